This design comes from an exercise in tuning for small area on the open sky130 flow, not from production work.
At most, simulation tests tie the RTL to the original design; equivalence was not proved.
Runs are listed by start time; runs that overlapped did not see each other's results, and the first one shown may already differ from the original design.
Not every run is shown, and edits may drop behaviour that the tests do not exercise.
For run 2, only the layout was checked, not whether the RTL still works.
Power figures rest on the tool's default switching activity, not on a simulated workload. The clock port is modelled as an ideal driver; clocking choices that lean on that would not hold on a real chip.

===== design.v =====
package npc_pkg;
  typedef enum logic [2:0] {
    CTRL_SEQ  = 3'b000,
    CTRL_RSV  = 3'b001,
    CTRL_JAL  = 3'b010,
    CTRL_JALR = 3'b011,
    CTRL_BEQ  = 3'b100,
    CTRL_BNE  = 3'b101,
    CTRL_BLT  = 3'b110,
    CTRL_BGE  = 3'b111
  } ctrl_npc_e;
  localparam logic [1:0] CTR_SNT = 2'b00;
  localparam logic [1:0] CTR_WNT = 2'b01;
  localparam logic [1:0] CTR_WT  = 2'b10;
  localparam logic [1:0] CTR_ST  = 2'b11;
endpackage
import npc_pkg::*;
module npc_btb #(
  parameter int DATAWIDTH   = 32,
  parameter int BTB_ENTRIES = 16
) (
  input  logic                 clk,
  input  logic                 rst_n,
  input  logic [DATAWIDTH-1:2] lk_pc,
  output logic                 lk_taken,
  output logic [DATAWIDTH-1:0] lk_target,
  input  logic                 up_en,
  input  logic [DATAWIDTH-1:2] up_pc,
  input  logic                 up_taken,
  input  logic [DATAWIDTH-1:0] up_target
);
  function automatic logic [1:0] ctr_next(input logic [1:0] ctr, input logic taken);
    if (taken) ctr_next = (ctr == CTR_ST) ? CTR_ST : ctr + 2'd1;
    else       ctr_next = (ctr == CTR_SNT) ? CTR_SNT : ctr - 2'd1;
  endfunction
  localparam int IDX_W = $clog2(BTB_ENTRIES);
  localparam int TAG_W = DATAWIDTH - 2 - IDX_W;
  logic [BTB_ENTRIES-1:0]                vld_q, vld_d;
  logic [BTB_ENTRIES-1:0][TAG_W-1:0]     tag_q, tag_d;
  logic [BTB_ENTRIES-1:0][1:0]           ctr_q, ctr_d;
  logic [BTB_ENTRIES-1:0][DATAWIDTH-1:0] tgt_q, tgt_d;
  logic [IDX_W-1:0] lk_idx, up_idx;
  logic [TAG_W-1:0] lk_tag, up_tag;
  logic             lk_hit, up_hit;
  assign lk_idx = lk_pc[IDX_W+1:2];
  assign lk_tag = lk_pc[DATAWIDTH-1:IDX_W+2];
  assign up_idx = up_pc[IDX_W+1:2];
  assign up_tag = up_pc[DATAWIDTH-1:IDX_W+2];
  assign lk_hit    = vld_q[lk_idx] && (tag_q[lk_idx] == lk_tag);
  assign lk_taken  = lk_hit && ctr_q[lk_idx][1];
  assign lk_target = tgt_q[lk_idx];
  assign up_hit    = vld_q[up_idx] && (tag_q[up_idx] == up_tag);
  always_comb begin
    vld_d = vld_q;
    tag_d = tag_q;
    ctr_d = ctr_q;
    tgt_d = tgt_q;
    if (up_en) begin
      if (up_hit) begin
        ctr_d[up_idx] = ctr_next(ctr_q[up_idx], up_taken);
        if (up_taken) tgt_d[up_idx] = up_target;
      end else if (up_taken) begin
        vld_d[up_idx] = 1'b1;
        tag_d[up_idx] = up_tag;
        ctr_d[up_idx] = CTR_WT;
        tgt_d[up_idx] = up_target;
      end
    end
  end
  always_ff @(posedge clk or negedge rst_n) begin
    if (!rst_n) begin
      vld_q <= '0;
      tag_q <= '0;
      ctr_q <= {BTB_ENTRIES{CTR_WNT}};
      tgt_q <= '0;
    end else begin
      vld_q <= vld_d;
      tag_q <= tag_d;
      ctr_q <= ctr_d;
      tgt_q <= tgt_d;
    end
  end
endmodule
import npc_pkg::*;
module npc_bp #(
  parameter int                  DATAWIDTH   = 32,
  parameter int                  BTB_ENTRIES = 32,
  parameter logic [DATAWIDTH-1:0] RESET_PC   = 32'h0000_0000,
  parameter int                  CNT_WIDTH   = 16
) (
  input  logic                 clk,
  input  logic                 rst_n,
  input  logic                 stall,
  output logic [DATAWIDTH-1:0] pc,
  output logic [DATAWIDTH-1:0] pred_npc,
  output logic                 pred_taken,
  input  logic                 ex_valid,
  input  logic [DATAWIDTH-1:0] ex_pc,
  input  logic [DATAWIDTH-1:0] ex_pred_npc,
  input  logic [2:0]           ex_ctrl_NPC,
  input  logic [1:0]           ex_flags,
  input  logic [DATAWIDTH-1:0] ex_imm,
  input  logic [DATAWIDTH-1:0] ex_result_ALU,
  output logic [DATAWIDTH-1:0] ex_pc_add4,
  output logic                 flush,
  output logic [CNT_WIDTH-1:0] mispredict_cnt
);
  logic [DATAWIDTH-1:0] pc_q, pc_d;
  logic [CNT_WIDTH-1:0] cnt_q, cnt_d;
  logic [DATAWIDTH-1:0] btb_target, act_npc;
  logic                 btb_taken, act_taken, is_cti;
  logic [2:0]           ctrl;
  npc_btb #(
    .DATAWIDTH  (DATAWIDTH),
    .BTB_ENTRIES(BTB_ENTRIES)
  ) u_btb (
    .clk      (clk),
    .rst_n    (rst_n),
    .lk_pc    (pc_q[DATAWIDTH-1:2]),
    .lk_taken (btb_taken),
    .lk_target(btb_target),
    .up_en    (ex_valid && is_cti),
    .up_pc    (ex_pc[DATAWIDTH-1:2]),
    .up_taken (act_taken),
    .up_target(act_npc)
  );
  assign pc             = pc_q;
  assign pred_taken     = btb_taken;
  assign pred_npc       = btb_taken ? btb_target : pc_q + DATAWIDTH'(4);
  assign ex_pc_add4     = ex_pc + DATAWIDTH'(4);
  assign mispredict_cnt = cnt_q;
  assign ctrl           = ex_ctrl_NPC;
  always_comb begin
    is_cti    = 1'b0;
    act_taken = 1'b0;
    case (ctrl)
      CTRL_JAL, CTRL_JALR: begin is_cti = 1'b1; act_taken = 1'b1;          end
      CTRL_BEQ:            begin is_cti = 1'b1; act_taken =  ex_flags[0];  end
      CTRL_BNE:            begin is_cti = 1'b1; act_taken = !ex_flags[0];  end
      CTRL_BLT:            begin is_cti = 1'b1; act_taken =  ex_flags[1];  end
      CTRL_BGE:            begin is_cti = 1'b1; act_taken = !ex_flags[1];  end
      default:             ;
    endcase
    if (ctrl == CTRL_JALR) act_npc = ex_result_ALU & {{(DATAWIDTH-1){1'b1}}, 1'b0};
    else if (act_taken)    act_npc = ex_pc + ex_imm;
    else                   act_npc = ex_pc_add4;
    flush = ex_valid && (act_npc != ex_pred_npc);
    if (flush)      pc_d = act_npc;
    else if (stall) pc_d = pc_q;
    else            pc_d = pred_npc;
    cnt_d = cnt_q;
    if (flush && (cnt_q != '1)) cnt_d = cnt_q + CNT_WIDTH'(1);
  end
  always_ff @(posedge clk or negedge rst_n) begin
    if (!rst_n) begin
      pc_q  <= RESET_PC;
      cnt_q <= '0;
    end else begin
      pc_q  <= pc_d;
      cnt_q <= cnt_d;
    end
  end
endmodule

===== run.sh =====
#!/bin/bash
# synth_recipe.tcl (not shown) runs the flow's synth.tcl, then flattens the netlist and writes it again
# the make line also repeats each setting of config.mk as NAME=value (left out here)
make -C /OpenROAD-flow-scripts/flow DESIGN_CONFIG=/design/flow/config.mk WORK_HOME=/design/flow/orfs CLKGATE_MAP_FILE= SYNTH_SCRIPT=/design/flow/synth_recipe.tcl finish

===== config.mk =====
export PLATFORM = sky130hd
export DESIGN_NAME = npc_bp
export DESIGN_NICKNAME = npc_bp
export VERILOG_FILES = /design/flow/design.v
export SDC_FILE = /design/flow/constraint.sdc
export NUM_CORES = 4
export LEC_CHECK = 0
export CAP_MARGIN = 20
export CORE_MARGIN = 2
export CORE_UTILIZATION = 40
export SLEW_MARGIN = 20

===== constraint.sdc =====
create_clock -name core_clock -period 9.0 [get_ports {clk}]
set_input_delay 1.8000 -clock core_clock [delete_from_list [all_inputs] [get_ports {clk}]]
set_output_delay 1.8000 -clock core_clock [all_outputs]
set_load 0.01 [all_outputs]

==> impl_metrics.json, run 1 <==
{
  "utilization": 0.460,
  "hold_buffers": 0,
  "core_area_um2": 246000,
  "p_leak_nw": 49.3,
  "finalNetCount": 8540,
  "hold_path.class": "reg2reg",
  "p_total_w": 0.0269,
  "fin_setup_tns_ps": 0,
  "peakVddDrop_mv": 0.199,
  "timing.final.ws_setup_ps": 204,
  "ys_warn_count": 2,
  "critPathCaptureType": "primary output",
  "fmax_ghz": 0.114,
  "cts_resized": 0,
  "status": "no timing/DRC/antenna violations",
  "timing.critical_path.from_type": "primary input",
  "crit_slowest_cell": "clkdlybuf4s50_1",
  "drv_cap": 0,
  "syn_inst": 8414,
  "grt_busiest_layer": "met2",
  "syn_area_um2": 99400,
  "wirelength_um": 376000,
  "cts-root-buf": "clkbuf_16",
  "min_period_ps": 8800,
  "rsz0062_at_grt": "no",
  "clk_pin_slew_ps": 50,
  "ys_ff_latch": 1968,
  "gp_congestion": 0.959,
  "overflow": 0,
  "first_global_vias": 73600,
  "clockBufferDepth": 3,
  "met3_usage": 0.0672,
  "worstPathCellList": "clkdlybuf4s50_1 -> inv_1 -> a31oi_1 -> nand2_1 -> a222oi_1 -> xnor2_1 -> or4b_1 -> nor4_1 -> nand4_1 -> or4_4 -> o21ai_4 -> inv_1 -> clkdlybuf4s50_1",
  "slowest_delay_ps": 870,
  "critical_path_class": "in2out",
  "drt_first_pass_iters": 5,
  "fp-row-count": 182,
  "finalSetupViolations": 0,
  "antenna_found_initial": 22,
  "drive_gt1_frac": 0.232,
  "grtUsageTotal": 0.294,
  "clock-skew-final_ps": 138,
  "num_vias": 75100,
  "post_drt_wl_per_cell_um": 31.6,
  "area_growth_pct": 14.1,
  "multi_input_area_um2": 46600,
  "cts_sinks": 1968,
  "die_w_um": 502,
  "clock_latency_ps": 910,
  "critPathTopFamily": "buffers and inverters",
  "hold_viol": 0,
  "slew_violations": 0,
  "drt-initial-drc-count": 9438,
  "port_buffers": 249,
  "dieArea_um2": 252000,
  "grt_max_degree": 185,
  "relSlewSlack": 0.236,
  "hpwl_um": 244000,
  "hold_slack_ps": 455,
  "regArea_um2": 49300,
  "avgViaCountPerCell": 6.32,
  "cts_buffers": 210,
  "grt_util_met2": 0.432,
  "antenna_left": 0,
  "ys.flop_type": "dfrtp_1",
  "fp.dieH_um": 502,
  "fillers": 22200,
  "finalCritPeriodShare": 0.977,
  "grt_pass1_wl_um": 539000,
  "postCtsSetupBuffers": 0,
  "preCtsSetupSlack_ps": 384,
  "synth-seq-area-share": 0.496,
  "synth_fp_nets": 8590,
  "final_common_cell": "dfrtp_1",
  "cts_tree": "built",
  "crit_required_ps": 7200,
  "ios": 251,
  "ys_async_sr_fraction": 1.00,
  "route.detailed.drc": 0,
  "critPathMaxFanout": 9,
  "synth_edf_count": 0,
  "powerDensity_nw_per_um2": 237,
  "crit_buf_inv": 4,
  "met1_usage": 0.396,
  "layout_common_cells": "1931 x dfrtp_1, 1326 x nand2_1, 1200 x o21ai_0",
  "cp_data_arrival_time_ps": 7000,
  "avgSynthCellArea_um2": 11.8,
  "cts.htree.levels": 4,
  "ys_types": 98,
  "tightest_slew_ps": 1140,
  "start_util": 0.403
}
## per-stage QoR
stage | cell area, um^2 | cells
after floorplan | 99400 | 8414
after global placement | 106000 | 11500
after detailed placement | 106000 | 11500
after CTS | 113000 | 11900
after global routing | 113000 | 11900
final | 113000 | 11900
## registers in the layout, indices dropped and copies added (netlist names)
name         count
u_btb.ctr_q     64
pc_q            32
u_btb.vld_q     32
u_btb.tag_q    800
cnt_q           16
u_btb.tgt_q   1024
## worst paths after layout
check	endpoint	slack, ps	depth (start not counted)	start
max	flush	200	13	ex_ctrl_NPC[0]
min in group asynchronous	u_btb.tag_q[62]	780	1	rst_n
max reg2reg	pc_q[12]	3220	14	pc_q[2]
min reg2reg	u_btb.ctr_q[0]	460	2	u_btb.ctr_q[0]
max in group asynchronous	u_btb.tgt_q[841]	5890	3	rst_n
min	u_btb.ctr_q[0]	460	2	u_btb.ctr_q[0]
## per-layer routing
metal | routed length, um | vias to the layer above
met5 | 34 | -
met4 | 26900 | 6
met3 | 37500 | 917
met2 | 165000 | 4247
met1 | 147000 | 39000
li1 | - | 31000
## worst min-delay path: cells and delay by family (launching register included)
kind / cells / cell delay [ps]
flops: 1 / 360
simple gates: 2 / 80
## cell usage after synthesis, drive strengths merged, types with 41 or more instances
cell type     n  area share
o21ai      1220       0.062
nand4        58      0.0038
nand2      1356       0.051
mux2i       133       0.013
nand2b       41      0.0026
clkbuf      576       0.022
a21oi       122      0.0061
xor2         63      0.0056
a22o        414       0.036
a22oi        58      0.0044
o22ai        47      0.0030
mux4        744        0.17
xnor2        97      0.0085
nor3         43      0.0022
dfrtp      1936        0.49
buf         266       0.015
mux2        392       0.044
nand3       108      0.0055
nor2        157      0.0061
inv          52      0.0020
## where the power goes
part / leakage [nW] / internal [W] / switching (W) / total, W
logic: 19.3 / 0.00289 / 0.00343 / 0.00633
clock network: 3.63 / 0.00530 / 0.00389 / 0.00919
registers: 26.4 / 0.0103 / 0.00108 / 0.0114
total: 49.3 / 0.0185 / 0.00840 / 0.0269
## cell families (layout without fill, tap and decap cells)
family / after synthesis / count (layout) / synth area share
compound gates: 2130 / 2130 / 0.134
xor+xnor: 161 / 161 / 0.0143
fa+ha+maj: 41 / 41 / 0.00519
buf+inv: 901 / 1037 / 0.0392
flops: 1968 / 1968 / 0.496
mux: 1269 / 1269 / 0.227
other cells: 0 / 20 / 0
simple gates: 1944 / 1944 / 0.0838
## final cells by class
cell class                 count  area share
clock buffer                 311      0.0545
multi-input combinational   5545       0.411
timing repair buffer         583      0.0499
inverter                      56     0.00192
tap                         3312      0.0365
clock inverter                87      0.0104
sequential                  1968       0.435
antenna                       20    0.000441
==> run 2: changes to the inputs <==
--- a/design.v
+++ b/design.v
@@ -24,2 +24,3 @@
   input  logic [DATAWIDTH-1:2] lk_pc,
+  input  logic [BTB_ENTRIES-1:0] lk_oh,
   output logic                 lk_taken,
@@ -31,15 +32,10 @@
 );
-  function automatic logic [1:0] ctr_next(input logic [1:0] ctr, input logic taken);
-    if (taken) ctr_next = (ctr == CTR_ST) ? CTR_ST : ctr + 2'd1;
-    else       ctr_next = (ctr == CTR_SNT) ? CTR_SNT : ctr - 2'd1;
-  endfunction
   localparam int IDX_W = $clog2(BTB_ENTRIES);
   localparam int TAG_W = DATAWIDTH - 2 - IDX_W;
-  logic [BTB_ENTRIES-1:0]                vld_q, vld_d;
-  logic [BTB_ENTRIES-1:0][TAG_W-1:0]     tag_q, tag_d;
-  logic [BTB_ENTRIES-1:0][1:0]           ctr_q, ctr_d;
-  logic [BTB_ENTRIES-1:0][DATAWIDTH-1:0] tgt_q, tgt_d;
+  logic [BTB_ENTRIES-1:0]                vld_q;
+  logic [BTB_ENTRIES-1:0][TAG_W-1:0]     tag_q;
+  logic [BTB_ENTRIES-1:0][1:0]           ctr_q;
+  logic [BTB_ENTRIES-1:0][DATAWIDTH-1:0] tgt_q;
   logic [IDX_W-1:0] lk_idx, up_idx;
   logic [TAG_W-1:0] lk_tag, up_tag;
-  logic             lk_hit, up_hit;
   assign lk_idx = lk_pc[IDX_W+1:2];
@@ -48,36 +44,107 @@
   assign up_tag = up_pc[DATAWIDTH-1:IDX_W+2];
-  assign lk_hit    = vld_q[lk_idx] && (tag_q[lk_idx] == lk_tag);
-  assign lk_taken  = lk_hit && ctr_q[lk_idx][1];
-  assign lk_target = tgt_q[lk_idx];
-  assign up_hit    = vld_q[up_idx] && (tag_q[up_idx] == up_tag);
-  always_comb begin
-    vld_d = vld_q;
-    tag_d = tag_q;
-    ctr_d = ctr_q;
-    tgt_d = tgt_q;
-    if (up_en) begin
-      if (up_hit) begin
-        ctr_d[up_idx] = ctr_next(ctr_q[up_idx], up_taken);
-        if (up_taken) tgt_d[up_idx] = up_target;
-      end else if (up_taken) begin
-        vld_d[up_idx] = 1'b1;
-        tag_d[up_idx] = up_tag;
-        ctr_d[up_idx] = CTR_WT;
-        tgt_d[up_idx] = up_target;
+  logic [BTB_ENTRIES-1:0] lk_sel, up_sel;
+  always_comb begin
+    for (int i = 0; i < BTB_ENTRIES; i++) begin
+      lk_sel[i] = lk_oh[i];
+      up_sel[i] = (up_idx == IDX_W'(i));
+    end
+  end
+  logic                 lk_vld, lk_ctr1;
+  logic [TAG_W-1:0]     lk_tagr;
+  logic [DATAWIDTH-1:0] lk_tgt;
+  logic                 up_vld;
+  logic [TAG_W-1:0]     up_tagr;
+  logic [1:0]           up_ctr;
+  logic [BTB_ENTRIES-1:0] c_ctr0, c_ctr1;
+  logic [TAG_W-1:0][BTB_ENTRIES-1:0] c_tag;
+  logic [DATAWIDTH-1:0][BTB_ENTRIES-1:0] c_tgt;
+  always_comb begin
+    for (int i = 0; i < BTB_ENTRIES; i++) begin
+      c_ctr0[i] = ctr_q[i][0];
+      c_ctr1[i] = ctr_q[i][1];
+      for (int b = 0; b < TAG_W; b++) c_tag[b][i] = tag_q[i][b];
+      for (int b = 0; b < DATAWIDTH; b++) c_tgt[b][i] = tgt_q[i][b];
+    end
+  end
+  npc_ohmux #(BTB_ENTRIES) u_lk_vld (.sel(lk_sel), .d(vld_q),  .q(lk_vld));
+  npc_ohmux #(BTB_ENTRIES) u_lk_ctr (.sel(lk_sel), .d(c_ctr1), .q(lk_ctr1));
+  npc_ohmux #(BTB_ENTRIES) u_up_vld (.sel(up_sel), .d(vld_q),  .q(up_vld));
+  npc_ohmux #(BTB_ENTRIES) u_up_c0  (.sel(up_sel), .d(c_ctr0), .q(up_ctr[0]));
+  npc_ohmux #(BTB_ENTRIES) u_up_c1  (.sel(up_sel), .d(c_ctr1), .q(up_ctr[1]));
+  for (genvar b = 0; b < TAG_W; b++) begin : g_tag
+    npc_ohmux #(BTB_ENTRIES) u_lk (.sel(lk_sel), .d(c_tag[b]), .q(lk_tagr[b]));
+    npc_ohmux #(BTB_ENTRIES) u_up (.sel(up_sel), .d(c_tag[b]), .q(up_tagr[b]));
+  end
+  for (genvar b = 0; b < DATAWIDTH; b++) begin : g_tgt
+    npc_ohmux #(BTB_ENTRIES) u_lk (.sel(lk_sel), .d(c_tgt[b]), .q(lk_tgt[b]));
+  end
+  assign lk_taken  = lk_vld && (lk_tagr == lk_tag) && lk_ctr1;
+  assign lk_target = lk_tgt;
+  logic       up_hit;
+  logic [1:0] ctr_new;
+  assign up_hit = up_vld && (up_tagr == up_tag);
+  always_comb begin
+    if (!up_hit)       ctr_new = CTR_WT;
+    else if (up_taken) ctr_new = (up_ctr == CTR_ST)  ? CTR_ST  : up_ctr + 2'd1;
+    else               ctr_new = (up_ctr == CTR_SNT) ? CTR_SNT : up_ctr - 2'd1;
+  end
+  logic wr_t, wr_c;
+  assign wr_t = up_en && up_taken;
+  assign wr_c = up_en && (up_taken || up_hit);
+  always_ff @(posedge clk or negedge rst_n) begin
+    if (!rst_n) vld_q <= '0;
+    else        vld_q <= vld_q | ({BTB_ENTRIES{wr_t}} & up_sel);
+  end
+  always_ff @(posedge clk) begin
+    for (int i = 0; i < BTB_ENTRIES; i++) begin
+      if (wr_t && up_sel[i]) begin
+        tag_q[i] <= up_tag;
+        tgt_q[i] <= up_target;
       end
-    end
-  end
-  always_ff @(posedge clk or negedge rst_n) begin
-    if (!rst_n) begin
-      vld_q <= '0;
-      tag_q <= '0;
-      ctr_q <= {BTB_ENTRIES{CTR_WNT}};
-      tgt_q <= '0;
-    end else begin
-      vld_q <= vld_d;
-      tag_q <= tag_d;
-      ctr_q <= ctr_d;
-      tgt_q <= tgt_d;
-    end
-  end
+      if (wr_c && up_sel[i]) ctr_q[i] <= ctr_new;
+    end
+  end
+endmodule
+module npc_ohmux #(
+  parameter int N = 32
+) (
+  input  logic [N-1:0] sel,
+  input  logic [N-1:0] d,
+  output logic         q
+);
+  localparam int G3 = N / 3;
+  localparam int R  = N % 3;
+  localparam int G  = G3 + (R != 0);
+  logic [G-1:0] t_n;
+  for (genvar g = 0; g < G3; g++) begin : g_aoi
+    npc_aoi222 u_aoi (.s(sel[3*g +: 3]), .d(d[3*g +: 3]), .y_n(t_n[g]));
+  end
+  if (R == 2) begin : g_r2
+    npc_aoi22 u_aoi (.s(sel[N-1 -: 2]), .d(d[N-1 -: 2]), .y_n(t_n[G-1]));
+  end else if (R == 1) begin : g_r1
+    assign t_n[G-1] = ~(sel[N-1] & d[N-1]);
+  end
+  npc_nand_or #(G) u_or (.a_n(t_n), .y(q));
+endmodule
+module npc_aoi222 (
+  input  logic [2:0] s,
+  input  logic [2:0] d,
+  output logic       y_n
+);
+  assign y_n = ~|(s & d);
+endmodule
+module npc_aoi22 (
+  input  logic [1:0] s,
+  input  logic [1:0] d,
+  output logic       y_n
+);
+  assign y_n = ~|(s & d);
+endmodule
+module npc_nand_or #(
+  parameter int N = 11
+) (
+  input  logic [N-1:0] a_n,
+  output logic         y
+);
+  assign y = ~&a_n;
 endmodule
@@ -112,2 +179,3 @@
   logic [2:0]           ctrl;
+  logic [BTB_ENTRIES-1:0] oh_q;
   npc_btb #(
@@ -119,2 +187,3 @@
     .lk_pc    (pc_q[DATAWIDTH-1:2]),
+    .lk_oh    (oh_q),
     .lk_taken (btb_taken),
@@ -128,4 +197,7 @@
   assign pred_taken     = btb_taken;
-  assign pred_npc       = btb_taken ? btb_target : pc_q + DATAWIDTH'(4);
-  assign ex_pc_add4     = ex_pc + DATAWIDTH'(4);
+  logic [DATAWIDTH-1:0] pc_add4, br_tgt;
+  npc_inc4 #(DATAWIDTH) u_inc_pc (.a(pc_q),  .y(pc_add4));
+  npc_inc4 #(DATAWIDTH) u_inc_ex (.a(ex_pc), .y(ex_pc_add4));
+  npc_add  #(DATAWIDTH) u_add_br (.a(ex_pc), .b(ex_imm), .y(br_tgt));
+  assign pred_npc       = btb_taken ? btb_target : pc_add4;
   assign mispredict_cnt = cnt_q;
@@ -144,3 +216,3 @@
     if (ctrl == CTRL_JALR) act_npc = ex_result_ALU & {{(DATAWIDTH-1){1'b1}}, 1'b0};
-    else if (act_taken)    act_npc = ex_pc + ex_imm;
+    else if (act_taken)    act_npc = br_tgt;
     else                   act_npc = ex_pc_add4;
@@ -162,2 +234,12 @@
   end
-endmodule
+  always_ff @(posedge clk or negedge rst_n) begin
+    if (!rst_n) oh_q <= BTB_ENTRIES'(1) << RESET_PC[$clog2(BTB_ENTRIES)+1:2];
+    else        oh_q <= BTB_ENTRIES'(1) << pc_d[$clog2(BTB_ENTRIES)+1:2];
+  end
+endmodule
+module npc_inc4 #(parameter int W = 32) (input logic [W-1:0] a, output logic [W-1:0] y);
+  assign y = a + W'(4);
+endmodule
+module npc_add #(parameter int W = 32) (input logic [W-1:0] a, input logic [W-1:0] b, output logic [W-1:0] y);
+  assign y = a + b;
+endmodule
--- a/config.mk
+++ b/config.mk
@@ -11 +11,2 @@
 export SLEW_MARGIN = 20
+export SYNTH_HIERARCHICAL = 1
==> run 2 against run 1 <==
  * Still clean on timing, DRC and antenna
  * Final cell count down 32%
  * Wire length is 8.7% lower
  * Total power fell by 16%
  * Synthesized cell count is 46% lower
  * Sequential power fell by 4%
  * Worst setup slack worse by 130 ps
  * Critical endpoint unchanged
  * Largest power group unchanged
==> impl_metrics.json, run 2 <==
{
  "utilization": 0.476,
  "status": "no timing/DRC/antenna violations",
  "regArea_um2": 59600,
  "synth_top_area_cell": "edfxtp_1",
  "rsz0062_at_grt": "no",
  "intPower_w": 0.0164,
  "min_period_ps": 8930,
  "fin_setup_tns_ps": 0,
  "fp.dieH_um": 451,
  "drt_first_pass_iters": 13,
  "p_sw_w": 0.00633,
  "synth_edf_count": 1888,
  "finalNetCount": 5409,
  "p_total_w": 0.0227,
  "critPathMaxFanout": 5,
  "finalCritPeriodShare": 0.992,
  "drive_gt1_frac": 0.168,
  "critical_path_class": "in2out",
  "syn_area_um2": 79900,
  "final_common_cell": "edfxtp_1",
  "cp_data_arrival_time_ps": 7130,
  "port_buffers": 249,
  "yosysTopAreaCellShare": 0.710,
  "multi_input_area_um2": 20300,
  "cts.htree.levels": 4,
  "fp-row-count": 164,
  "first_global_vias": 54600,
  "grtUsageTotal": 0.327,
  "ys_async_sr_fraction": 0.0560,
  "seqPwrFrac": 0.482,
  "slew_violations": 0,
  "finalSetupViolations": 0,
  "hold_buffers": 0,
  "ys.flop_type": "edfxtp_1",
  "clock_power_share": 0.371,
  "critPathCaptureType": "primary output",
  "largestRegisters": "u_btb.tgt_q (1024), u_btb.tag_q (800), u_btb.ctr_q (64)",
  "cts_sinks": 2000,
  "peakVddDrop_mv": 0.203,
  "dieArea_um2": 203000,
  "start_util": 0.401,
  "yosys-top-cells-area": "edfxtp_1 71%, a222oi_1 11%, dfrtp_1 3.5%",
  "overflow": 0,
  "clk_pin_slew_ps": 60,
  "finalNonFillerCells": 8083,
  "cts-root-buf": "clkbuf_16",
  "largest_register": "u_btb.tgt_q",
  "hold_viol": 0,
  "cts_buffers": 201,
  "drv_cap": 0,
  "ios": 251,
  "p_leak_nw": 30.1,
  "synth_fp_nets": 4755,
  "layout_common_cells": "1888 x edfxtp_1, 881 x a222oi_1, 277 x buf_4",
  "route.detailed.drc": 0,
  "core_area_um2": 199000,
  "cts_tree": "built",
  "grt_pass1_wl_um": 454000,
  "crit_required_ps": 7200,
  "timing.critical_path.from_type": "primary input",
  "yosys.cell_count.top_type": "edfxtp_1",
  "place_inst": 7688,
  "relSlewSlack": 0.113,
  "area_growth_pct": 18.6,
  "syn_inst": 4583,
  "avgSynthCellArea_um2": 17.4,
  "synth-seq-area-share": 0.745,
  "hold_path.class": "reg2reg",
  "fmax_ghz": 0.112,
  "p_comb_frac": 0.147,
  "post_drt_wl_per_cell_um": 42.4,
  "tightest_slew_ps": 1330,
  "clock-skew-final_ps": 64.8,
  "die_w_um": 451,
  "ys_ff_latch": 2000,
  "ys_warn_count": 8,
  "antenna_found_initial": 27,
  "clock_latency_ps": 890,
  "wirelength_um": 343000,
  "antenna_left": 0,
  "largest_reg_flops": 1024,
  "clockBufferDepth": 3,
  "grt_max_degree": 94,
  "hpwl_um": 205000,
  "drt-initial-drc-count": 14000,
  "ys_types": 94,
  "avgViaCountPerCell": 7.13,
  "num_vias": 57700,
  "gp_congestion": 1.01,
  "netSwitchingFraction": 0.279,
  "synth_common_cells": "1888 x edfxtp_1, 881 x a222oi_1, 212 x nand4_1, 174 x nand3_1, 121 x nor2_1",
  "powerDensity_nw_per_um2": 239,
  "fillers": 17000
}
## run 2: cell count changes in the layout (fill, tap and decap cells not counted), moves of 57 or more
| cell | previous run | this run |
|---|---|---|
| nand4_1 | 57 | 212 |
| mux2_2 | 366 | 41 |
| or3_1 | 14 | 93 |
| a222oi_1 | 2 | 881 |
| a22oi_1 | 58 | 1 |
| a22o_1 | 414 | 0 |
| a22oi_2 | 0 | 87 |
| mux2i_1 | 132 | 45 |
| mux4_2 | 724 | 0 |
| nand2_1 | 1326 | 112 |
| dfrtp_1 | 1931 | 80 |
| o21ai_0 | 1200 | 42 |
| edfxtp_1 | 0 | 1888 |
| nand3_1 | 105 | 174 |
## run 2: cell families (layout without fill, tap and decap cells)
| group | after synthesis | count (layout) | synth area share |
|---|---|---|---|
| other | 0 | 17 | 0 |
| and+or+nand+nor | 947 | 947 | 0.0656 |
| DFF | 2000 | 2000 | 0.745 |
| xor gates and xnor gates | 172 | 172 | 0.0191 |
| adders and majority gates | 36 | 36 | 0.00570 |
| AOI/OAI and AO/OA | 1211 | 1211 | 0.146 |
| buffers and inverters | 131 | 958 | 0.00783 |
| muxes | 86 | 86 | 0.0114 |
## run 2: cell type report
class / instances / area share
multi-input cells: 2452 / 0.214
flip-flops and latches: 2000 / 0.629
inverters: 49 / 0.00194
diodes: 17 / 0.000449
well taps: 2656 / 0.0351
clock inverters: 114 / 0.0125
clock buffers: 262 / 0.0571
repair buffers: 533 / 0.0495
## run 2: path summary, 6_finish.rpt
path / start / to / slack, ps / cells past startpoint
hold / removal: u_btb.vld_q[10] / u_btb.vld_q[10] / 500 / 1
hold reg to reg: u_btb.vld_q[10] / u_btb.vld_q[10] / 500 / 1
setup / recovery: ex_pc[5] / flush / 70 / 19
setup reg to reg: oh_q[3] / oh_q[19] / 2940 / 14
max in group asynchronous: rst_n / oh_q[6] / 6540 / 2
min in group asynchronous: rst_n / u_btb.vld_q[29] / 870 / 1
## run 2: worst max-delay path, cell delays in order
cell	delay (ps)
clkdlybuf4s50_1	640
ha_2	500
o21ai_0	160
a21o_1	250
a211o_1	300
a2111o_1	480
a31oi_1	240
xor2_2	320
buf_4	200
mux2i_1	60
a21oi_1	170
o221ai_1	170
a21oi_2	260
xor2_1	90
nor3_1	230
o211ai_1	170
o41ai_4	510
inv_1	80
clkdlybuf4s50_1	490
## run 2: timing repair
item,4_1_cts,5_1_grt
resized for setup,0,14
endpoints found under the setup margin,0,1
setup buffers,0,0
## run 2: routing by layer
layer	vias up	track usage	part of all wire
met4	10	0.237	0.088
li1	22200	-	-
met3	1136	0.0969	0.14
met5	-	0.00166	0.00024
met2	5052	0.501	0.45
met1	29200	0.394	0.33
## run 2: modules after synthesis, one instance, submodules excluded, a selection
| module | times used | cells inside | area [um^2] | flip-flops and latches |
|---|---|---|---|---|
| npc_aoi222 | 870 | 1 | 10.0 | 0 |
| npc_bp | 1 | 643 | 5710 | 80 |
| npc_aoi22 | 87 | 1 | 12.5 | 0 |
## run 2: stage by stage
step | cell area, um^2 | hold WS [ps] | worst slack, ps
6_report | 94700 | 498 | 74.7
5_1_grt | 94700 | 516 | 3.16
4_1_cts | 94600 | 493 | 37.1
3_5_place_dp | 88000 | 478 | 73.2
3_3_place_gp | 88000 | 471 | 24.4
2_1_floorplan | 79900 | 454 | 704
## run 2: power by group through the flow
stage	Clock (W)	Sequential, W	Combinational (W)
detailed placement	0	0.0111	0.00316
global route	0.00878	0.0109	0.00340
floorplan	0	0.0110	0.00142
CTS	0.00844	0.0109	0.00318
global placement	0	0.0111	0.00314
finish	0.00841	0.0109	0.00334
==> run 3: changes to the inputs <==
--- a/design.v
+++ b/design.v
@@ -116,4 +116,3 @@
   localparam int R  = N % 3;
-  localparam int G  = G3 + (R != 0);
-  logic [G-1:0] t_n;
+  logic [G3-1:0] t_n;
   for (genvar g = 0; g < G3; g++) begin : g_aoi
@@ -121,8 +120,7 @@
   end
-  if (R == 2) begin : g_r2
-    npc_aoi22 u_aoi (.s(sel[N-1 -: 2]), .d(d[N-1 -: 2]), .y_n(t_n[G-1]));
-  end else if (R == 1) begin : g_r1
-    assign t_n[G-1] = ~(sel[N-1] & d[N-1]);
-  end
-  npc_nand_or #(G) u_or (.a_n(t_n), .y(q));
+  logic [R-1:0] r_n;
+  for (genvar r = 0; r < R; r++) begin : g_rem
+    npc_nand2 u_nd (.a(sel[3*G3 + r]), .b(d[3*G3 + r]), .y_n(r_n[r]));
+  end
+  npc_nand_or #(G3 + R) u_or (.a_n({r_n, t_n}), .y(q));
 endmodule
@@ -135,8 +133,8 @@
 endmodule
-module npc_aoi22 (
-  input  logic [1:0] s,
-  input  logic [1:0] d,
-  output logic       y_n
-);
-  assign y_n = ~|(s & d);
+module npc_nand2 (
+  input  logic a,
+  input  logic b,
+  output logic y_n
+);
+  assign y_n = ~(a & b);
 endmodule
@@ -174,7 +172,8 @@
 );
-  logic [DATAWIDTH-1:0] pc_q, pc_d;
-  logic [CNT_WIDTH-1:0] cnt_q, cnt_d;
-  logic [DATAWIDTH-1:0] btb_target, act_npc;
-  logic                 btb_taken, act_taken, is_cti;
-  logic [2:0]           ctrl;
+  localparam int IDX_W = $clog2(BTB_ENTRIES);
+  logic [DATAWIDTH-1:0]   pc_q, pc_d;
+  logic [CNT_WIDTH-1:0]   cnt_q, cnt_d, cnt_inc;
+  logic [DATAWIDTH-1:0]   btb_target, act_npc, pc_add4, br_tgt;
+  logic                   btb_taken, act_taken, is_cti;
+  logic [2:0]             ctrl;
   logic [BTB_ENTRIES-1:0] oh_q;
@@ -195,5 +194,2 @@
   );
-  assign pc             = pc_q;
-  assign pred_taken     = btb_taken;
-  logic [DATAWIDTH-1:0] pc_add4, br_tgt;
   npc_inc4 #(DATAWIDTH) u_inc_pc (.a(pc_q),  .y(pc_add4));
@@ -201,2 +197,5 @@
   npc_add  #(DATAWIDTH) u_add_br (.a(ex_pc), .b(ex_imm), .y(br_tgt));
+  npc_inc1 #(CNT_WIDTH) u_inc_cnt (.a(cnt_q), .y(cnt_inc));
+  assign pc             = pc_q;
+  assign pred_taken     = btb_taken;
   assign pred_npc       = btb_taken ? btb_target : pc_add4;
@@ -223,3 +222,3 @@
     cnt_d = cnt_q;
-    if (flush && (cnt_q != '1)) cnt_d = cnt_q + CNT_WIDTH'(1);
+    if (flush && (cnt_q != '1)) cnt_d = cnt_inc;
   end
@@ -235,11 +234,78 @@
   always_ff @(posedge clk or negedge rst_n) begin
-    if (!rst_n) oh_q <= BTB_ENTRIES'(1) << RESET_PC[$clog2(BTB_ENTRIES)+1:2];
-    else        oh_q <= BTB_ENTRIES'(1) << pc_d[$clog2(BTB_ENTRIES)+1:2];
-  end
-endmodule
-module npc_inc4 #(parameter int W = 32) (input logic [W-1:0] a, output logic [W-1:0] y);
-  assign y = a + W'(4);
-endmodule
-module npc_add #(parameter int W = 32) (input logic [W-1:0] a, input logic [W-1:0] b, output logic [W-1:0] y);
-  assign y = a + b;
-endmodule
+    if (!rst_n) oh_q <= BTB_ENTRIES'(1) << RESET_PC[IDX_W+1:2];
+    else        oh_q <= BTB_ENTRIES'(1) << pc_d[IDX_W+1:2];
+  end
+endmodule
+module npc_inc4 #(
+  parameter int W = 32
+) (
+  input  logic [W-1:0] a,
+  output logic [W-1:0] y
+);
+  localparam int NB = (W - 2 + 3) / 4;
+  logic [W-1:0]  c;
+  logic [NB-1:0] ba;
+  always_comb begin
+    c = '0;
+    for (int k = 0; k < NB; k++) begin
+      ba[k] = 1'b1;
+      for (int i = 2 + 4*k; i < 2 + 4*k + 4; i++)
+        if (i < W) ba[k] = ba[k] & a[i];
+    end
+    for (int k = 0; k < NB; k++) begin
+      logic bc;
+      bc = 1'b1;
+      for (int j = 0; j < k; j++) bc = bc & ba[j];
+      for (int i = 2 + 4*k; i < 2 + 4*k + 4; i++) begin
+        if (i < W) begin
+          c[i] = bc;
+          for (int m = 2 + 4*k; m < i; m++) c[i] = c[i] & a[m];
+        end
+      end
+    end
+  end
+  assign y[1:0] = a[1:0];
+  assign y[W-1:2] = a[W-1:2] ^ c[W-1:2];
+endmodule
+module npc_inc1 #(
+  parameter int W = 16
+) (
+  input  logic [W-1:0] a,
+  output logic [W-1:0] y
+);
+  logic [W:0] c;
+  assign c[0] = 1'b1;
+  for (genvar i = 0; i < W; i++) begin : g_bit
+    assign y[i]   = a[i] ^ c[i];
+    assign c[i+1] = a[i] & c[i];
+  end
+endmodule
+module npc_add #(
+  parameter int W = 32
+) (
+  input  logic [W-1:0] a,
+  input  logic [W-1:0] b,
+  output logic [W-1:0] y
+);
+  logic [W-1:0] g, p, gc;
+  assign g = a & b;
+  assign p = a ^ b;
+  always_comb begin
+    logic [W-1:0] gg, pp;
+    gg = g;
+    pp = p;
+    for (int l = 1; l < W; l = l * 2)
+      for (int i = 2*l - 1; i < W; i += 2*l) begin
+        gg[i] = gg[i] | (pp[i] & gg[i-l]);
+        pp[i] = pp[i] & pp[i-l];
+      end
+    for (int l = W / 4; l >= 1; l = l / 2)
+      for (int i = 3*l - 1; i < W; i += 2*l) begin
+        gg[i] = gg[i] | (pp[i] & gg[i-l]);
+        pp[i] = pp[i] & pp[i-l];
+      end
+    gc = gg;
+  end
+  assign y[0] = p[0];
+  assign y[W-1:1] = p[W-1:1] ^ gc[W-2:0];
+endmodule
==> flow/run.sh (new file) <==
#!/bin/bash
# Standard ORFS layout (standard.sh) with two changes: clock-tree
# synthesis uses clkbuf_16 with larger sink clusters and no dummy loads, and
# the port buffers are plain buf_2 cells. Each tool's output is kept in a log
# file in the work folder.
set -euo pipefail
export CTS_ARGS="-sink_clustering_enable -repair_clock_nets -dont_use_dummy_load -buf_list sky130_fd_sc_hd__clkbuf_16 -sink_clustering_size 20 -sink_clustering_max_diameter 60"
export BUFFER_PORTS_ARGS="-buffer_cell sky130_fd_sc_hd__buf_2"
bash standard.sh > standard_make.log 2>&1 || { tail -50 standard_make.log; exit 1; }
==> standard.sh (new file) <==
#!/bin/bash
# synth_recipe.tcl (not shown) runs the flow's synth.tcl, then flattens the netlist and writes it again
# the make line also repeats each setting of config.mk as NAME=value (left out here)
make -C /OpenROAD-flow-scripts/flow DESIGN_CONFIG=/design/flow/config.mk WORK_HOME=/design/flow/orfs CLKGATE_MAP_FILE= SYNTH_SCRIPT=/design/flow/synth_recipe.tcl "${@:-finish}"
--- a/config.mk
+++ b/config.mk
@@ -8,4 +8,7 @@
 export CAP_MARGIN = 20
+export CELL_PAD_IN_SITES_DETAIL_PLACEMENT = 1
+export CELL_PAD_IN_SITES_GLOBAL_PLACEMENT = 1
 export CORE_MARGIN = 2
 export CORE_UTILIZATION = 40
+export PLACE_DENSITY = 0.45
 export SLEW_MARGIN = 20
removed: run.sh
==> run 3 against run 2 <==
  * Die area decreased by 0.88%
  * Total power shrank 6.4%
  * Worst setup slack gained 350 ps
  * Register-to-register slack got worse by 670 ps
  * Critical path depth is the same
  * Sequential share of layout area rose by 2.9 points
  * Still clean on timing, DRC and antenna
  * First-iteration DRC count fell by 11%
  * Clock-buffer cell count decreased by 97
==> impl_metrics.json, run 3 <==
{
  "status": "no timing/DRC/antenna violations",
  "cts.htree.levels": 4,
  "rsz0062_at_grt": "no",
  "ys_types": 79,
  "peakVddDrop_mv": 0.190,
  "grt_max_degree": 59,
  "die_w_um": 449,
  "cp_data_arrival_time_ps": 6770,
  "crit_buf_inv": 3,
  "p_total_w": 0.0212,
  "whs_endpoint": "u_btb.vld_q[22]",
  "grtUsageTotal": 0.366,
  "ios": 251,
  "synth-seq-area-share": 0.751,
  "syn_inst": 4522,
  "antenna_found_initial": 54,
  "yosys.cell_count.top_type": "edfxtp_1",
  "min_period_ps": 8570,
  "finalNetCount": 5406,
  "hold_depth": 1,
  "dpl_cell_area_um2": 86400,
  "critPathTopFamily": "compound AO/OA/AOI/OAI gates",
  "worstHoldStart": "u_btb.vld_q[22]",
  "first_global_vias": 55100,
  "fp.dieH_um": 449,
  "start_util": 0.402,
  "dieArea_um2": 202000,
  "synth_fp_nets": 4762,
  "post_drt_wl_per_cell_um": 48.3,
  "final_common_cell": "edfxtp_1",
  "wirelength_um": 378000,
  "ys.flop_type": "edfxtp_1",
  "avgSynthCellArea_um2": 17.5,
  "largestRegisters": "u_btb.tgt_q (1024), u_btb.tag_q (800), u_btb.ctr_q (64)",
  "ff2ff_path_depth": 14,
  "ys_warn_count": 10,
  "hold_path.class": "reg2reg",
  "ys_async_sr_fraction": 0.0560,
  "powerDensity_nw_per_um2": 234,
  "critPathCaptureType": "primary output",
  "fp-row-count": 163,
  "slowest_delay_ps": 510,
  "hold_viol": 0,
  "synth_common_cells": "1888 x edfxtp_1, 870 x a222oi_1, 322 x nand2_1, 295 x nand4_1, 111 x dfrtp_1",
  "cts-root-buf": "clkbuf_16",
  "gp_congestion": 0.921,
  "fillers": 18800,
  "regToRegEndpoint": "oh_q[17]",
  "drt_first_pass_iters": 15,
  "clk_pin_slew_ps": 60,
  "antenna_left": 0,
  "core_area_um2": 197000,
  "crit_required_ps": 7200,
  "syn_area_um2": 79200,
  "r2r_slack_ps": 2270,
  "layout_common_cells": "1888 x edfxtp_1, 870 x a222oi_1, 320 x nand2_1",
  "cts_tree": "built",
  "fmax_ghz": 0.117,
  "synth_top_area_cell": "edfxtp_1",
  "worstPathCellList": "buf_2 -> ha_1 -> fa_1 -> a211oi_1 -> o211ai_2 -> a21oi_1 -> o211a_1 -> a32oi_1 -> fa_1 -> xor2_1 -> a21oi_1 -> nor4_1 -> a311o_1 -> o31a_1 -> nor4_1 -> o2111ai_1 -> o21ai_4 -> inv_2 -> buf_2",
  "drt-initial-drc-count": 12400,
  "clockBufferDepth": 3,
  "overflow": 0,
  "hpwl_um": 242000,
  "postCtsSetupBuffers": 0,
  "relSlewSlack": 0.185,
  "largest_register": "u_btb.tgt_q",
  "ys_ff_latch": 2000,
  "route.detailed.drc": 0,
  "area_growth_pct": 14.4,
  "cts_buffers": 165,
  "drv_cap": 0,
  "timing.critical_path.from_type": "primary input",
  "finalCritPeriodShare": 0.952,
  "clock-skew-final_ps": 80.7,
  "port_buffers": 249,
  "cts_resized": 0,
  "reg2reg_from": "oh_q[5]",
  "synth_edf_count": 1888,
  "tightest_slew_ps": 1220,
  "largest_reg_flops": 1024,
  "critPathMaxFanout": 4,
  "fin_setup_tns_ps": 0,
  "num_vias": 56200,
  "stdcell_area_um2": 90600,
  "p_leak_nw": 29.5,
  "critPathLaunch": "ex_pc[0]",
  "finalSetupViolations": 0,
  "grt_pass1_wl_um": 498000,
  "yosys-top-cells-area": "edfxtp_1 72%, a222oi_1 11%, dfrtp_1 3.5%",
  "critical_path_class": "in2out",
  "slew_violations": 0,
  "drive_gt1_frac": 0.194,
  "yosysTopAreaCellShare": 0.716,
  "avgViaCountPerCell": 7.18,
  "crit_slowest_cell": "fa_1",
  "clock_latency_ps": 890,
  "hold_buffers": 0,
  "cts_sinks": 2000
}
-- run 3: cell types whose count changed after synthesis, sizes merged, moves of 26 or more --
| cell | change |
|---|---|
| xnor2 | -48 |
| nand2 | +209 |
| nor2 | -29 |
| a21oi | -41 |
| o21ai | -30 |
| nand3 | -159 |
| ha | +53 |
| nand4 | +83 |
| a22oi | -88 |
| inv | +26 |
| mux2 | +58 |
-- run 3: where the power goes --
group	total [W]	internal, W	leakage [nW]	switching [W]
sequential	0.0110	0.0105	18.4	0.000496
clock	0.00642	0.00322	2.03	0.00321
combinational	0.00378	0.00116	9.04	0.00262
total	0.0212	0.0149	29.5	0.00632
-- run 3: kinds of logic (layout without fill, tap and decap cells) --
family / count (synthesis) / after routing / synth area share
AOI/OAI and AO/OA: 1022 / 1022 / 0.124
xor gates and xnor gates: 109 / 109 / 0.0121
adders and majority gates: 104 / 104 / 0.0179
buffers and inverters: 136 / 778 / 0.00747
DFF: 2000 / 2000 / 0.751
muxes: 158 / 158 / 0.0215
other: 0 / 20 / 0
and+or+nand+nor: 993 / 993 / 0.0660
-- run 3: worst register-to-register path: stages, from the launching register on --
cell      delay [ps]
dfrtp_4          690
buf_4            460
a222oi_1         510
nand4_1          320
or3_1            490
xor2_1           160
nor4_1           660
nand4_1          380
nor4_2           240
buf_4            590
mux2_2           560
mux2i_1          520
nor2b_1          740
nand2_1          120
mux2i_1          190
-- run 3: metrics by stage --
stage	setup slack [ps]	std cells	hold WS, ps	util
after floorplan	810	4522	454	-
after global placement	448	7638	477	0.438
after detailed placement	492	7638	486	0.438
after CTS	462	7803	498	0.459
after global routing	275	7815	519	0.460
final	429	7824	495	0.460
-- run 3: modules after synthesis, one instance, submodules excluded, excerpt --
module	cells	copies in the design
npc_bp	667	1
npc_aoi222	1	870
npc_nand2	1	174
-- run 3: routing by layer --
layer | global-route usage | vias up | part of all wire
met2 | 0.553 | 4079 | 0.44
li1 | - | 21600 | -
met4 | 0.224 | 16 | 0.070
met1 | 0.481 | 29700 | 0.37
met5 | 0 | - | 0.00030
met3 | 0.0848 | 802 | 0.11
-- run 3: worst max-delay path by stage --
stage	end	slack [ps]	depth (start not counted)
after floorplan	flush	810	18
after global placement	flush	450	18
after detailed placement	flush	490	18
after CTS	flush	460	18
after global routing	flush	270	19
final	flush	430	19
-- run 3: final cells by class --
class                      count  area, um^2  area share
sequential                  2000       59600       0.658
multi-input combinational   2386       19700       0.217
clock buffer                 165        4130      0.0456
timing repair buffer         540        3520      0.0389
tap                         2640        3300      0.0365
inverter                      73         274     0.00302
antenna                       20        50.0    0.000552
==> run 4: changes to the inputs <==
==> run.sh (new file) <==
#!/bin/bash
# synth_recipe.tcl (not shown) runs the flow's synth.tcl, then flattens the netlist and writes it again
# the make line also repeats each setting of config.mk as NAME=value (left out here)
make -C /OpenROAD-flow-scripts/flow DESIGN_CONFIG=/design/flow/config.mk WORK_HOME=/design/flow/orfs CLKGATE_MAP_FILE= SYNTH_SCRIPT=/design/flow/synth_recipe.tcl finish
--- a/config.mk
+++ b/config.mk
@@ -12,2 +12,5 @@
 export CORE_UTILIZATION = 40
+export CTS_BUF_LIST = sky130_fd_sc_hd__clkbuf_16
+export CTS_CLUSTER_DIAMETER = 60
+export CTS_CLUSTER_SIZE = 20
 export PLACE_DENSITY = 0.45
removed: flow/run.sh
removed: standard.sh
==> run 4 against run 3 <==
  * Largest power group unchanged
  * Largest cell class unchanged
  * Critical path depth unchanged
  * Die area unchanged
  * Critical endpoint unchanged
  * Highest routed layer unchanged
  * Wire length down 1.4%
  * Critical path type unchanged
  * Sequential power about the same
==> impl_metrics.json, run 4 <==
{
  "crit_required_ps": 7200,
  "fin_setup_tns_ps": 0,
  "critPathCaptureType": "primary output",
  "utilization": 0.475,
  "gp_congestion": 0.972,
  "finalSetupViolations": 0,
  "cts_buffers": 159,
  "first_global_vias": 55600,
  "antenna_found_initial": 17,
  "clockBufferDepth": 3,
  "dieArea_um2": 202000,
  "drv_cap": 0,
  "timing.critical_path.from_type": "primary input",
  "fp.dieH_um": 449,
  "port_buffers": 249,
  "fillers": 18700,
  "route.detailed.drc": 0,
  "synth-seq-area-share": 0.751,
  "yosysTopAreaCellShare": 0.716,
  "relSlewSlack": 0.174,
  "yosys.cell_count.top_type": "edfxtp_1",
  "ios": 251,
  "wirelength_um": 373000,
  "die_w_um": 449,
  "critPathMaxFanout": 4,
  "hpwl_um": 239000,
  "hold_buffers": 0,
  "critical_path_class": "in2out",
  "clock-skew-final_ps": 31.8,
  "ys_ff_latch": 2000,
  "rsz0062_at_grt": "no",
  "start_util": 0.402,
  "area_growth_pct": 18.1,
  "ys_async_sr_fraction": 0.0560,
  "cts-root-buf": "clkbuf_16",
  "num_vias": 56000,
  "grt_max_degree": 60,
  "clk_pin_slew_ps": 90,
  "drt-initial-drc-count": 11400,
  "avgSynthCellArea_um2": 17.5,
  "status": "no timing/DRC/antenna violations",
  "largest_reg_flops": 1024,
  "min_period_ps": 8820,
  "avgViaCountPerCell": 7.02,
  "syn_inst": 4522,
  "core_area_um2": 197000,
  "slew_violations": 0,
  "peakVddDrop_mv": 0.203,
  "synth_fp_nets": 4762,
  "regToRegEndpoint": "oh_q[12]",
  "ys_types": 79,
  "fp-row-count": 163,
  "worstHoldStart": "u_btb.vld_q[6]",
  "hold_path.class": "reg2reg",
  "finalCritPeriodShare": 0.980,
  "hold_depth": 1,
  "tightest_slew_ps": 1240,
  "r2r_slack_ps": 2320,
  "fmax_ghz": 0.113,
  "largest_register": "u_btb.tgt_q",
  "finalNetCount": 5446,
  "reg2reg_from": "oh_q[12]",
  "overflow": 0,
  "grtUsageTotal": 0.360,
  "whs_endpoint": "u_btb.vld_q[6]",
  "cts_sinks": 2000,
  "p_leak_nw": 30.3,
  "antenna_left": 0,
  "critPathLaunch": "ex_pc[0]",
  "synth_top_area_cell": "edfxtp_1",
  "drive_gt1_frac": 0.172,
  "powerDensity_nw_per_um2": 240,
  "syn_area_um2": 79200,
  "hold_viol": 0,
  "largestRegisters": "u_btb.tgt_q (1024), u_btb.tag_q (800), u_btb.ctr_q (64)",
  "ff2ff_path_depth": 15,
  "layout_common_cells": "1888 x edfxtp_1, 870 x a222oi_1, 332 x buf_4",
  "cts_tree": "built",
  "drt_first_pass_iters": 9,
  "cp_data_arrival_time_ps": 7020,
  "synth_common_cells": "1888 x edfxtp_1, 870 x a222oi_1, 322 x nand2_1, 295 x nand4_1, 111 x dfrtp_1",
  "regArea_um2": 59600,
  "yosys-top-cells-area": "edfxtp_1 72%, a222oi_1 11%, dfrtp_1 3.5%",
  "synth_edf_count": 1888,
  "ys_warn_count": 10,
  "multi_input_area_um2": 19700,
  "final_common_cell": "edfxtp_1",
  "grt_pass1_wl_um": 493000,
  "ys.flop_type": "edfxtp_1",
  "clock_latency_ps": 850,
  "post_drt_wl_per_cell_um": 46.7,
  "cts.htree.levels": 4
}
==> run 4: cell counts after synthesis <==
No cell type changed its count.
==> run 4: power by group <==
group          internal [W]  switching (W)  total (W)  leakage [nW]
clock network       0.00373        0.00380    0.00753          2.70
registers            0.0105       0.000540     0.0111          18.4
logic               0.00133        0.00256    0.00389          9.20
total                0.0156        0.00690     0.0225          30.3
==> run 4: what timing repair did <==
item,4_1_cts,5_1_grt
gates resized for setup,6,3
gates cloned,0,0
endpoints found under the setup margin,1,1
pin swaps,3,3
setup buffers,1,0
==> run 4: metal layers <==
metal / wire length, um / part of all wire / track usage / up-vias
li1: - / - / - / 21800
met1: 139000 / 0.37 / 0.464 / 29700
met2: 171000 / 0.46 / 0.567 / 3751
met3: 36200 / 0.097 / 0.0670 / 798
met4: 26600 / 0.071 / 0.219 / 6
met5: 41 / 0.00011 / 0 / -
==> run 4: layout make-up <==
cell class | count | area share
antenna | 3 | 0.0000803
clock buffer | 162 | 0.0434
clock inverter | 132 | 0.0154
inverter | 73 | 0.00296
multi-input combinational | 2386 | 0.211
sequential | 2000 | 0.638
tap | 2640 | 0.0353
timing repair buffer | 586 | 0.0542
==> run 4: cell families (layout without fill, tap and decap cells) <==
logic type	after synthesis	after routing	synth area share
and+or+nand+nor	993	993	0.0660
adders and majority gates	104	104	0.0179
other	0	3	0
xor gates and xnor gates	109	109	0.0121
muxes	158	158	0.0215
DFF	2000	2000	0.751
buffers and inverters	136	953	0.00747
AOI/OAI and AO/OA	1022	1022	0.124
==> run 4: Yosys stat by module, one instance, submodules excluded, a selection <==
module / cell area (um^2) / times used / cells inside / flops+latches
npc_aoi222: 10.0 / 870 / 1 / 0
npc_bp: 6040 / 1 / 667 / 80
npc_nand2: 3.75 / 174 / 1 / 0
==> run 4: how the worst max path moves through the flow <==
stage / slack, ps / to
floorplan: 810 / flush
global placement: -390 / flush
detailed placement: -360 / flush
CTS: 40 / flush
global route: 70 / flush
finish: 180 / flush
==> run 4: metrics by stage <==
| stage | setup WS (ps) | power, W | hold WS [ps] | std cells | cell area (um^2) |
|---|---|---|---|---|---|
| floorplan | 810 | 0.0126 | 454 | 4522 | 79200 |
| global placement | -388 | 0.0150 | 471 | 7684 | 87900 |
| detailed placement | -356 | 0.0151 | 482 | 7684 | 87900 |
| CTS | 44.9 | 0.0225 | 500 | 7979 | 93500 |
| global route | 66.2 | 0.0230 | 518 | 7980 | 93500 |
| finish | 177 | 0.0225 | 503 | 7982 | 93500 |
==> run 4: worst max-delay path, cell delays in order <==
cell,delay [ps]
clkdlybuf4s50_1,440
ha_2,250
fa_2,420
a211oi_2,270
buf_4,170
o211ai_4,100
a21o_2,230
nand2b_1,160
a21oi_2,140
fa_1,470
inv_1,130
o22ai_1,70
or4_1,470
a22o_1,210
or4_1,500
a2111o_1,480
o21ai_4,250
inv_4,120
dlygate4sd2_1,310
==> run 5: changes to the inputs <==
--- a/design.v
+++ b/design.v
@@ -24,3 +24,2 @@
   input  logic [DATAWIDTH-1:2] lk_pc,
-  input  logic [BTB_ENTRIES-1:0] lk_oh,
   output logic                 lk_taken,
@@ -47,3 +46,3 @@
     for (int i = 0; i < BTB_ENTRIES; i++) begin
-      lk_sel[i] = lk_oh[i];
+      lk_sel[i] = (lk_idx == IDX_W'(i));
       up_sel[i] = (up_idx == IDX_W'(i));
@@ -172,3 +171,2 @@
 );
-  localparam int IDX_W = $clog2(BTB_ENTRIES);
   logic [DATAWIDTH-1:0]   pc_q, pc_d;
@@ -178,3 +176,2 @@
   logic [2:0]             ctrl;
-  logic [BTB_ENTRIES-1:0] oh_q;
   npc_btb #(
@@ -186,3 +183,2 @@
     .lk_pc    (pc_q[DATAWIDTH-1:2]),
-    .lk_oh    (oh_q),
     .lk_taken (btb_taken),
@@ -196,3 +192,5 @@
   npc_inc4 #(DATAWIDTH) u_inc_ex (.a(ex_pc), .y(ex_pc_add4));
-  npc_add  #(DATAWIDTH) u_add_br (.a(ex_pc), .b(ex_imm), .y(br_tgt));
+  logic [DATAWIDTH-1:0] addend;
+  assign addend = act_taken ? ex_imm : DATAWIDTH'(4);
+  npc_add  #(DATAWIDTH) u_add_br (.a(ex_pc), .b(addend), .y(br_tgt));
   npc_inc1 #(CNT_WIDTH) u_inc_cnt (.a(cnt_q), .y(cnt_inc));
@@ -215,4 +213,3 @@
     if (ctrl == CTRL_JALR) act_npc = ex_result_ALU & {{(DATAWIDTH-1){1'b1}}, 1'b0};
-    else if (act_taken)    act_npc = br_tgt;
-    else                   act_npc = ex_pc_add4;
+    else                   act_npc = br_tgt;
     flush = ex_valid && (act_npc != ex_pred_npc);
@@ -233,6 +230,2 @@
   end
-  always_ff @(posedge clk or negedge rst_n) begin
-    if (!rst_n) oh_q <= BTB_ENTRIES'(1) << RESET_PC[IDX_W+1:2];
-    else        oh_q <= BTB_ENTRIES'(1) << pc_d[IDX_W+1:2];
-  end
 endmodule
==> flow/run.sh (new file) <==
#!/bin/bash
# Standard ORFS layout (standard.sh) with two changes: clock-tree
# synthesis uses clkbuf_16 with larger sink clusters and no dummy loads, and
# the port buffers are plain buf_2 cells. Each tool's output is kept in a log
# file in the work folder.
set -euo pipefail
export CTS_ARGS="-sink_clustering_enable -repair_clock_nets -dont_use_dummy_load -buf_list sky130_fd_sc_hd__clkbuf_16 -sink_clustering_size 30 -sink_clustering_max_diameter 100"
export BUFFER_PORTS_ARGS="-buffer_cell sky130_fd_sc_hd__buf_2"
bash standard.sh > standard_make.log 2>&1 || { tail -50 standard_make.log; exit 1; }
==> standard.sh (new file) <==
#!/bin/bash
# synth_recipe.tcl (not shown) runs the flow's synth.tcl, then flattens the netlist and writes it again
# the make line also repeats each setting of config.mk as NAME=value (left out here)
make -C /OpenROAD-flow-scripts/flow DESIGN_CONFIG=/design/flow/config.mk WORK_HOME=/design/flow/orfs CLKGATE_MAP_FILE= SYNTH_SCRIPT=/design/flow/synth_recipe.tcl "${@:-finish}"
--- a/config.mk
+++ b/config.mk
@@ -7,3 +7,3 @@
 export LEC_CHECK = 0
-export CAP_MARGIN = 20
+export CAP_MARGIN = 10
 export CELL_PAD_IN_SITES_DETAIL_PLACEMENT = 1
@@ -12,7 +12,4 @@
 export CORE_UTILIZATION = 40
-export CTS_BUF_LIST = sky130_fd_sc_hd__clkbuf_16
-export CTS_CLUSTER_DIAMETER = 60
-export CTS_CLUSTER_SIZE = 20
-export PLACE_DENSITY = 0.45
-export SLEW_MARGIN = 20
+export PLACE_DENSITY = 0.5
+export SLEW_MARGIN = 10
 export SYNTH_HIERARCHICAL = 1
removed: run.sh
==> run 5 against run 4 <==
  * First-iteration DRC count shrank 3.8%
  * Fmax grew 0.24%
  * Clock power shrank 41%
  * Synthesized area shrank 2.2%
  * Non-clock buffer count shrank 57
  * Largest power group unchanged
  * Sequential power shrank 5%
==> impl_metrics.json, run 5 <==
{
  "ys_ff_latch": 1968,
  "syn_area_um2": 77500,
  "gp_congestion": 0.891,
  "synth_top_area_cell": "edfxtp_1",
  "grtUsageTotal": 0.353,
  "start_util": 0.402,
  "status": "no timing/DRC/antenna violations",
  "place_inst": 7371,
  "fp-row-count": 161,
  "multi_input_area_um2": 19000,
  "wirelength_um": 356000,
  "powerDensity_nw_per_um2": 217,
  "drv_cap": 0,
  "hold_buffers": 0,
  "clockBufferDepth": 3,
  "avgViaCountPerCell": 7.11,
  "drt-initial-drc-count": 11000,
  "finalNetCount": 5169,
  "layout_common_cells": "1888 x edfxtp_1, 872 x a222oi_1, 295 x nand4_1",
  "drt_first_pass_iters": 14,
  "synth_common_cells": "1888 x edfxtp_1, 872 x a222oi_1, 295 x nand4_1, 294 x nand2_1, 96 x nor2_1",
  "cts_buffers": 81,
  "synth-seq-area-share": 0.758,
  "ys.flop_type": "edfxtp_1",
  "largest_reg_flops": 1024,
  "crit_slowest_cell": "fa_1",
  "crit_required_ps": 7200,
  "drive_gt1_frac": 0.175,
  "die_w_um": 444,
  "relSlewSlack": 0.117,
  "first_global_vias": 52200,
  "antenna_left": 0,
  "route.detailed.drc": 0,
  "fillers": 18300,
  "peakVddDrop_mv": 0.163,
  "critPathCaptureType": "primary output",
  "cpMostUsedCell": "buf_4",
  "slowest_delay_ps": 500,
  "timing.critical_path.from_type": "primary input",
  "final_common_cell": "edfxtp_1",
  "fp.dieH_um": 444,
  "cp_data_arrival_time_ps": 7000,
  "antenna_found_initial": 39,
  "syn_inst": 4377,
  "fmax_ghz": 0.114,
  "hpwl_um": 229000,
  "num_vias": 53400,
  "dieArea_um2": 197000,
  "utilization": 0.451,
  "yosys.cell_count.top_type": "edfxtp_1",
  "grt_max_degree": 65,
  "cts.htree.levels": 3,
  "ys_async_sr_fraction": 0.0407,
  "ios": 251,
  "tightest_slew_ps": 1320,
  "cts_tree": "built",
  "slew_violations": 0,
  "clock_latency_ps": 790,
  "largest_register": "u_btb.tgt_q",
  "avgSynthCellArea_um2": 17.7,
  "hold_path.class": "reg2reg",
  "finalSetupViolations": 0,
  "post_drt_wl_per_cell_um": 47.4,
  "critical_path_class": "in2out",
  "core_area_um2": 193000,
  "clk_pin_slew_ps": 80,
  "finalNonFillerCells": 7513,
  "p_leak_nw": 27.7,
  "critPathMaxFanout": 6,
  "p_total_w": 0.0189,
  "area_growth_pct": 12.1,
  "ys_types": 70,
  "finalCritPeriodShare": 0.978,
  "regArea_um2": 58700,
  "synth_fp_nets": 4617,
  "cts-root-buf": "clkbuf_16",
  "grt_pass1_wl_um": 470000,
  "overflow": 0,
  "cts_sinks": 1968,
  "clock-skew-final_ps": 110,
  "yosysTopAreaCellShare": 0.732,
  "min_period_ps": 8800,
  "ys_warn_count": 10,
  "synth_edf_count": 1888,
  "yosys-top-cells-area": "edfxtp_1 73%, a222oi_1 11%, dfrtp_1 2.6%",
  "port_buffers": 249,
  "hold_viol": 0,
  "postCtsSetupBuffers": 0,
  "largestRegisters": "u_btb.tgt_q (1024), u_btb.tag_q (800), u_btb.ctr_q (64)",
  "rsz0062_at_grt": "no"
}
[run 5: area by class of cell]
cell class	count	share of cell area
repair buffers	529	0.0412
clock buffers	81	0.0233
well taps	2526	0.0364
inverters	71	0.00307
flip-flops and latches	1968	0.676
multi-input cells	2278	0.218
diodes	60	0.00173
[run 5: power by group]
part	total (W)	switching [W]	internal (W)
clock network	0.00444	0.00282	0.00163
registers	0.0106	0.000182	0.0104
logic	0.00379	0.00280	0.000997
[run 5: logic make-up after synthesis]
group,Yosys count,synth area share
muxes,89,0.0128
DFF,1968,0.758
adders and majority gates,104,0.0183
xor gates and xnor gates,101,0.0114
and+or+nand+nor,984,0.0677
AOI/OAI and AO/OA,1000,0.125
buffers and inverters,131,0.00749
[run 5: per-layer routing]
| layer | vias up | part of all wire | track usage |
|---|---|---|---|
| li1 | 20800 | - | - |
| met1 | 28600 | 0.38 | 0.460 |
| met2 | 3353 | 0.47 | 0.569 |
| met3 | 645 | 0.096 | 0.0639 |
| met4 | 10 | 0.061 | 0.177 |
| met5 | - | 0.00018 | 0 |
[run 5: final timing paths]
path | from | to | slack [ps] | cells after the start
min reg2reg | u_btb.vld_q[20] | u_btb.vld_q[20] | 510 | 1
max reg2reg | pc_q[2] | pc_q[27] | 2570 | 16
max | ex_ctrl_NPC[2] | flush | 200 | 26
min | u_btb.vld_q[20] | u_btb.vld_q[20] | 510 | 1
max in group asynchronous | rst_n | u_btb.vld_q[13] | 6620 | 2
min in group asynchronous | rst_n | pc_q[1] | 1050 | 1
[run 5: worst max-delay path: cells and delay by family]
| kind | cells | cell delay (ps) |
|---|---|---|
| and+or+nand+nor | 5 | 810 |
| buffers and inverters | 9 | 1400 |
| adders and majority gates | 2 | 810 |
| AOI/OAI and AO/OA | 10 | 2140 |
[run 5: per-stage QoR]
stage	hold WS, ps	TNS (ps)	instance area, um^2	worst slack, ps
2_1_floorplan	454	0	77500	1100
3_3_place_gp	476	0	84600	2.39
3_5_place_dp	483	-58.9	84600	-58.9
4_1_cts	504	0	86600	6.59
5_1_grt	529	0	86800	2.17
6_report	511	0	86800	198
[run 5: per-module statistics from Yosys, one instance, submodules excluded, excerpt]
module	cell area [um^2]	copies in the design	flip-flops and latches	cells inside
npc_aoi222	10.0	870	0	1
npc_bp	4100	1	48	476
npc_nand2	3.75	174	0	1
[run 5: timing repair]
action                     in CTS  in global routing
setup endpoints to repair       1                  1
resized for setup               1                  9
pin swaps                       1                  0
gates cloned                    0                  0
==> run 6: changes to the inputs <==
==> flow/run.sh (replaced) <==
#!/bin/bash
# Standard ORFS layout (standard.sh) with two changes: clock-tree
# synthesis uses clkbuf_16 with larger sink clusters and no dummy loads, and
# the port buffers are plain buf_1 cells. Each tool's output is kept in a log
# file in the work folder.
set -euo pipefail
export CTS_ARGS="-sink_clustering_enable -repair_clock_nets -dont_use_dummy_load -buf_list sky130_fd_sc_hd__clkbuf_16 -sink_clustering_size 25 -sink_clustering_max_diameter 80"
export BUFFER_PORTS_ARGS="-buffer_cell sky130_fd_sc_hd__buf_1"
bash standard.sh > standard_make.log 2>&1 || { tail -50 standard_make.log; exit 1; }
==> run 6 against run 5 <==
  * Global-route usage is essentially flat
  * First-iteration DRC count grew 6.0%
  * Via count grew 1.8%
  * Fmax shrank 0.39%
  * Clock skew shrank 19 ps
  * Clock power grew 19%
  * Critical path depth is the same
  * Combinational power is essentially flat
  * Critical path type unchanged
  * Largest cell class unchanged
  * Largest power group unchanged
==> impl_metrics.json, run 6 <==
{
  "hpwl_um": 233000,
  "syn_area_um2": 77500,
  "p_leak_nw": 27.8,
  "avgViaCountPerCell": 7.16,
  "place_inst": 7412,
  "ys_async_sr_fraction": 0.0407,
  "critPathMaxFanout": 6,
  "crit_required_ps": 7200,
  "port_buffers": 249,
  "drt_first_pass_iters": 15,
  "preCtsSetupSlack_ps": 114,
  "finalNetCount": 5252,
  "synth_fp_nets": 4617,
  "relSlewSlack": 0.135,
  "antenna_left": 0,
  "largest_reg_flops": 1024,
  "cts_buffers": 120,
  "ios": 251,
  "r2r_slack_ps": 2690,
  "antenna_found_initial": 34,
  "min_period_ps": 8840,
  "reg2reg_from": "pc_q[4]",
  "status": "no timing/DRC/antenna violations",
  "hold_buffers": 0,
  "clock_latency_ps": 830,
  "fp-row-count": 161,
  "timing.critical_path.from_type": "primary input",
  "hold_slack_ps": 503,
  "hold_depth": 1,
  "synth-seq-area-share": 0.758,
  "fp.dieH_um": 444,
  "yosysTopAreaCellShare": 0.732,
  "regToRegEndpoint": "pc_q[17]",
  "start_util": 0.402,
  "cts-root-buf": "clkbuf_16",
  "slew_violations": 0,
  "overflow": 0,
  "ys_ff_latch": 1968,
  "die_w_um": 444,
  "finalNonFillerCells": 7595,
  "num_vias": 54400,
  "cts_tree": "built",
  "dieArea_um2": 197000,
  "avgSynthCellArea_um2": 17.7,
  "wirelength_um": 359000,
  "whs_endpoint": "u_btb.vld_q[30]",
  "ys_types": 70,
  "synth_common_cells": "1888 x edfxtp_1, 872 x a222oi_1, 295 x nand4_1, 294 x nand2_1, 96 x nor2_1",
  "synth_edf_count": 1888,
  "grt_max_degree": 65,
  "clk_pin_slew_ps": 80,
  "peakVddDrop_mv": 0.174,
  "drive_gt1_frac": 0.145,
  "syn_inst": 4377,
  "route.detailed.drc": 0,
  "dpl_cell_area_um2": 84500,
  "grt_pass1_wl_um": 471000,
  "cts_sinks": 1968,
  "layout_common_cells": "1888 x edfxtp_1, 872 x a222oi_1, 309 x buf_4",
  "core_area_um2": 193000,
  "critical_path_class": "in2out",
  "ff2ff_path_depth": 15,
  "grtUsageTotal": 0.353,
  "yosys.cell_count.top_type": "edfxtp_1",
  "finalCritPeriodShare": 0.982,
  "hold_path.class": "reg2reg",
  "final_common_cell": "edfxtp_1",
  "worstHoldStart": "u_btb.vld_q[30]",
  "yosys-top-cells-area": "edfxtp_1 73%, a222oi_1 11%, dfrtp_1 2.6%",
  "clock-skew-final_ps": 91.1,
  "largest_register": "u_btb.tgt_q",
  "finalSetupViolations": 0,
  "largestRegisters": "u_btb.tgt_q (1024), u_btb.tag_q (800), u_btb.ctr_q (64)",
  "ys_warn_count": 10,
  "first_global_vias": 52600,
  "hold_viol": 0,
  "ys.flop_type": "edfxtp_1",
  "powerDensity_nw_per_um2": 224,
  "critPathLaunch": "ex_ctrl_NPC[2]",
  "utilization": 0.456,
  "timing.final.ws_setup_ps": 163,
  "cp_data_arrival_time_ps": 7040,
  "drt-initial-drc-count": 11700,
  "critPathCaptureType": "primary output",
  "cts.htree.levels": 3,
  "fmax_ghz": 0.113,
  "synth_top_area_cell": "edfxtp_1",
  "tightest_slew_ps": 1260,
  "clockBufferDepth": 3,
  "stdcell_area_um2": 87900,
  "post_drt_wl_per_cell_um": 47.2,
  "drv_cap": 0,
  "area_growth_pct": 13.4,
  "gp_congestion": 0.915
}
==> run 6: kinds of logic (layout without fill, tap and decap cells) <==
logic type               Yosys count  in the layout  share of synthesized area
buffers and inverters            131            763                    0.00749
other                              0             59                          0
AO/OA/AOI/OAI                   1000           1001                      0.125
XOR/XNOR                         101            101                     0.0114
AND/OR/NAND/NOR                  984            984                     0.0677
flip-flops                      1968           1968                      0.758
multiplexers                      89             89                     0.0128
adder cells (fa/ha/maj)          104            104                     0.0183
==> run 6: worst max-delay path by stage <==
stage / endpoint / slack, ps
floorplan: flush / 1100
global placement: flush / 70
CTS: flush / 60
finish: flush / 160
global route: flush / -30
detailed placement: flush / 110
==> run 6: power breakdown <==
group	leakage, nW	switching, W	internal [W]
combinational	8.34	0.00280	0.000977
clock	1.48	0.00296	0.00234
sequential	18.0	0.000186	0.0104
total	27.8	0.00594	0.0138
==> run 6: timing repair <==
action,4_1_cts,5_1_grt
endpoints found under the hold margin,0,0
gates resized for setup,0,18
setup buffers,0,1
endpoints found under the setup margin,0,1
==> run 6: final cells by class <==
type                            count  area, um^2
Fill cell                       18400      105000
Timing Repair Buffer              572        3590
Clock buffer                      120        3000
Antenna cell                       59         148
Sequential cell                  1968       58700
Inverter                           71         267
Tap cell                         2526        3160
Multi-Input combinational cell   2279       19000
==> run 6: per-stage QoR <==
step	setup TNS (ps)	power [W]
finish	0	0.0197
detailed placement	0	0.0145
floorplan	0	0.0123
global route	-32.9	0.0201
CTS	0	0.0197
global placement	0	0.0145
==> run 6: worst max-delay path, cell delays in order <==
cell,delay (ps)
buf_1,90
buf_4,150
nand3_1,130
o21ai_4,210
a21oi_4,210
and2_1,220
ha_1,190
fa_1,430
a211oi_2,330
o211ai_2,100
buf_4,190
a211oi_2,190
buf_4,160
nor3_1,50
a311o_1,290
fa_1,420
xnor2_2,180
nor2b_1,150
nor4_1,290
a31oi_1,160
a211oi_2,260
nand4_1,180
o21ai_4,260
buf_12,170
inv_1,70
buf_1,130
==> run 6: modules after synthesis, one instance, submodules excluded, a selection <==
module	flops+latches	cells inside
npc_nand2	0	1
npc_aoi222	0	1
npc_bp	48	476
==> run 6: layer usage <==
layer	up-vias	GRT usage	share of wire
li1	21000	-	-
met1	29300	0.490	0.40
met2	3511	0.550	0.46
met3	599	0.0521	0.094
met4	10	0.166	0.054
met5	-	0	0.00020
==> run 7: changes to the inputs <==
==> flow/run.sh (replaced) <==
#!/bin/bash
# Standard ORFS layout (standard.sh) with two changes: clock-tree
# synthesis uses clkbuf_16 with larger sink clusters and no dummy loads, and
# the port buffers are plain buf_1 cells; non-critical gates are downsized
# after global routing. Each tool's output is kept in a log
# file in the work folder.
set -euo pipefail
export CTS_ARGS="-sink_clustering_enable -repair_clock_nets -dont_use_dummy_load -buf_list sky130_fd_sc_hd__clkbuf_16 -sink_clustering_size 27 -sink_clustering_max_diameter 85"
export BUFFER_PORTS_ARGS="-buffer_cell sky130_fd_sc_hd__buf_1"
# After global routing, downsize gates on paths with positive slack.
export RECOVER_POWER=100
bash standard.sh > standard_make.log 2>&1 || { tail -50 standard_make.log; exit 1; }
==> run 7 against run 6 <==
  * The layout now fails its checks (capacitance limit, slew limit)
  * Via count shrank 0.56%
  * Cell area shrank 0.49%
  * Total power down 1.5%
  * Synthesized cell count is the same
  * Clock-buffer cell count is 12 lower
  * Largest power group unchanged
==> impl_metrics.json, run 7 <==
{
  "dieArea_um2": 197000,
  "clk_pin_slew_ps": 70,
  "cts.htree.levels": 3,
  "fp-row-count": 161,
  "ys.flop_type": "edfxtp_1",
  "ios": 251,
  "ys_warn_count": 10,
  "final_common_cell": "edfxtp_1",
  "synth_top_area_cell": "edfxtp_1",
  "hold_slack_ps": 501,
  "yosys-top-cells-area": "edfxtp_1 73%, a222oi_1 11%, dfrtp_1 2.6%",
  "ys_types": 70,
  "cts-root-buf": "clkbuf_16",
  "yosys.cell_count.top_type": "edfxtp_1",
  "cts_tree": "built",
  "peakVddDrop_mv": 0.177,
  "finalNetCount": 5241,
  "wirelength_um": 357000,
  "p_comb_frac": 0.194,
  "avgSynthCellArea_um2": 17.7,
  "fmax_ghz": 0.113,
  "finalCritPeriodShare": 0.984,
  "drt_first_pass_iters": 13,
  "timing.critical_path.from_type": "primary input",
  "largestRegisters": "u_btb.tgt_q (1024), u_btb.tag_q (800), u_btb.ctr_q (64)",
  "syn_area_um2": 77500,
  "cts_buffers": 108,
  "crit_slowest_cell": "fa_1",
  "clockBufferDepth": 3,
  "hpwl_um": 233000,
  "p_total_w": 0.0194,
  "critPathMaxFanout": 6,
  "synth_edf_count": 1888,
  "grt_pass1_wl_um": 470000,
  "preCtsSetupSlack_ps": 114,
  "fin_setup_tns_ps": 0,
  "critical_path_class": "in2out",
  "antenna_found_initial": 34,
  "slew_violations": 986,
  "clock_latency_ps": 790,
  "first_global_vias": 52400,
  "intPower_w": 0.0135,
  "grtUsageTotal": 0.353,
  "worstHoldStart": "u_btb.vld_q[30]",
  "slowest_delay_ps": 430,
  "hold_path.class": "reg2reg",
  "cp_data_arrival_time_ps": 7060,
  "drt-initial-drc-count": 11500,
  "critPathLaunch": "ex_ctrl_NPC[2]",
  "reg2reg_from": "pc_q[4]",
  "gp_congestion": 0.915,
  "post_drt_wl_per_cell_um": 47.1,
  "start_util": 0.402,
  "synth_common_cells": "1888 x edfxtp_1, 872 x a222oi_1, 295 x nand4_1, 294 x nand2_1, 96 x nor2_1",
  "drive_gt1_frac": 0.132,
  "hold_viol": 0,
  "synth-seq-area-share": 0.758,
  "tightest_slew_ps": 3460,
  "avgViaCountPerCell": 7.12,
  "crit_required_ps": 7200,
  "min_period_ps": 8860,
  "antenna_left": 0,
  "largest_reg_flops": 1024,
  "finalSetupViolations": 0,
  "cts_sinks": 1968,
  "drv_cap": 27,
  "core_area_um2": 193000,
  "port_buffers": 249,
  "timing.final.ws_setup_ps": 140,
  "relSlewSlack": -1.31,
  "clock-skew-final_ps": 89.2,
  "largest_register": "u_btb.tgt_q",
  "syn_inst": 4377,
  "layout_common_cells": "1888 x edfxtp_1, 872 x a222oi_1, 295 x nand4_1",
  "yosysTopAreaCellShare": 0.732,
  "p_sw_w": 0.00587,
  "netSwitchingFraction": 0.303,
  "ys_async_sr_fraction": 0.0407,
  "seqPwrFrac": 0.548,
  "area_growth_pct": 12.9,
  "die_w_um": 444,
  "critPathCaptureType": "primary output",
  "ys_ff_latch": 1968,
  "powerDensity_nw_per_um2": 222,
  "num_vias": 54100,
  "p_leak_nw": 27.5,
  "overflow": 0,
  "synth_fp_nets": 4617,
  "checkFailReasons": "capacitance limit, slew limit",
  "route.detailed.drc": 0,
  "hold_buffers": 0,
  "fp.dieH_um": 444,
  "clock_power_share": 0.259,
  "status": "failed layout checks",
  "grt_max_degree": 65
}
run 7: changes by cell type in the layout (fill, tap and decap cells not counted):
cell       previous run  this run
buf_12               12        11
buf_6                 0         1
o21ai_1               4         5
clkbuf_1              0        52
buf_4               309       281
clkbuf_4              1         0
clkbuf_16           120       108
diode_2              59        67
clkbuf_2             26         4
o22ai_2               0         1
o22ai_4               1         0
o21ai_2               5         4
run 7: cell type report:
class                      count  area, um^2
fill                       18400      105000
sequential                  1968       58700
multi-input combinational   2279       19000
timing repair buffer         573        3440
tap                         2526        3160
clock buffer                 108        2700
inverter                      71         267
antenna                       67         168
run 7: modules after synthesis (local to each module, per instance), a selection:
module      flip-flops and latches  cells
npc_bp                          48    476
npc_nand2                        0      1
npc_aoi222                       0      1
run 7: power by group through the flow:
stage | clock network (W) | registers (W) | logic [W]
2_1_floorplan | 0 | 0.0108 | 0.00151
3_3_place_gp | 0 | 0.0108 | 0.00366
3_5_place_dp | 0 | 0.0108 | 0.00368
4_1_cts | 0.00509 | 0.0106 | 0.00369
5_1_grt | 0.00534 | 0.0106 | 0.00384
6_report | 0.00502 | 0.0106 | 0.00376
run 7: worst max-delay path: cells and delay by family:
family,cells,cell delay (ps)
AND/OR/NAND/NOR,6,950
buffers and inverters,8,1130
AO/OA/AOI/OAI,9,1930
XOR/XNOR,1,180
adder cells (fa/ha/maj),3,1040
run 7: worst paths after layout:
check	endpoint	slack, ps	cells past startpoint
worst max-delay path	flush	140	27
worst min-delay path	u_btb.vld_q[30]	500	1
worst max register to register	pc_q[14]	2760	15
worst min register to register	u_btb.vld_q[30]	500	1
max in group asynchronous	cnt_q[1]	2930	2
min in group asynchronous	pc_q[23]	1770	1
run 7: through the flow:
stage	utilization	instance area (um^2)	instances
5_1_grt	0.454	87400	7583
3_5_place_dp	0.439	84500	7412
2_1_floorplan	-	77500	4377
6_report	0.454	87400	7592
3_3_place_gp	0.439	84500	7412
4_1_cts	0.453	87200	7520
run 7: what timing repair did:
action	in CTS	in global routing
gates resized for setup	0	14
setup buffers	0	2
endpoints found under the setup margin	0	1
run 7: kinds of logic after synthesis:
group                      Yosys count  share of synthesized area
muxes                               89                     0.0128
and+or+nand+nor                    984                     0.0677
AOI/OAI and AO/OA                 1000                      0.125
xor gates and xnor gates           101                     0.0114
buffers and inverters              131                    0.00749
adders and majority gates          104                     0.0183
DFF                               1968                      0.758
run 7: layer usage:
layer	GRT usage	up-vias	routed length (um)
met2	0.548	3388	162000
met4	0.169	4	19900
met5	0	-	27
met1	0.489	29100	141000
li1	-	21000	-
met3	0.0521	576	33700
==> run 8: changes to the inputs <==
==> flow/run.sh (replaced) <==
#!/bin/bash
# Standard ORFS layout (standard.sh) with two changes: clock-tree
# synthesis uses clkbuf_16 with larger sink clusters and no dummy loads, and
# the port buffers are plain buf_1 cells. Each tool's output is kept in a log
# file in the work folder.
set -euo pipefail
export CTS_ARGS="-sink_clustering_enable -repair_clock_nets -dont_use_dummy_load -buf_list sky130_fd_sc_hd__clkbuf_16 -sink_clustering_size 30 -sink_clustering_max_diameter 100"
export BUFFER_PORTS_ARGS="-buffer_cell sky130_fd_sc_hd__buf_1"
bash standard.sh > standard_make.log 2>&1 || { tail -50 standard_make.log; exit 1; }
--- a/config.mk
+++ b/config.mk
@@ -12,3 +12,3 @@
 export CORE_UTILIZATION = 40
-export PLACE_DENSITY = 0.5
+export PLACE_DENSITY = 0.6
 export SLEW_MARGIN = 10
==> run 8 against run 7 <==
  * The run now finishes clean
  * Highest routed layer unchanged
  * Global-route usage is 2.3 points lower
  * Utilization is 0.55 points lower
  * Via count is 0.21% higher
  * Critical path type unchanged
==> impl_metrics.json, run 8 <==
{
  "synth_common_cells": "1888 x edfxtp_1, 872 x a222oi_1, 295 x nand4_1, 294 x nand2_1, 96 x nor2_1",
  "intPower_w": 0.0130,
  "port_buffers": 249,
  "start_util": 0.402,
  "synth-seq-area-share": 0.758,
  "dpl_cell_area_um2": 84200,
  "avgViaCountPerCell": 7.23,
  "critPathMaxFanout": 7,
  "drt_first_pass_iters": 13,
  "final_common_cell": "edfxtp_1",
  "finalCritPeriodShare": 0.963,
  "p_leak_nw": 27.0,
  "hpwl_um": 216000,
  "area_growth_pct": 11.5,
  "clock_latency_ps": 750,
  "ios": 251,
  "yosysTopAreaCellShare": 0.732,
  "hold_slack_ps": 519,
  "layout_common_cells": "1888 x edfxtp_1, 872 x a222oi_1, 295 x nand4_1",
  "synth_fp_nets": 4617,
  "ys.flop_type": "edfxtp_1",
  "hold_path.class": "reg2reg",
  "min_period_ps": 8670,
  "p_total_w": 0.0186,
  "powerDensity_nw_per_um2": 215,
  "grt_pass1_wl_um": 446000,
  "cts.htree.levels": 3,
  "hold_depth": 1,
  "largestRegisters": "u_btb.tgt_q (1024), u_btb.tag_q (800), u_btb.ctr_q (64)",
  "die_w_um": 444,
  "drive_gt1_frac": 0.130,
  "synth_top_area_cell": "edfxtp_1",
  "yosys.cell_count.top_type": "edfxtp_1",
  "syn_area_um2": 77500,
  "rsz0062_at_grt": "no",
  "cts_sinks": 1968,
  "post_drt_wl_per_cell_um": 44.7,
  "ys_ff_latch": 1968,
  "critPathCaptureType": "primary output",
  "ys_warn_count": 10,
  "fp.dieH_um": 444,
  "finalNetCount": 5175,
  "cts_buffers": 79,
  "clk_pin_slew_ps": 120,
  "cts_tree": "built",
  "p_sw_w": 0.00559,
  "first_global_vias": 52600,
  "route.detailed.drc": 0,
  "clockBufferDepth": 3,
  "drt-initial-drc-count": 12100,
  "hold_viol": 0,
  "ys_types": 70,
  "grt_max_degree": 65,
  "critical_path_class": "in2out",
  "gp_congestion": 0.935,
  "wirelength_um": 335000,
  "antenna_left": 0,
  "synth_edf_count": 1888,
  "crit_required_ps": 7200,
  "clock_power_share": 0.233,
  "cts-root-buf": "clkbuf_16",
  "dieArea_um2": 197000,
  "fp-row-count": 161,
  "stdcell_area_um2": 86400,
  "largest_register": "u_btb.tgt_q",
  "avgSynthCellArea_um2": 17.7,
  "overflow": 0,
  "slew_violations": 0,
  "drv_cap": 0,
  "grtUsageTotal": 0.329,
  "antenna_found_initial": 33,
  "num_vias": 54200,
  "status": "no timing/DRC/antenna violations",
  "cp_data_arrival_time_ps": 6870,
  "seqPwrFrac": 0.571,
  "hold_buffers": 0,
  "syn_inst": 4377,
  "clock-skew-final_ps": 85.6,
  "yosys-top-cells-area": "edfxtp_1 73%, a222oi_1 11%, dfrtp_1 2.6%",
  "ff2ff_path_depth": 16,
  "finalSetupViolations": 0,
  "netSwitchingFraction": 0.301,
  "fin_setup_tns_ps": 0,
  "core_area_um2": 193000,
  "p_comb_frac": 0.196,
  "relSlewSlack": 0.161,
  "largest_reg_flops": 1024,
  "ys_async_sr_fraction": 0.0407,
  "tightest_slew_ps": 1260,
  "timing.critical_path.from_type": "primary input",
  "fmax_ghz": 0.115,
  "peakVddDrop_mv": 0.162
}
==> run 8: changes by cell type in the layout (fill, tap and decap cells not counted), sizes merged <==
cell	before	now
diode	67	38
a21oi	33	32
buf	517	515
clkbuf	164	101
==> run 8: final timing paths <==
check	from	to	slack (ps)
min	u_btb.vld_q[22]	u_btb.vld_q[22]	520
min reg2reg	u_btb.vld_q[22]	u_btb.vld_q[22]	520
max reg2reg	pc_q[2]	pc_q[27]	2700
max	ex_ctrl_NPC[2]	flush	330
min in group asynchronous	rst_n	u_btb.vld_q[12]	1050
max in group asynchronous	rst_n	pc_q[10]	6540
==> run 8: metrics by stage <==
step           utilization  std cells  setup slack, ps
2_1_floorplan            -       4377             1100
3_3_place_gp         0.437       7377              123
3_5_place_dp         0.437       7377              156
4_1_cts              0.447       7456              108
5_1_grt              0.448       7490             10.5
6_report             0.448       7497              334
==> run 8: modules after synthesis, one instance, submodules excluded, excerpt <==
module,area (um^2),times used,cells inside
npc_bp,4100,1,476
npc_aoi222,10.0,870,1
npc_nand2,3.75,174,1
==> run 8: area by class of cell <==
class / count / area (um^2)
Timing Repair Buffer: 537 / 3230
Tap cell: 2526 / 3160
Antenna cell: 38 / 95.1
Multi-Input combinational cell: 2278 / 18900
Sequential cell: 1968 / 58700
Clock buffer: 79 / 1980
Inverter: 71 / 267
Fill cell: 18600 / 106000
==> run 8: logic make-up (layout without fill, tap and decap cells) <==
kind of cell,after synthesis,count (layout),synth area share
compound gates,1000,1000,0.125
flops,1968,1968,0.758
mux,89,89,0.0128
other cells,0,38,0
buf+inv,131,687,0.00749
xor+xnor,101,101,0.0114
fa+ha+maj,104,104,0.0183
simple gates,984,984,0.0677
==> run 8: what timing repair did <==
item                                    4_1_cts  5_1_grt
gates resized for setup                       0        5
endpoints found under the setup margin        0        1
setup buffers                                 0        1
==> run 8: power by group through the flow <==
stage / combinational (W) / clock (W) / sequential, W
2_1_floorplan: 0.00151 / 0 / 0.0108
3_3_place_gp: 0.00347 / 0 / 0.0108
3_5_place_dp: 0.00352 / 0 / 0.0108
4_1_cts: 0.00353 / 0.00436 / 0.0106
5_1_grt: 0.00371 / 0.00460 / 0.0106
6_report: 0.00363 / 0.00433 / 0.0106
==> run 8: routing by layer <==
layer / wire length [um] / GRT usage / vias to the layer above / part of all wire
met5: 109 / 0.000977 / - / 0.00033
met4: 22700 / 0.195 / 16 / 0.068
met3: 41800 / 0.0745 / 758 / 0.12
met2: 149000 / 0.502 / 4081 / 0.45
met1: 121000 / 0.432 / 28500 / 0.36
li1: - / - / 20800 / -
==> run 8: worst max-delay path: stages <==
cell,delay [ps]
buf_1,110
inv_1,50
o21ai_0,130
o21ai_0,120
o22ai_2,180
a21oi_4,120
and2_1,220
ha_1,190
fa_1,430
a211oi_2,350
o211ai_2,190
a21o_1,250
a41oi_4,310
o21bai_1,150
fa_1,540
inv_1,90
a221oi_2,330
a31oi_1,130
a2111oi_1,380
nand4_1,220
o21ai_4,230
buf_12,160
inv_1,40
buf_1,130
==> run 9: changes to the inputs <==
--- a/flow/run.sh
+++ b/flow/run.sh
@@ -6,3 +6,3 @@
 set -euo pipefail
-export CTS_ARGS="-sink_clustering_enable -repair_clock_nets -dont_use_dummy_load -buf_list sky130_fd_sc_hd__clkbuf_16 -sink_clustering_size 30 -sink_clustering_max_diameter 100"
+export CTS_ARGS="-sink_clustering_enable -repair_clock_nets -dont_use_dummy_load -buf_list sky130_fd_sc_hd__clkbuf_16 -sink_clustering_size 28 -sink_clustering_max_diameter 90"
 export BUFFER_PORTS_ARGS="-buffer_cell sky130_fd_sc_hd__buf_1"
--- a/config.mk
+++ b/config.mk
@@ -12,3 +12,3 @@
 export CORE_UTILIZATION = 40
-export PLACE_DENSITY = 0.6
+export PLACE_DENSITY = 0.5
 export SLEW_MARGIN = 10
==> run 9 against run 8 <==
  * Clock power rose by 11%
  * Wire length is 6.8% higher
  * Synthesized area stayed put
  * Combinational power grew 4%
  * Global-route usage increased by 2.4 points
  * Via count fell by 0.20%
  * First-iteration DRC count down 4.0%
  * Cell area rose by 1.1%
  * Utilization is 0.48 points higher
  * Fmax fell by 2.0%
  * Critical endpoint unchanged
  * Largest power group unchanged
==> impl_metrics.json, run 9 <==
{
  "powerDensity_nw_per_um2": 220,
  "drt_first_pass_iters": 12,
  "avgSynthCellArea_um2": 17.7,
  "gp_congestion": 0.915,
  "synth_fp_nets": 4617,
  "port_buffers": 249,
  "fp-row-count": 161,
  "yosysTopAreaCellShare": 0.732,
  "fillers": 18500,
  "critical_path_class": "in2out",
  "hold_depth": 1,
  "preCtsSetupSlack_ps": 114,
  "antenna_found_initial": 34,
  "crit_slowest_cell": "fa_1",
  "area_growth_pct": 12.7,
  "avgViaCountPerCell": 7.14,
  "largest_register": "u_btb.tgt_q",
  "synth_edf_count": 1888,
  "cts_tree": "built",
  "finalNetCount": 5231,
  "critPathMaxFanout": 6,
  "start_util": 0.402,
  "grtUsageTotal": 0.353,
  "drt-initial-drc-count": 11600,
  "critPathCaptureType": "primary output",
  "final_common_cell": "edfxtp_1",
  "tightest_slew_ps": 1270,
  "cts_buffers": 98,
  "p_total_w": 0.0192,
  "min_period_ps": 8840,
  "crit_required_ps": 7200,
  "ios": 251,
  "num_vias": 54100,
  "status": "no timing/DRC/antenna violations",
  "hold_slack_ps": 510,
  "fp.dieH_um": 444,
  "antenna_left": 0,
  "ys_warn_count": 10,
  "ys.flop_type": "edfxtp_1",
  "drive_gt1_frac": 0.141,
  "finalNonFillerCells": 7568,
  "post_drt_wl_per_cell_um": 47.3,
  "overflow": 0,
  "cts_sinks": 1968,
  "largest_reg_flops": 1024,
  "regArea_um2": 58700,
  "yosys.cell_count.top_type": "edfxtp_1",
  "clockBufferDepth": 3,
  "cts-root-buf": "clkbuf_16",
  "fmax_ghz": 0.113,
  "finalCritPeriodShare": 0.983,
  "route.detailed.drc": 0,
  "ff2ff_path_depth": 15,
  "p_leak_nw": 27.5,
  "wirelength_um": 358000,
  "dieArea_um2": 197000,
  "r2r_slack_ps": 2740,
  "multi_input_area_um2": 19000,
  "drv_cap": 0,
  "layout_common_cells": "1888 x edfxtp_1, 872 x a222oi_1, 310 x buf_4",
  "whs_endpoint": "u_btb.vld_q[6]",
  "hold_path.class": "reg2reg",
  "synth_top_area_cell": "edfxtp_1",
  "hold_viol": 0,
  "peakVddDrop_mv": 0.176,
  "cp_data_arrival_time_ps": 7040,
  "hpwl_um": 233000,
  "grt_pass1_wl_um": 470000,
  "ys_async_sr_fraction": 0.0407,
  "clock_latency_ps": 810,
  "reg2reg_from": "pc_q[4]",
  "timing.final.ws_setup_ps": 156,
  "die_w_um": 444,
  "grt_max_degree": 65,
  "finalSetupViolations": 0,
  "ys_types": 70,
  "slew_violations": 0,
  "synth_common_cells": "1888 x edfxtp_1, 872 x a222oi_1, 295 x nand4_1, 294 x nand2_1, 96 x nor2_1",
  "syn_area_um2": 77500,
  "core_area_um2": 193000,
  "yosys-top-cells-area": "edfxtp_1 73%, a222oi_1 11%, dfrtp_1 2.6%",
  "fin_setup_tns_ps": 0,
  "timing.critical_path.from_type": "primary input",
  "cts.htree.levels": 3,
  "first_global_vias": 52400,
  "relSlewSlack": 0.127,
  "clk_pin_slew_ps": 110,
  "synth-seq-area-share": 0.758,
  "clock-skew-final_ps": 109,
  "largestRegisters": "u_btb.tgt_q (1024), u_btb.tag_q (800), u_btb.ctr_q (64)",
  "slowest_delay_ps": 430,
  "regToRegEndpoint": "pc_q[14]",
  "ys_ff_latch": 1968,
  "place_inst": 7412,
  "worstHoldStart": "u_btb.vld_q[6]",
  "syn_inst": 4377
}
run 9: repair_timing:
action	CTS	global route
setup buffers	0	2
hold buffers	0	0
resized for setup	0	14
endpoints found under the setup margin	0	1
run 9: logic make-up after synthesis:
group / share of synthesized area
flip-flops: 0.758
XOR/XNOR: 0.0114
AO/OA/AOI/OAI: 0.125
buffers and inverters: 0.00749
multiplexers: 0.0128
AND/OR/NAND/NOR: 0.0677
adder cells (fa/ha/maj): 0.0183
run 9: Yosys stat by module, one instance, submodules excluded, excerpt:
| module | cells inside | flops+latches | copies in the design |
|---|---|---|---|
| npc_nand2 | 1 | 0 | 174 |
| npc_aoi222 | 1 | 0 | 870 |
| npc_bp | 476 | 48 | 1 |
run 9: worst max-delay path by stage:
| stage | startpoint | to | slack (ps) | depth (start not counted) |
|---|---|---|---|---|
| 2_1_floorplan | ex_ctrl_NPC[1] | flush | 1100 | 23 |
| 3_3_place_gp | ex_ctrl_NPC[1] | flush | 70 | 23 |
| 3_5_place_dp | ex_ctrl_NPC[1] | flush | 110 | 23 |
| 4_1_cts | ex_ctrl_NPC[1] | flush | 60 | 23 |
| 5_1_grt | ex_ctrl_NPC[2] | flush | -60 | 27 |
| 6_report | ex_ctrl_NPC[2] | flush | 160 | 27 |
run 9: area by class of cell:
| cell class | count | area share |
|---|---|---|
| multi-input combinational | 2279 | 0.217 |
| inverter | 71 | 0.00305 |
| sequential | 1968 | 0.673 |
| antenna | 53 | 0.00152 |
| tap | 2526 | 0.0362 |
| clock buffer | 98 | 0.0281 |
| timing repair buffer | 573 | 0.0411 |
run 9: where the power goes:
group	switching (W)	internal, W
Sequential	0.000185	0.0104
Combinational	0.00279	0.000977
Clock	0.00288	0.00194
Total	0.00586	0.0134
run 9: routing by layer:
layer	GRT usage	wire (um)	vias up
li1	-	-	20900
met1	0.489	142000	29100
met2	0.550	162000	3402
met3	0.0531	33400	585
met4	0.165	20000	10
met5	0	68	-
run 9: critical path: cells and delay by family:
| kind | cells | cell delay [ps] |
|---|---|---|
| AOI/OAI and AO/OA | 9 | 1920 |
| xor gates and xnor gates | 1 | 180 |
| adders and majority gates | 3 | 1040 |
| buffers and inverters | 8 | 1110 |
| and+or+nand+nor | 6 | 950 |
run 9: metrics by stage:
step	utilization	instance area (um^2)
CTS	0.452	87000
global route	0.453	87300
finish	0.453	87300
floorplan	-	77500
global placement	0.439	84500
detailed placement	0.439	84500
==> run 10: changes to the inputs <==
--- a/flow/run.sh
+++ b/flow/run.sh
@@ -6,3 +6,3 @@
 set -euo pipefail
-export CTS_ARGS="-sink_clustering_enable -repair_clock_nets -dont_use_dummy_load -buf_list sky130_fd_sc_hd__clkbuf_16 -sink_clustering_size 28 -sink_clustering_max_diameter 90"
+export CTS_ARGS="-sink_clustering_enable -repair_clock_nets -dont_use_dummy_load -buf_list sky130_fd_sc_hd__clkbuf_16 -sink_clustering_size 30 -sink_clustering_max_diameter 100"
 export BUFFER_PORTS_ARGS="-buffer_cell sky130_fd_sc_hd__buf_1"
--- a/config.mk
+++ b/config.mk
@@ -12,3 +12,3 @@
 export CORE_UTILIZATION = 40
-export PLACE_DENSITY = 0.5
+export PLACE_DENSITY = 0.7
 export SLEW_MARGIN = 10
==> run 10 against run 9 <==
  * Still clean on timing, DRC and antenna
  * Worst setup slack better by 180 ps
  * Wire length is 11% lower
  * Non-clock buffer count down 84
  * Critical path depth down 4
  * Clock power decreased by 12%
  * Utilization decreased by 0.58 points
  * Sequential cell count unchanged
  * Sequential power hardly changed
  * Die area is the same
  * Largest power group unchanged
==> impl_metrics.json, run 10 <==
{
  "status": "no timing/DRC/antenna violations",
  "netSwitchingFraction": 0.300,
  "area_growth_pct": 11.2,
  "ys.flop_type": "edfxtp_1",
  "hpwl_um": 202000,
  "whs_endpoint": "u_btb.vld_q[24]",
  "rsz0062_at_grt": "no",
  "min_period_ps": 8670,
  "clock_latency_ps": 780,
  "finalNetCount": 5126,
  "route.detailed.drc": 0,
  "cts.htree.levels": 3,
  "ios": 251,
  "layout_common_cells": "1888 x edfxtp_1, 872 x a222oi_1, 295 x nand4_1",
  "cts_sinks": 1968,
  "multi_input_area_um2": 18900,
  "grt_pass1_wl_um": 431000,
  "synth_common_cells": "1888 x edfxtp_1, 872 x a222oi_1, 295 x nand4_1, 294 x nand2_1, 96 x nor2_1",
  "slew_violations": 0,
  "seqPwrFrac": 0.574,
  "powerDensity_nw_per_um2": 215,
  "clk_pin_slew_ps": 110,
  "overflow": 0,
  "critPathLaunch": "ex_ctrl_NPC[1]",
  "regToRegEndpoint": "pc_q[24]",
  "cts_tree": "built",
  "finalCritPeriodShare": 0.963,
  "cp_data_arrival_time_ps": 6870,
  "yosys.cell_count.top_type": "edfxtp_1",
  "clockBufferDepth": 3,
  "crit_slowest_cell": "fa_1",
  "preCtsSetupSlack_ps": 171,
  "largestRegisters": "u_btb.tgt_q (1024), u_btb.tag_q (800), u_btb.ctr_q (64)",
  "timing.critical_path.from_type": "primary input",
  "largest_register": "u_btb.tgt_q",
  "critPathCaptureType": "primary output",
  "worstPathCellList": "buf_1 -> o21ai_0 -> o21ai_0 -> o22ai_2 -> a21oi_4 -> buf_6 -> and2_1 -> ha_1 -> a211oi_2 -> o211ai_1 -> a21o_1 -> a41oi_2 -> o21bai_1 -> fa_1 -> inv_1 -> a221oi_2 -> a31oi_1 -> a2111oi_0 -> nand4_1 -> o21ai_4 -> buf_12 -> inv_1 -> buf_1",
  "peakVddDrop_mv": 0.160,
  "ff2ff_path_depth": 15,
  "fp-row-count": 161,
  "ys_ff_latch": 1968,
  "yosys-top-cells-area": "edfxtp_1 73%, a222oi_1 11%, dfrtp_1 2.6%",
  "avgSynthCellArea_um2": 17.7,
  "syn_inst": 4377,
  "ys_types": 70,
  "avgViaCountPerCell": 7.23,
  "r2r_slack_ps": 2360,
  "hold_viol": 0,
  "port_buffers": 249,
  "grt_max_degree": 64,
  "num_vias": 54200,
  "hold_depth": 1,
  "core_area_um2": 193000,
  "syn_area_um2": 77500,
  "p_leak_nw": 26.8,
  "relSlewSlack": 0.140,
  "drv_cap": 0,
  "clock-skew-final_ps": 107,
  "grtUsageTotal": 0.314,
  "fin_setup_tns_ps": 0,
  "intPower_w": 0.0129,
  "hold_buffers": 0,
  "first_global_vias": 53500,
  "drt-initial-drc-count": 12400,
  "dieArea_um2": 197000,
  "synth_edf_count": 1888,
  "fmax_ghz": 0.115,
  "critPathMaxFanout": 27,
  "timing.final.ws_setup_ps": 331,
  "slowest_delay_ps": 570,
  "hold_path.class": "reg2reg",
  "p_sw_w": 0.00555,
  "wirelength_um": 320000,
  "antenna_found_initial": 27,
  "antenna_left": 0,
  "clock_power_share": 0.230,
  "die_w_um": 444,
  "drt_first_pass_iters": 14,
  "cts-root-buf": "clkbuf_16",
  "synth-seq-area-share": 0.758,
  "finalSetupViolations": 0,
  "start_util": 0.402,
  "critical_path_class": "in2out",
  "largest_reg_flops": 1024,
  "drive_gt1_frac": 0.121,
  "crit_required_ps": 7200,
  "fillers": 18600,
  "synth_fp_nets": 4617,
  "cts_buffers": 78,
  "fp.dieH_um": 444,
  "synth_top_area_cell": "edfxtp_1",
  "ys_warn_count": 10,
  "p_comb_frac": 0.196,
  "final_common_cell": "edfxtp_1",
  "tightest_slew_ps": 1290,
  "worstHoldStart": "u_btb.vld_q[24]",
  "regArea_um2": 58700,
  "reg2reg_from": "pc_q[3]",
  "yosysTopAreaCellShare": 0.732,
  "ys_async_sr_fraction": 0.0407,
  "post_drt_wl_per_cell_um": 42.7,
  "gp_congestion": 0.946
}
run 10: how the worst max path moves through the flow:
stage          endpoint  slack (ps)
6_report          flush         330
5_1_grt           flush           5
4_1_cts           flush         160
3_5_place_dp      flush         170
3_3_place_gp      flush          60
2_1_floorplan     flush        1100
run 10: kinds of logic (layout without fill, tap and decap cells):
| group | count (synthesis) | in the layout | share of synthesized area |
|---|---|---|---|
| AND/OR/NAND/NOR | 984 | 984 | 0.0677 |
| AO/OA/AOI/OAI | 1000 | 1000 | 0.125 |
| adder cells (fa/ha/maj) | 104 | 104 | 0.0183 |
| multiplexers | 89 | 89 | 0.0128 |
| XOR/XNOR | 101 | 101 | 0.0114 |
| buffers and inverters | 131 | 638 | 0.00749 |
| flip-flops | 1968 | 1968 | 0.758 |
| other | 0 | 79 | 0 |
run 10: layer usage:
| metal | up-vias | track usage | part of all wire |
|---|---|---|---|
| met2 | 4632 | 0.489 | 0.45 |
| li1 | 20700 | - | - |
| met3 | 1009 | 0.0819 | 0.13 |
| met1 | 27800 | 0.383 | 0.33 |
| met5 | - | 0.00269 | 0.00038 |
| met4 | 14 | 0.218 | 0.082 |
run 10: power groups by stage:
stage | registers, W | clock network, W | logic (W)
final | 0.0106 | 0.00425 | 0.00363
after global routing | 0.0106 | 0.00450 | 0.00368
after CTS | 0.0106 | 0.00425 | 0.00346
after detailed placement | 0.0108 | 0 | 0.00345
after global placement | 0.0108 | 0 | 0.00337
after floorplan | 0.0108 | 0 | 0.00151
run 10: worst max-delay path: cells and delay by family:
kind,cells,cell delay (ps)
AO/OA/AOI/OAI,13,2860
buffers and inverters,6,930
adder cells (fa/ha/maj),2,860
AND/OR/NAND/NOR,2,400
run 10: area by class of cell:
class | instances | area share
Clock buffer | 78 | 0.0227
Multi-Input combinational cell | 2278 | 0.220
Timing Repair Buffer | 489 | 0.0344
Sequential cell | 1968 | 0.681
Inverter | 71 | 0.00309
Antenna cell | 79 | 0.00229
Tap cell | 2526 | 0.0367
run 10: timing repair:
item	CTS	global route
setup endpoints to repair	0	1
gates resized for setup	0	7
setup buffers	0	0
run 10: modules after synthesis, one instance, submodules excluded, excerpt:
module / cells / copies in the design / area [um^2] / flip-flops and latches
npc_aoi222: 1 / 870 / 10.0 / 0
npc_bp: 476 / 1 / 4100 / 48
npc_nand2: 1 / 174 / 3.75 / 0
run 10: through the flow:
step	area, um^2	cells	utilization	power [W]	hold WS [ps]
after global placement	83900	7330	0.436	0.0142	469
after CTS	85900	7408	0.446	0.0183	511
final	86200	7489	0.447	0.0185	512
after global routing	86100	7480	0.447	0.0188	531
after detailed placement	83900	7330	0.436	0.0143	481
after floorplan	77500	4377	-	0.0123	454
==> run 11: changes to the inputs <==
--- a/design.v
+++ b/design.v
@@ -172,3 +172,3 @@
   logic [DATAWIDTH-1:0]   pc_q, pc_d;
-  logic [CNT_WIDTH-1:0]   cnt_q, cnt_d, cnt_inc;
+  logic [CNT_WIDTH-1:0]   cnt_q, cnt_d;
   logic [DATAWIDTH-1:0]   btb_target, act_npc, pc_add4, br_tgt;
@@ -195,3 +195,8 @@
   npc_add  #(DATAWIDTH) u_add_br (.a(ex_pc), .b(addend), .y(br_tgt));
-  npc_inc1 #(CNT_WIDTH) u_inc_cnt (.a(cnt_q), .y(cnt_inc));
+  logic             cnt_en;
+  logic [CNT_WIDTH:0] cnt_all;
+  assign cnt_all[0] = 1'b1;
+  for (genvar i = 0; i < CNT_WIDTH; i++) begin : g_cnt
+    assign cnt_all[i+1] = cnt_all[i] & cnt_q[i];
+  end
   assign pc             = pc_q;
@@ -218,4 +223,4 @@
     else            pc_d = pred_npc;
-    cnt_d = cnt_q;
-    if (flush && (cnt_q != '1)) cnt_d = cnt_inc;
+    cnt_en = flush && !cnt_all[CNT_WIDTH];
+    cnt_d  = cnt_q ^ ({CNT_WIDTH{cnt_en}} & cnt_all[CNT_WIDTH-1:0]);
   end
--- a/flow/run.sh
+++ b/flow/run.sh
@@ -6,3 +6,3 @@
 set -euo pipefail
-export CTS_ARGS="-sink_clustering_enable -repair_clock_nets -dont_use_dummy_load -buf_list sky130_fd_sc_hd__clkbuf_16 -sink_clustering_size 30 -sink_clustering_max_diameter 100"
+export CTS_ARGS="-sink_clustering_enable -repair_clock_nets -dont_use_dummy_load -buf_list sky130_fd_sc_hd__clkbuf_16 -sink_clustering_size 28 -sink_clustering_max_diameter 90"
 export BUFFER_PORTS_ARGS="-buffer_cell sky130_fd_sc_hd__buf_1"
==> run 11 against run 10 <==
  * Still clean on timing, DRC and antenna
  * Register-to-register slack improved by 180 ps
  * Synthesized area down 0.43%
  * Critical path depth decreased by 10
  * Fmax is essentially flat
  * Clock power rose by 5%
  * Wire length up 0.54%
  * Hold slack worse by 19 ps
  * First-iteration DRC count increased by 4.3%
  * Clock skew shrank 7.7 ps
  * Utilization hardly changed
  * Largest power group unchanged
  * Highest routed layer unchanged
==> impl_metrics.json, run 11 <==
{
  "status": "no timing/DRC/antenna violations",
  "cts.htree.levels": 3,
  "ys.flop_type": "edfxtp_1",
  "largest_reg_flops": 1024,
  "timing.critical_path.from_type": "flip-flop",
  "grtUsageTotal": 0.319,
  "area_growth_pct": 11.4,
  "crit_slowest_cell": "nor2_4",
  "finalSetupViolations": 0,
  "hold_path.class": "reg2reg",
  "first_global_vias": 54300,
  "drt_first_pass_iters": 14,
  "die_w_um": 443,
  "clock-skew-final_ps": 99.3,
  "num_vias": 54100,
  "final_common_cell": "edfxtp_1",
  "worstPathCellList": "or3b_2 -> nor2_4 -> buf_4 -> a222oi_1 -> nand4_1 -> or3_1 -> xor2_1 -> nor4_1 -> nand3_1 -> nor4_2 -> buf_4 -> mux2_2 -> buf_1",
  "met1_length_um": 104000,
  "utilization": 0.448,
  "critPathMaxFanout": 33,
  "start_util": 0.402,
  "relSlewSlack": 0.0796,
  "layout_common_cells": "1888 x edfxtp_1, 872 x a222oi_1, 287 x nand2_1",
  "route.detailed.drc": 0,
  "cts_sinks": 1968,
  "cts-root-buf": "clkbuf_16",
  "largestRegisters": "u_btb.tgt_q (1024), u_btb.tag_q (800), u_btb.ctr_q (64)",
  "slew_violations": 0,
  "cpMostUsedCell": "buf_4",
  "hold_viol": 0,
  "core_area_um2": 192000,
  "ys_async_sr_fraction": 0.0407,
  "ys_warn_count": 10,
  "avgViaCountPerCell": 7.24,
  "dieArea_um2": 196000,
  "fp-row-count": 161,
  "syn_area_um2": 77100,
  "peakVddDrop_mv": 0.175,
  "synth_top_area_cell": "edfxtp_1",
  "route.met3.wl_um": 43400,
  "overflow": 0,
  "antenna_left": 0,
  "yosys.cell_count.top_type": "edfxtp_1",
  "powerDensity_nw_per_um2": 215,
  "clk_pin_slew_ps": 100,
  "synth_edf_count": 1888,
  "wirelength_um": 321000,
  "grt_max_degree": 63,
  "p_leak_nw": 26.6,
  "cts_buffers": 85,
  "ys_types": 79,
  "drive_gt1_frac": 0.118,
  "synth_common_cells": "1888 x edfxtp_1, 872 x a222oi_1, 287 x nand2_1, 286 x nand4_1, 104 x nor2_1",
  "drt-initial-drc-count": 12900,
  "clock_latency_ps": 780,
  "grt_pass1_wl_um": 436000,
  "rsz0062_at_grt": "no",
  "fin_setup_tns_ps": 0,
  "synth_fp_nets": 4565,
  "antenna_found_initial": 33,
  "finalCritPeriodShare": 0.964,
  "clockBufferDepth": 3,
  "ios": 251,
  "critPathLaunch": "pc_q[5]",
  "hpwl_um": 198000,
  "port_buffers": 249,
  "p_total_w": 0.0185,
  "critPathCaptureType": "primary output",
  "route.met2.wl_um": 145000,
  "worstHoldStart": "cnt_q[7]",
  "gp_congestion": 0.942,
  "fmax_ghz": 0.115,
  "ys_ff_latch": 1968,
  "cp_data_arrival_time_ps": 6870,
  "critical_path_class": "reg2out",
  "reg2reg_from": "pc_q[5]",
  "post_drt_wl_per_cell_um": 43.0,
  "fp.dieH_um": 443,
  "cts_tree": "built",
  "finalNetCount": 5085,
  "crit_required_ps": 7200,
  "yosysTopAreaCellShare": 0.735,
  "drv_cap": 0,
  "highest_layer": "met5",
  "slowest_delay_ps": 990,
  "fillers": 18400,
  "largest_register": "u_btb.tgt_q",
  "min_period_ps": 8670,
  "hold_buffers": 0,
  "crit_buf_inv": 3,
  "yosys-top-cells-area": "edfxtp_1 74%, a222oi_1 11%, dfrtp_1 2.6%",
  "synth-seq-area-share": 0.761,
  "tightest_slew_ps": 1380,
  "critPathTopFamily": "simple AND/OR/NAND/NOR gates",
  "syn_inst": 4338,
  "avgSynthCellArea_um2": 17.8
}
[run 11: metal layers]
layer  vias up  GRT usage
met1     27700      0.386
met5         -          0
met4        28      0.248
met3      1057     0.0858
li1      20600          -
met2      4662      0.486
[run 11: modules after synthesis (local to each module, per instance), excerpt]
module      times used  flip-flops and latches  cells inside  cell area (um^2)
npc_bp               1                      48           449              3950
npc_aoi222         870                       0             1              10.0
npc_nand2          174                       0             1              3.75
[run 11: report_power, final]
part / total [W] / switching, W / internal (W)
Combinational: 0.00335 / 0.00243 / 0.000919
Sequential: 0.0107 / 0.000207 / 0.0105
Clock: 0.00445 / 0.00275 / 0.00170
[run 11: area by class of cell]
| type | instances | area [um^2] | share of cell area |
|---|---|---|---|
| diodes | 94 | 235 | 0.00274 |
| clock buffers | 85 | 2130 | 0.0248 |
| inverters | 68 | 255 | 0.00297 |
| multi-input cells | 2246 | 18500 | 0.216 |
| flip-flops and latches | 1968 | 58700 | 0.683 |
| well taps | 2526 | 3160 | 0.0368 |
| repair buffers | 489 | 2920 | 0.0340 |
[run 11: stage by stage]
stage	area (um^2)	cells	setup slack, ps	hold WS (ps)
after floorplan	77100	4338	1460	454
after global placement	83500	7295	535	468
after detailed placement	83500	7296	557	480
after CTS	85700	7381	524	492
after global routing	85900	7449	143	512
final	85900	7476	328	493
[run 11: path summary, 6_finish.rpt]
kind | to | slack [ps] | depth (start not counted)
max | pred_npc[19] | 330 | 13
min in group asynchronous | u_btb.vld_q[27] | 1160 | 1
min | cnt_q[7] | 490 | 1
max in group asynchronous | pc_q[8] | 6530 | 2
max reg2reg | pc_q[26] | 2540 | 15
min reg2reg | cnt_q[7] | 490 | 1
[run 11: repair_timing]
action,4_1_cts,5_1_grt
setup endpoints to repair,0,3
gates resized for setup,0,1
endpoints found under the hold margin,0,0
setup buffers,0,0
[run 11: cells by family after synthesis]
group                      after synthesis  share of synthesized area
buffers and inverters                  124                    0.00745
AOI/OAI and AO/OA                      982                      0.123
xor gates and xnor gates               120                     0.0136
DFF                                   1968                      0.761
muxes                                   82                     0.0113
adders and majority gates               91                     0.0163
and+or+nand+nor                        971                     0.0669
==> run 12: changes to the inputs <==
--- a/flow/run.sh
+++ b/flow/run.sh
@@ -6,3 +6,3 @@
 set -euo pipefail
-export CTS_ARGS="-sink_clustering_enable -repair_clock_nets -dont_use_dummy_load -buf_list sky130_fd_sc_hd__clkbuf_16 -sink_clustering_size 28 -sink_clustering_max_diameter 90"
+export CTS_ARGS="-sink_clustering_enable -repair_clock_nets -dont_use_dummy_load -buf_list sky130_fd_sc_hd__clkbuf_16 -sink_clustering_size 30 -sink_clustering_max_diameter 100"
 export BUFFER_PORTS_ARGS="-buffer_cell sky130_fd_sc_hd__buf_1"
--- a/config.mk
+++ b/config.mk
@@ -12,3 +12,3 @@
 export CORE_UTILIZATION = 40
-export PLACE_DENSITY = 0.7
+export PLACE_DENSITY = 0.6
 export SLEW_MARGIN = 10
==> run 12 against run 11 <==
  * Non-clock buffer count rose by 19
  * Wire length grew 2.6%
  * Largest cell class unchanged
  * Still clean on timing, DRC and antenna
  * Global-route usage increased by 0.73 points
==> impl_metrics.json, run 12 <==
{
  "finalSetupViolations": 0,
  "gp_congestion": 0.896,
  "cts_resized": 0,
  "dieArea_um2": 196000,
  "netSwitchingFraction": 0.294,
  "yosys.cell_count.top_type": "edfxtp_1",
  "cts-root-buf": "clkbuf_16",
  "crit_required_ps": 7200,
  "port_buffers": 249,
  "ys_types": 79,
  "status": "no timing/DRC/antenna violations",
  "first_global_vias": 52200,
  "min_period_ps": 8690,
  "relSlewSlack": 0.160,
  "p_comb_frac": 0.183,
  "peakVddDrop_mv": 0.146,
  "finalNetCount": 5100,
  "grt_pass1_wl_um": 440000,
  "route.detailed.drc": 0,
  "drt-initial-drc-count": 12300,
  "fp-row-count": 161,
  "critPathMaxFanout": 33,
  "largest_register": "u_btb.tgt_q",
  "fin_setup_tns_ps": 0,
  "postCtsSetupBuffers": 0,
  "ios": 251,
  "timing.critical_path.from_type": "flip-flop",
  "synth_edf_count": 1888,
  "p_sw_w": 0.00543,
  "seqPwrFrac": 0.580,
  "area_growth_pct": 11.6,
  "clock_latency_ps": 800,
  "ys_warn_count": 10,
  "die_w_um": 443,
  "drt_first_pass_iters": 12,
  "grtUsageTotal": 0.326,
  "synth_top_area_cell": "edfxtp_1",
  "tightest_slew_ps": 1260,
  "clock-skew-final_ps": 110,
  "hold_viol": 0,
  "avgSynthCellArea_um2": 17.8,
  "rsz0062_at_grt": "no",
  "clockBufferDepth": 3,
  "clk_pin_slew_ps": 110,
  "synth_common_cells": "1888 x edfxtp_1, 872 x a222oi_1, 287 x nand2_1, 286 x nand4_1, 104 x nor2_1",
  "critPathCaptureType": "primary output",
  "drv_cap": 0,
  "grt_max_degree": 65,
  "start_util": 0.402,
  "ys.flop_type": "edfxtp_1",
  "syn_inst": 4338,
  "avgViaCountPerCell": 7.16,
  "num_vias": 53600,
  "cts_tree": "built",
  "powerDensity_nw_per_um2": 214,
  "largest_reg_flops": 1024,
  "intPower_w": 0.0130,
  "cts.htree.levels": 3,
  "hold_slack_ps": 494,
  "critical_path_class": "reg2out",
  "yosysTopAreaCellShare": 0.735,
  "hold_path.class": "reg2reg",
  "ys_async_sr_fraction": 0.0407,
  "wirelength_um": 330000,
  "crit_slowest_cell": "nand2b_1",
  "finalCritPeriodShare": 0.965,
  "largestRegisters": "u_btb.tgt_q (1024), u_btb.tag_q (800), u_btb.ctr_q (64)",
  "slowest_delay_ps": 780,
  "drive_gt1_frac": 0.121,
  "clock_power_share": 0.237,
  "post_drt_wl_per_cell_um": 44.0,
  "cts_buffers": 81,
  "antenna_left": 0,
  "yosys-top-cells-area": "edfxtp_1 74%, a222oi_1 11%, dfrtp_1 2.6%",
  "p_leak_nw": 26.7,
  "overflow": 0,
  "hpwl_um": 209000,
  "hold_buffers": 0,
  "synth-seq-area-share": 0.761,
  "worstPathCellList": "nand2b_1 -> nor2_4 -> buf_4 -> a222oi_1 -> nand4_1 -> or3_1 -> xor2_1 -> nor4_1 -> nand3_1 -> nor4_2 -> buf_12 -> mux2_2 -> buf_1",
  "ys_ff_latch": 1968,
  "cts_sinks": 1968,
  "syn_area_um2": 77100,
  "fmax_ghz": 0.115,
  "antenna_found_initial": 38,
  "core_area_um2": 192000,
  "cp_data_arrival_time_ps": 6890,
  "fp.dieH_um": 443,
  "synth_fp_nets": 4565,
  "layout_common_cells": "1888 x edfxtp_1, 872 x a222oi_1, 286 x nand2_1, 286 x nand4_1, 241 x buf_4",
  "final_common_cell": "edfxtp_1",
  "slew_violations": 0
}
-- run 12: cell counts after synthesis --
Identical to the previous run, type by type.
-- run 12: cell families (layout without fill, tap and decap cells) --
family | count (synthesis) | in the layout | synth area share
flops | 1968 | 1968 | 0.761
compound gates | 982 | 982 | 0.123
simple gates | 971 | 971 | 0.0669
buf+inv | 124 | 657 | 0.00745
xor+xnor | 120 | 120 | 0.0136
fa+ha+maj | 91 | 91 | 0.0163
mux | 82 | 82 | 0.0113
other cells | 0 | 92 | 0
-- run 12: area by class of cell --
type                    instances  area, um^2
clock buffers                  81        2030
flip-flops and latches       1968       58700
well taps                    2526        3160
diodes                         92         230
fillers                     18500      106000
multi-input cells            2246       18500
inverters                      68         255
repair buffers                508        3140
-- run 12: path summary, 6_finish.rpt --
check,end,cells after the start,slack (ps),startpoint
setup / recovery,pred_npc[27],13,310,pc_q[2]
hold / removal,cnt_q[13],1,490,cnt_q[13]
setup reg to reg,pc_q[28],15,2580,pc_q[2]
hold reg to reg,cnt_q[13],1,490,cnt_q[13]
max in group asynchronous,cnt_q[4],2,6510,rst_n
min in group asynchronous,u_btb.vld_q[8],1,950,rst_n
-- run 12: metal layers --
layer,vias up,global-route usage,part of all wire
li1,20600,-,-
met3,789,0.0731,0.12
met2,4045,0.505,0.45
met4,14,0.205,0.071
met5,-,0,0.00030
met1,28100,0.417,0.35
-- run 12: worst max-delay path, delay by kind of cell (launching register included) --
family / cells / cell delay [ps]
compound gates: 1 / 390
simple gates: 7 / 3330
xor+xnor: 1 / 220
mux: 1 / 510
buf+inv: 3 / 880
flops: 1 / 740
-- run 12: Yosys stat by module (local to each module, per instance), a selection --
module      times used  cells  area (um^2)
npc_bp               1    449         3950
npc_aoi222         870      1         10.0
npc_nand2          174      1         3.75
-- run 12: power groups by stage --
| stage | combinational [W] | clock, W | sequential (W) |
|---|---|---|---|
| final | 0.00338 | 0.00437 | 0.0107 |
| after global routing | 0.00349 | 0.00465 | 0.0107 |
| after CTS | 0.00330 | 0.00439 | 0.0107 |
| after detailed placement | 0.00328 | 0 | 0.0109 |
| after global placement | 0.00324 | 0 | 0.0109 |
| after floorplan | 0.00152 | 0 | 0.0108 |
-- run 12: per-stage QoR --
| step | area (um^2) | setup WS (ps) | instances | power [W] | util |
|---|---|---|---|---|---|
| 3_5_place_dp | 83800 | 218 | 7315 | 0.0142 | 0.436 |
| 3_3_place_gp | 83800 | 240 | 7315 | 0.0141 | 0.436 |
| 6_report | 86000 | 314 | 7489 | 0.0184 | 0.448 |
| 2_1_floorplan | 77100 | 1460 | 4338 | 0.0123 | - |
| 5_1_grt | 86000 | 18.3 | 7483 | 0.0188 | 0.448 |
| 4_1_cts | 85800 | 176 | 7396 | 0.0184 | 0.447 |

[re-timing with driven ports]
In the flow no input, the clock included, has a driving cell. The finished layouts below were timed again as built, in two steps.
Step 1 assumes that a clkbuf_16 drives the clock port and a buf_2 every other input.
Step 2 adds t to the input delays and takes it off the output delays; t is the mean of the earliest and latest rising clock arrival at the registers after step 1. Input paths then give back, and output paths get back, about the clock's delay inside the block.
a / b / c = no drivers / after step 1 / after step 2; a / b = the first two.
run | t (ns) | setup WS [ns] | worst setup path after step 2 | worst data-port slew with drivers (ns)
run 1 | 0.949 | 0.204 / 0.141 / 0.141 | input to output | 0.18
run 2 | 0.956 | 0.075 / 0.054 / 0.054 | input to output | 0.33
run 3 | 0.926 | 0.429 / 0.411 / 0.411 | input to output | 0.23
run 4 | 0.925 | 0.177 / 0.122 / 0.122 | input to output | 0.15
run 5 | 0.833 | 0.198 / 0.177 / 0.178 | input to output | 0.32
run 6 | 0.884 | 0.163 / 0.138 / 0.138 | input to output | 0.28
run 7 | 0.852 | 0.140 / 0.115 / 0.115 | input to output | 0.29
run 8 | 0.804 | 0.334 / 0.310 / 0.310 | input to output | 0.24
run 9 | 0.852 | 0.156 / 0.131 / 0.131 | input to output | 0.28
run 10 | 0.809 | 0.331 / 0.299 / 0.305 | input to output | 0.15
run 11 | 0.817 | 0.328 / 0.242 / 0.416 | input to output | 0.13
run 12 | 0.818 | 0.314 / 0.224 / 0.311 | input to output | 0.25
The setup slack of run 1, which loses most, moves by -0.063 ns with the drivers and by -0.063 ns with both steps.
